Background: an optimization exercise with open tools, aiming at small area, a short achievable clock period and few clock cycles per item. Do not read the settings as production practice. RTL that was checked went through simulation tests only; none was proved equivalent to the original. Runs are listed by start time; runs that overlapped did not see each other's results, and the first one shown may already differ from the original design. Not every run is shown, and edits may drop behaviour that the tests do not exercise. Only the layout flow was run in runs 2 to 5; the RTL was not checked for function there.

==> design/flow/design.v <==
`default_nettype none
package lstm_delta_pkg;
    localparam int DWIDTH = 16;
    localparam int NBIT   = 8;
    typedef logic signed [DWIDTH-1:0] data_t;
    localparam data_t ONE  = data_t'(1 << NBIT);
    localparam data_t DMAX = {1'b0, {(DWIDTH-1){1'b1}}};
    localparam data_t DMIN = {1'b1, {(DWIDTH-1){1'b0}}};
endpackage
`default_nettype wire
`default_nettype none
import lstm_delta_pkg::*;
module lstm_delta_fxmul
(
    input  logic signed [DWIDTH-1:0] x,
    input  logic signed [DWIDTH-1:0] y,
    output logic signed [DWIDTH-1:0] p
);
    logic signed [2*DWIDTH-1:0] full;
    logic signed [2*DWIDTH-1:0] shifted;
    always_comb begin
        full    = (2*DWIDTH)'(x) * (2*DWIDTH)'(y);
        shifted = full >>> NBIT;
        if (shifted[2*DWIDTH-1:DWIDTH-1] == '0 || shifted[2*DWIDTH-1:DWIDTH-1] == '1)
            p = shifted[DWIDTH-1:0];
        else
            p = shifted[2*DWIDTH-1] ? DMIN : DMAX;
    end
endmodule
`default_nettype wire
`default_nettype none
import lstm_delta_pkg::*;
module lstm_delta
(
    input  logic                     clk,
    input  logic                     xrst,
    input  logic                     in_valid,
    output logic                     in_ready,
    input  logic                     in_last,
    input  logic signed [DWIDTH-1:0] i,
    input  logic signed [DWIDTH-1:0] f,
    input  logic signed [DWIDTH-1:0] o,
    input  logic signed [DWIDTH-1:0] a,
    input  logic signed [DWIDTH-1:0] tanh_c,
    input  logic signed [DWIDTH-1:0] c_prev,
    input  logic signed [DWIDTH-1:0] dh,
    input  logic signed [DWIDTH-1:0] dc_next,
    output logic                     out_valid,
    input  logic                     out_ready,
    output logic                     out_last,
    output logic signed [DWIDTH-1:0] di,
    output logic signed [DWIDTH-1:0] df,
    output logic signed [DWIDTH-1:0] do_,
    output logic signed [DWIDTH-1:0] da,
    output logic signed [DWIDTH-1:0] dc_prev
);
    function automatic logic signed [DWIDTH-1:0] sat_add(input logic signed [DWIDTH-1:0] x,
                                                          input logic signed [DWIDTH-1:0] y);
        logic signed [DWIDTH:0] s;
        s = {x[DWIDTH-1], x} + {y[DWIDTH-1], y};
        if (s[DWIDTH] != s[DWIDTH-1]) sat_add = s[DWIDTH] ? DMIN : DMAX;
        else sat_add = s[DWIDTH-1:0];
    endfunction
    function automatic logic signed [DWIDTH-1:0] sat_sub(input logic signed [DWIDTH-1:0] x,
                                                          input logic signed [DWIDTH-1:0] y);
        logic signed [DWIDTH:0] s;
        s = {x[DWIDTH-1], x} - {y[DWIDTH-1], y};
        if (s[DWIDTH] != s[DWIDTH-1]) sat_sub = s[DWIDTH] ? DMIN : DMAX;
        else sat_sub = s[DWIDTH-1:0];
    endfunction
    logic    stall;
    logic    advance;
    logic    v1;
    logic    v2;
    logic signed [DWIDTH-1:0] s1_m1, s1_m2, s1_m3, s1_gi, s1_gf, s1_go, s1_m4;
    logic signed [DWIDTH-1:0] s1_f, s1_i, s1_a, s1_c_prev, s1_dc_next;
    logic    s1_last;
    logic signed [DWIDTH-1:0] s2_dc, s2_do_v, s2_ca, s2_cc, s2_ia, s2_f;
    logic    s2_last;
    assign stall    = out_valid && !out_ready;
    assign advance  = !stall;
    assign in_ready = !stall;
    logic signed [DWIDTH-1:0] one_m_i, one_m_f, one_m_o;
    logic signed [DWIDTH-1:0] m1_n, m2_n, m3_n, gi_n, gf_n, go_n, m4_n;
    assign one_m_i = sat_sub(ONE, i);
    assign one_m_f = sat_sub(ONE, f);
    assign one_m_o = sat_sub(ONE, o);
    lstm_delta_fxmul u_m1 (.x(dh),     .y(o),       .p(m1_n));
    lstm_delta_fxmul u_m2 (.x(dh),     .y(tanh_c),  .p(m2_n));
    lstm_delta_fxmul u_m3 (.x(tanh_c), .y(tanh_c),  .p(m3_n));
    lstm_delta_fxmul u_gi (.x(i),      .y(one_m_i), .p(gi_n));
    lstm_delta_fxmul u_gf (.x(f),      .y(one_m_f), .p(gf_n));
    lstm_delta_fxmul u_go (.x(o),      .y(one_m_o), .p(go_n));
    lstm_delta_fxmul u_m4 (.x(a),      .y(a),       .p(m4_n));
    logic signed [DWIDTH-1:0] one_m_m3, one_m_m4;
    logic signed [DWIDTH-1:0] dcm_n, dc_n, do_n, ca_n, cc_n, ia_n;
    assign one_m_m3 = sat_sub(ONE, s1_m3);
    assign one_m_m4 = sat_sub(ONE, s1_m4);
    assign dc_n     = sat_add(dcm_n, s1_dc_next);
    lstm_delta_fxmul u_dc (.x(s1_m1),     .y(one_m_m3), .p(dcm_n));
    lstm_delta_fxmul u_do (.x(s1_m2),     .y(s1_go),    .p(do_n));
    lstm_delta_fxmul u_ca (.x(s1_a),      .y(s1_gi),    .p(ca_n));
    lstm_delta_fxmul u_cc (.x(s1_c_prev), .y(s1_gf),    .p(cc_n));
    lstm_delta_fxmul u_ia (.x(s1_i),      .y(one_m_m4), .p(ia_n));
    logic signed [DWIDTH-1:0] di_n, df_n, da_n, dcp_n;
    lstm_delta_fxmul u_di  (.x(s2_dc), .y(s2_ca), .p(di_n));
    lstm_delta_fxmul u_df  (.x(s2_dc), .y(s2_cc), .p(df_n));
    lstm_delta_fxmul u_da  (.x(s2_dc), .y(s2_ia), .p(da_n));
    lstm_delta_fxmul u_dcp (.x(s2_dc), .y(s2_f),  .p(dcp_n));
    always_ff @(posedge clk or negedge xrst) begin
        if (!xrst) begin
            v1        <= 1'b0;
            v2        <= 1'b0;
            out_valid <= 1'b0;
            s1_m1      <= '0;
            s1_m2      <= '0;
            s1_m3      <= '0;
            s1_gi      <= '0;
            s1_gf      <= '0;
            s1_go      <= '0;
            s1_m4      <= '0;
            s1_f       <= '0;
            s1_i       <= '0;
            s1_a       <= '0;
            s1_c_prev  <= '0;
            s1_dc_next <= '0;
            s1_last    <= 1'b0;
            s2_dc      <= '0;
            s2_do_v    <= '0;
            s2_ca      <= '0;
            s2_cc      <= '0;
            s2_ia      <= '0;
            s2_f       <= '0;
            s2_last    <= 1'b0;
            out_last  <= 1'b0;
            di        <= '0;
            df        <= '0;
            do_       <= '0;
            da        <= '0;
            dc_prev   <= '0;
        end else if (advance) begin
            v1        <= in_valid;
            v2        <= v1;
            out_valid <= v2;
            s1_m1      <= m1_n;
            s1_m2      <= m2_n;
            s1_m3      <= m3_n;
            s1_gi      <= gi_n;
            s1_gf      <= gf_n;
            s1_go      <= go_n;
            s1_m4      <= m4_n;
            s1_f       <= f;
            s1_i       <= i;
            s1_a       <= a;
            s1_c_prev  <= c_prev;
            s1_dc_next <= dc_next;
            s1_last    <= in_last;
            s2_dc   <= dc_n;
            s2_do_v <= do_n;
            s2_ca   <= ca_n;
            s2_cc   <= cc_n;
            s2_ia   <= ia_n;
            s2_f    <= s1_f;
            s2_last <= s1_last;
            out_last <= s2_last;
            di       <= di_n;
            df       <= df_n;
            da       <= da_n;
            do_      <= s2_do_v;
            dc_prev  <= dcp_n;
        end
    end
endmodule
`default_nettype wire
==> design/flow/run.sh <==
#!/bin/bash
# synth_recipe.tcl (not shown) runs the flow's synth.tcl, then flattens the netlist and writes it again
# the make line also repeats each setting of config.mk as NAME=value (left out here)
make -C /OpenROAD-flow-scripts/flow DESIGN_CONFIG=/design/flow/config.mk WORK_HOME=/design/flow/orfs CLKGATE_MAP_FILE= SYNTH_SCRIPT=/design/flow/synth_recipe.tcl finish
==> design/flow/config.mk <==
export PLATFORM = sky130hd
export DESIGN_NAME = lstm_delta
export DESIGN_NICKNAME = lstm_delta
export VERILOG_FILES = /design/flow/design.v
export SDC_FILE = /design/flow/constraint.sdc
export NUM_CORES = 4
export LEC_CHECK = 0
export CAP_MARGIN = 20
export CORE_MARGIN = 2
export CORE_UTILIZATION = 40
export SLEW_MARGIN = 20
==> design/flow/constraint.sdc <==
create_clock -name core_clock -period 12.0 [get_ports {clk}]
set_input_delay 2.4000 -clock core_clock [delete_from_list [all_inputs] [get_ports {clk}]]
set_output_delay 2.4000 -clock core_clock [all_outputs]
set_load 0.01 [all_outputs]
==> reports/results.ini, run 1 <==
[outcome]
outcome = complete, no violations

[layout]
final_area_um2 = 181000
stdcell_count = 24082
multi_input_area_um2 = 140000
layout.nets = 23935
regArea_um2 = 9380
nFillCells = 41810
final_cell_mix = inv_1 (4600), fa_1 (4131), nand2_1 (2685)
layout-drive-gt1-share_pct = 4.04
area_delta_synth_final_pct = 6.62
final_common_cell = inv_1

[global_routing]
overflow = 0
antenna_found_initial = 15
grt_pass1_vias = 131052
grt_pass1_wl_um = 726000
grtUsageTotal_pct = 21.4
grt_max_degree = 152

[critical_path]
worstSetupStartpoint = s1_m3[4]$_DFFE_PN0N_
max_stage_delay_ps = 540
path_max_fanout = 13
arrival_ps = 12060
reg2reg_from = s1_m3[4]$_DFFE_PN0N_
slowest_stage = fa_1
crit_top_cell = fa_1
cp-start-kind = register
endpoint_kind = register
cp.required_ps = 12640
critPathKind = reg2reg

[synthesis]
synth_seq_cells = 374
synth_flop_cell = dfrtp_1
synth_top_area_share_pct = 48.8
synthMuxAreaShare_pct = 0.122
synthSimpleGateAreaFrac_pct = 14.9
syn_area_per_cell_um2 = 9.13
synth_top_cells_by_area = fa_1 (49%), inv_1 (10%), ha_1 (9.6%), nand2_1 (5.9%), dfrtp_1 (5.5%)
synthesis.nets = 24126
synth_largest_area_cell = fa_1
yosysWarnings = 2
syn_area_um2 = 169000
synth_comb_area_leader = adder cells
seq_area_frac_synth_pct = 5.52
synth_edf_count = 0
synth_cell_type_count = 102
synthAdderAreaFrac_pct = 58.5
synth_compound_area_share_pct = 5.90
netlist_instances = 18556
synthXorXnorAreaFrac_pct = 2.98
synth-async-reset-ratio_pct = 100

[worst_hold_path]
hold_path.class = reg2reg
hold_path.startpoint = v2$_DFFE_PN0N_

[timing]
fmax_mhz = 87.6
setup_viol = 0
period_minus_slack_ps = 11420
finalMaxSlewViolations = 0
final-hold-violation-count = 0
period_share_pct = 95.2
final.setup_skew_ps = 68.7
slew_headroom_pct = 21.6
max_slew.worst_pin.slew_ps = 1180
hold-worst-slack_ps = 454

[floorplan]
dieArea_um2 = 429000
initial_core_util_pct = 40.1
core-area_um2 = 423000
fp.dieH_um = 655
die_x_um = 655
ios = 216
fp-row-count = 239

[place]
dp_hpwl_um = 366000
io_buffers = 215
place_area_um2 = 178000
place.gp.congestion = 0.886
dp.cells = 23957

[drt]
vias_per_cell = 5.00
post_drt_wl_per_cell_um = 18.5
totalWireLength_um = 446000
drtPass1Iterations = 6
drtAntennaViolNets = 0
drc = 0
drt_iter0_drc = 6435
via_count = 120370

[clocking]
clockRootBuffer = clkbuf_16
cts_tree = done
cts_num_sinks = 374
cts_buffer_depth = 3
postCtsHoldBufs = 0
numCtsBuffers = 55
clkSlewWorstSetupHoldPaths_ps = 60
htreeDepth = 2
insertion_delay_ps = 780

[job]
cap_violations = 0

## metal layers
layer	GRT usage [%]	routed length, µm
met5	0	69
met4	6.23	14900
met3	2.77	23600
met2	36.1	214000
met1	28.9	193000
## layout make-up
cell class	instances	share of cell area, %
clock inverter	36	0.236
timing repair buffer	590	2.83
clock buffer	65	0.827
tap	5663	3.92
sequential	374	5.19
inverter	4603	9.57
antenna	10	0.0138
multi-input combinational	12741	77.4
## metrics by stage
| step | worst slack [ps] | setup TNS (ps) | utilization, % |
|---|---|---|---|
| 3_3_place_gp | -318 | -4220 | 42.2 |
| 2_1_floorplan | 68.9 | 0 | - |
| 5_1_grt | -112 | -913 | 42.7 |
| 4_1_cts | 112 | 0 | 42.7 |
| 6_report | 582 | 0 | 42.7 |
| 3_5_place_dp | -292 | -4140 | 42.2 |
## path summary, 6_finish.rpt
check,endpoint,slack (ps),cells after the start
worst max-delay path,s2_dc[13]$_DFFE_PN0N_,580,49
worst min-delay path,out_valid$_DFFE_PN0N_,450,1
worst max register to register,s2_dc[13]$_DFFE_PN0N_,580,49
worst min register to register,out_valid$_DFFE_PN0N_,450,1
max in group asynchronous,s1_f[11]$_DFFE_PN0N_,8530,3
min in group asynchronous,do_[12]$_DFFE_PN0N_,1580,1
## cell families after synthesis
family,after synthesis
AND/OR/NAND/NOR,5277
adder cells (fa/ha/maj),5450
XOR/XNOR,575
multiplexers,20
flip-flops,374
buffers and inverters,5441
AO/OA/AOI/OAI,1419
## repair_timing
action | 4_1_cts | 5_1_grt
setup buffers | 2 | 12
pin swaps | 1 | 11
setup endpoints to repair | 15 | 17
hold endpoints to repair | 0 | 0
gates resized for setup | 5 | 34
## synthesized netlist by cell type, drive strengths merged, types with 28 or more instances
master	instances
inv	4601
fa	4132
nand2	2688
ha	1305
and2	1260
clkbuf	799
nor2	408
xnor2	404
dfrtp	374
a21oi	359
o21ai	265
nand2b	221
nor2b	181
xor2	171
a21o	158
nor3	113
nand3	86
or2	77
o221a	72
o21a	71
nand4	62
a221o	55
o211ai	55
a31oi	53
o21bai	48
a211oi	46
and3	46
buf	39
nor4	33
or3	28
## worst max-delay path: cells and delay by family (launching register included)
family | cells | cell delay (ps)
AO/OA/AOI/OAI | 19 | 3660
XOR/XNOR | 2 | 320
AND/OR/NAND/NOR | 11 | 1900
adder cells (fa/ha/maj) | 10 | 4240
flip-flops | 1 | 410
buffers and inverters | 7 | 780
Testbench counts, summed over its fixed seeds: cycles 8,024, items 8,000.
Power of run 1 is left out: the tool's default activity adds up to more than one toggle a clock period on the data nets, which glitch-free logic cannot reach.
## Run 2: large edit since run 1, in outline
design/flow/design.v: 174 -> 8983 lines; modules unchanged: 0
  lstm_delta_fa: new, 11 lines
  lstm_delta_ha: new, 10 lines
  lstm_delta: edited, 141 -> 8952 lines, shown in part
  removed: lstm_delta_fxmul
  code outside the modules changed too, not shown
==> module lstm_delta_fa as of run 2 <==
module lstm_delta_fa
(
    input  logic a,
    input  logic b,
    input  logic c,
    output logic s,
    output logic co
);
    assign s  = a ^ b ^ c;
    assign co = (a & b) | (a & c) | (b & c);
endmodule
==> module lstm_delta_ha as of run 2 <==
module lstm_delta_ha
(
    input  logic a,
    input  logic b,
    output logic s,
    output logic co
);
    assign s  = a ^ b;
    assign co = a & b;
endmodule
==> module lstm_delta, changes in run 2, first 40 of 9069 lines <==
@@ -7,10 +7,10 @@
     input  logic                     in_last,
-    input  logic signed [DWIDTH-1:0] i,
-    input  logic signed [DWIDTH-1:0] f,
-    input  logic signed [DWIDTH-1:0] o,
-    input  logic signed [DWIDTH-1:0] a,
-    input  logic signed [DWIDTH-1:0] tanh_c,
-    input  logic signed [DWIDTH-1:0] c_prev,
-    input  logic signed [DWIDTH-1:0] dh,
-    input  logic signed [DWIDTH-1:0] dc_next,
+    input  logic signed [15:0] i,
+    input  logic signed [15:0] f,
+    input  logic signed [15:0] o,
+    input  logic signed [15:0] a,
+    input  logic signed [15:0] tanh_c,
+    input  logic signed [15:0] c_prev,
+    input  logic signed [15:0] dh,
+    input  logic signed [15:0] dc_next,
     output logic                     out_valid,
@@ -18,122 +18,8933 @@
     output logic                     out_last,
-    output logic signed [DWIDTH-1:0] di,
-    output logic signed [DWIDTH-1:0] df,
-    output logic signed [DWIDTH-1:0] do_,
-    output logic signed [DWIDTH-1:0] da,
-    output logic signed [DWIDTH-1:0] dc_prev
+    output logic signed [15:0] di,
+    output logic signed [15:0] df,
+    output logic signed [15:0] do_,
+    output logic signed [15:0] da,
+    output logic signed [15:0] dc_prev
 );
-    function automatic logic signed [DWIDTH-1:0] sat_add(input logic signed [DWIDTH-1:0] x,
-                                                          input logic signed [DWIDTH-1:0] y);
-        logic signed [DWIDTH:0] s;
-        s = {x[DWIDTH-1], x} + {y[DWIDTH-1], y};
-        if (s[DWIDTH] != s[DWIDTH-1]) sat_add = s[DWIDTH] ? DMIN : DMAX;
-        else sat_add = s[DWIDTH-1:0];
-    endfunction
-    function automatic logic signed [DWIDTH-1:0] sat_sub(input logic signed [DWIDTH-1:0] x,
--- a/design/flow/config.mk
+++ b/design/flow/config.mk
@@ -7,5 +7,8 @@
 export LEC_CHECK = 0
+export ABC_AREA = 1
+export ABC_CLOCK_PERIOD_IN_PS = 3500
 export CAP_MARGIN = 20
 export CORE_MARGIN = 2
-export CORE_UTILIZATION = 40
+export CORE_UTILIZATION = 55
 export SLEW_MARGIN = 20
+export SYNTH_HIERARCHICAL = 1
==> reports/results.ini, run 2 <==
[outcome]
outcome = complete, no violations

[synthesis]
synth_cell_type_count = 62
synth-async-reset-ratio_pct = 0.547
netlist_instances = 13315
synth_most_common_cell = nand2_1
yosysWarnings = 7
synth_seq_cells = 1463
syn_area_um2 = 133000
synthesis.nets = 15642
synth_edf_count = 1455
synth_flop_cell = edfxtp_1
synth_largest_area_cell = edfxtp_1
synth_top_cells_by_area = edfxtp_1 (33%), fa_1 (21%), xor2_1 (11%), ha_1 (7.7%), nand2_1 (7.0%)
synth_common_cells = nand2_1 (2479), xor2_1 (1617), edfxtp_1 (1455)
syn_area_per_cell_um2 = 9.98
synth_top_area_share_pct = 32.9
seq_area_frac_synth_pct = 33.0

[critical_path]
path_max_fanout = 55
reg2reg_from = s4_dc_enc[6]$_DFFE_PP_
reg2reg_setup_slack_ps = 7130
endpoint_kind = output port
critPathKind = reg2out
slowest_stage = dfstp_4
cp-start-kind = register
path_buf_inv = 1
worstSetupEndpoint = in_ready
cp.required_ps = 9600
worstSetupStartpoint = in_ready$_DFF_PN1_
r2r_cells = 8
r2r-end = s5_dp_a[10]$_DFFE_PP_
max_stage_delay_ps = 1010
arrival_ps = 2500
crit_cells = 1
cp_cell_sequence = clkdlybuf4s50_1
crit_family = flip-flops

[timing]
rsz0062_at_grt = false
final-hold-violation-count = 0
period_minus_slack_ps = 4900
fmax_mhz = 204
setup_tns_ps = 0
slew_headroom_pct = 23.7
max_slew.worst_pin.slew_ps = 1140
finalMaxSlewViolations = 0
setup_viol = 0
period_share_pct = 40.9
final.setup_skew_ps = 48.9

[global_routing]
antenna_found_initial = 3
grt_pass1_vias = 100286
overflow = 0
grt_max_degree = 180
grt_pass1_wl_um = 582000
grtUsageTotal_pct = 30.1

[layout]
nFillCells = 20577
final_cell_mix = nand2_1 (2479), xor2_1 (1617), edfxtp_1 (1455)
final_area_um2 = 143000
layout-drive-gt1-share_pct = 3.35
layout.nets = 15410
area_delta_synth_final_pct = 7.44
final_common_cell = nand2_1
top_register = skid
largest_reg_flops = 81

[floorplan]
fp-row-count = 180
fp.dieH_um = 496
ios = 216
initial_core_util_pct = 55.3
dieArea_um2 = 246000
core-area_um2 = 241000
die_x_um = 496

[clocking]
postCtsHoldBufs = 0
numCtsBuffers = 172
cts_tree = done
htreeDepth = 4
clockRootBuffer = clkbuf_16
cts_resized = 0
insertion_delay_ps = 840
cts_num_sinks = 1463
cts_buffer_depth = 3
clkSlewWorstSetupHoldPaths_ps = 60
post_cts_buffers = 0

[drt]
drtPass1Iterations = 9
vias_per_cell = 6.02
totalWireLength_um = 373000
drt_iter0_drc = 9691
drc = 0
drtAntennaViolNets = 0
via_count = 98830
post_drt_wl_per_cell_um = 22.7

[worst_hold_path]
hold_path.class = reg2reg

[job]
cap_violations = 0

[place]
io_buffers = 215
place_area_um2 = 137000
place.gp.congestion = 0.951
dp_hpwl_um = 271000

-- run 2: worst min-delay path by stage --
stage / start / end / depth (start not counted)
after global placement: s0_c_prev[12]$_DFFE_PP_ / s1_c_prev[12]$_DFFE_PP_ / 0
after CTS: s1_i[7]$_DFFE_PP_ / s2_i[7]$_DFFE_PP_ / 0
after global routing: s1_i[7]$_DFFE_PP_ / s2_i[7]$_DFFE_PP_ / 0
final: s1_i[7]$_DFFE_PP_ / s2_i[7]$_DFFE_PP_ / 0
after floorplan: s0_c_prev[0]$_DFFE_PP_ / s1_c_prev[0]$_DFFE_PP_ / 0
after detailed placement: s0_c_prev[3]$_DFFE_PP_ / s1_c_prev[3]$_DFFE_PP_ / 0
-- run 2: area by class of cell --
type | count | area [µm²] | area share [%]
clock buffer | 207 | 4440 | 3.11
tap | 3185 | 3990 | 2.79
clock inverter | 108 | 1370 | 0.960
multi-input combinational | 9895 | 81600 | 57.1
inverter | 1249 | 4690 | 3.28
antenna | 1 | 2.50 | 0.00175
sequential | 1463 | 43900 | 30.7
timing repair buffer | 302 | 2860 | 2.00
-- run 2: logic make-up after synthesis --
logic type / synth area share, %
xor gates and xnor gates: 11.3
DFF: 33.0
and+or+nand+nor: 11.2
adders and majority gates: 28.4
AOI/OAI and AO/OA: 10.3
buffers and inverters: 5.62
muxes: 0.0894
-- run 2: per-module statistics from Yosys (local to each module, per instance) --
module | area, µm² | flops+latches | cells
lstm_delta | 103000 | 1463 | 11690
lstm_delta_fa | 20.0 | 0 | 1
lstm_delta_ha | 12.5 | 0 | 1
-- run 2: through the flow --
step	hold slack, ps	util, %	cells	setup WS (ps)
after floorplan	400	-	13315	203
after global placement	401	57.0	16094	7290
after detailed placement	405	57.0	16094	7280
after CTS	387	59.4	16409	7020
after global routing	395	59.4	16410	6960
final	393	59.4	16410	7100
-- run 2: routing by layer --
layer  routed length [µm]  GRT usage [%]  vias to the layer above
li1                     -              -                    44669
met1               161000           43.0                    48974
met2               168000           46.7                     4444
met3                29300           4.93                      741
met4                14100           10.9                        2
met5                   13              0                        -
Power of run 2 is left out for the same reason.
==> run 3, diff against run 2 <==
==> design/flow/flow/run.sh (new file) <==
#!/bin/bash
# Standard ORFS layout (standard.sh, standard synthesis unchanged) with two
# changes to how the layout is optimised:
#  - port buffers use buf_4 instead of the default delay-buffer choice;
#  - timing repair aims for extra setup margin, so the resizer works on the
#    register-to-register paths although the 12 ns constraint is met anyway.
# The SDC (clock period, I/O delays, load) is the standard flow's, unchanged.
set -euo pipefail
bash standard.sh \
  "BUFFER_PORTS_ARGS=-buffer_cell sky130_fd_sc_hd__buf_4" \
  SETUP_SLACK_MARGIN=8.3 \
  finish > standard_flow.log 2>&1
==> design/flow/standard.sh (new file) <==
#!/bin/bash
# synth_recipe.tcl (not shown) runs the flow's synth.tcl, then flattens the netlist and writes it again
# the make line also repeats each setting of config.mk as NAME=value (left out here)
make -C /OpenROAD-flow-scripts/flow DESIGN_CONFIG=/design/flow/config.mk WORK_HOME=/design/flow/orfs CLKGATE_MAP_FILE= SYNTH_SCRIPT=/design/flow/synth_recipe.tcl "${@:-finish}"
removed: design/flow/run.sh
==> reports/results.ini, run 3 <==
[critical_path]
cp.required_ps = 9600
r2r-end = s5_da_a[16]$_DFFE_PP_
crit_cells = 1
endpoint_kind = output port
worstSetupEndpoint = in_ready
cp-start-kind = register
cp_cell_sequence = buf_12
slowest_stage = dfstp_4
reg2reg_setup_slack_ps = 8300
path_buf_inv = 1
max_stage_delay_ps = 710
crit_family = flip-flops
critPathKind = reg2out
arrival_ps = 1750
worstSetupStartpoint = in_ready$_DFF_PN1_
reg2reg_from = s4_dc_enc[12]$_DFFE_PP_
path_max_fanout = 4
r2r_cells = 7

[layout]
top_register = skid
layout-drive-gt1-share_pct = 10.2
multi_input_area_um2 = 82100
nFillCells = 20043
final_common_cell = nand2_1
regArea_um2 = 43900
final_cell_mix = nand2_1 (2468), xor2_1 (1607), edfxtp_1 (1455)
layout.nets = 15903
area_delta_synth_final_pct = 11.9
largest_reg_flops = 81

[clocking]
cts_buffer_depth = 3
numCtsBuffers = 169
htreeDepth = 4
clockRootBuffer = clkbuf_16
cts_num_sinks = 1463
cts_tree = done
clkSlewWorstSetupHoldPaths_ps = 70
insertion_delay_ps = 840

[synthesis]
netlist_instances = 13315
seq_area_frac_synth_pct = 33.0
syn_area_per_cell_um2 = 9.98
synth_top_cells_by_area = edfxtp_1 (33%), fa_1 (21%), xor2_1 (11%), ha_1 (7.7%), nand2_1 (7.0%)
syn_area_um2 = 133000
synth_cell_type_count = 62
synth_most_common_cell = nand2_1
synth_largest_area_cell = edfxtp_1
synth-async-reset-ratio_pct = 0.547
synth_top_area_share_pct = 32.9
yosysWarnings = 7
synth_flop_cell = edfxtp_1
synth_edf_count = 1455
synth_common_cells = nand2_1 (2479), xor2_1 (1617), edfxtp_1 (1455)
synthesis.nets = 15642
synth_seq_cells = 1463

[timing]
final-hold-violation-count = 0
slew_headroom_pct = 29.6
final.setup_skew_ps = 45.0
max_slew.worst_pin.slew_ps = 1050
setup_tns_ps = 0
setup_viol = 0
period_share_pct = 34.6
fmax_mhz = 241
period_minus_slack_ps = 4150
finalMaxSlewViolations = 0
rsz0062_at_grt = true

[global_routing]
grtUsageTotal_pct = 30.8
grt_use_met1_pct = 43.2
antenna_found_initial = 5
grt_busiest_layer = met2
overflow = 0
grt_max_degree = 155
grt_use_met2_pct = 48.8
use_met3_pct = 5.22
grt_pass1_vias = 100834
grt_pass1_wl_um = 592000

[floorplan]
die_x_um = 496
core-area_um2 = 241000
initial_core_util_pct = 55.3
fp-row-count = 180
fp.dieH_um = 496
dieArea_um2 = 246000
ios = 216

[job]
cap_violations = 0

[drt]
vias_per_cell = 6.00
drt_iter0_drc = 10050
drtAntennaViolNets = 0
drtPass1Iterations = 8
drc = 0
via_count = 101454
post_drt_wl_per_cell_um = 23.0
totalWireLength_um = 388000

[place]
place.gp.congestion = 0.935
io_buffers = 215
dp_hpwl_um = 273000

[outcome]
outcome = complete, no violations

[worst_hold_path]
hold_path.class = reg2reg

[run 3: worst min-delay path by stage]
stage | startpoint | endpoint | slack, ps | cells after the start
global route | s2_f[12]$_DFFE_PP_ | s3_f[12]$_DFFE_PP_ | 400 | 0
floorplan | s0_c_prev[0]$_DFFE_PP_ | s1_c_prev[0]$_DFFE_PP_ | 400 | 0
CTS | s2_f[12]$_DFFE_PP_ | s3_f[12]$_DFFE_PP_ | 380 | 0
detailed placement | s0_dc_next[7]$_DFFE_PP_ | s1_dc_next[7]$_DFFE_PP_ | 400 | 0
global placement | s0_c_prev[6]$_DFFE_PP_ | s1_c_prev[6]$_DFFE_PP_ | 400 | 0
finish | s2_f[12]$_DFFE_PP_ | s3_f[12]$_DFFE_PP_ | 400 | 0
[run 3: cell type report]
cell class	count	area share, %
diodes	3	0.00505
clock buffers	193	2.92
clock inverters	121	0.976
inverters	1249	3.56
multi-input cells	9899	55.2
flip-flops and latches	1463	29.5
well taps	3185	2.68
repair buffers	781	5.15
repair inverters	13	0.0505
[run 3: cell families after synthesis]
group | after synthesis | share of synthesized area (%)
flip-flops | 1463 | 33.0
AND/OR/NAND/NOR | 3672 | 11.2
multiplexers | 11 | 0.0894
buffers and inverters | 1957 | 5.62
adder cells (fa/ha/maj) | 2194 | 28.4
XOR/XNOR | 1717 | 11.3
AO/OA/AOI/OAI | 2301 | 10.3
[run 3: what timing repair did]
action / 4_1_cts / 5_1_grt
hold buffers: 0 / 0
cloned: 6 / 19
resized for setup: 252 / 257
setup endpoints to repair: 958 / 581
pin swaps: 5 / 71
setup buffers: 160 / 302
[run 3: layer usage]
layer  up-vias  routed length (µm)
li1      45706                   -
met1     50102              164000
met2      4740              178000
met3       904               31100
met4         2               14900
met5         -                  20
[run 3: modules after synthesis (local to each module, per instance)]
module / cell area [µm²] / cells inside / times used
lstm_delta: 103000 / 11690 / 1
lstm_delta_fa: 20.0 / 1 / 1344
lstm_delta_ha: 12.5 / 1 / 281
[run 3: per-stage QoR]
stage,util [%],hold slack [ps],area [µm²],setup WS (ps),cells
after global routing,61.9,403,149000,7770,16906
after floorplan,-,400,133000,206,13315
final,61.9,399,149000,7850,16907
after global placement,56.8,402,137000,7170,16102
after CTS,60.1,380,145000,7760,16583
after detailed placement,56.8,405,137000,7080,16103
Power of run 3 is left out for the same reason.
==> run 4, diff against run 3 <==
--- a/design/flow/design.v
+++ b/design/flow/design.v
@@ -55,2 +55,3 @@
     logic en;
+    logic held;
     logic v0, v1, v2, v3, v4, v5;
@@ -66,8 +67,10 @@
     logic [0:0] s0_last;
-    logic [23:0] s1_m1_a;
-    logic [23:0] s1_m1_b;
+    logic [14:0] s1_m1_a;
+    logic [14:0] s1_m1_b;
     logic [0:0] s1_m1_c;
-    logic [23:0] s1_m2_a;
-    logic [23:0] s1_m2_b;
+    logic [3:0] s1_m1_f;
+    logic [14:0] s1_m2_a;
+    logic [14:0] s1_m2_b;
     logic [0:0] s1_m2_c;
+    logic [3:0] s1_m2_f;
     logic [15:0] s1_n3_a;
@@ -114,14 +117,18 @@
     logic [0:0] s3_dcm_c;
-    logic [23:0] s3_dov_a;
-    logic [23:0] s3_dov_b;
+    logic [14:0] s3_dov_a;
+    logic [14:0] s3_dov_b;
     logic [0:0] s3_dov_c;
-    logic [23:0] s3_ca_a;
-    logic [23:0] s3_ca_b;
+    logic [3:0] s3_dov_f;
+    logic [14:0] s3_ca_a;
+    logic [14:0] s3_ca_b;
     logic [0:0] s3_ca_c;
-    logic [23:0] s3_cc_a;
-    logic [23:0] s3_cc_b;
+    logic [3:0] s3_ca_f;
+    logic [14:0] s3_cc_a;
+    logic [14:0] s3_cc_b;
     logic [0:0] s3_cc_c;
-    logic [23:0] s3_ia_a;
-    logic [23:0] s3_ia_b;
+    logic [3:0] s3_cc_f;
+    logic [14:0] s3_ia_a;
+    logic [14:0] s3_ia_b;
     logic [0:0] s3_ia_c;
+    logic [3:0] s3_ia_f;
     logic [15:0] s3_f;
@@ -136,14 +143,18 @@
     logic [0:0] s4_last;
-    logic [23:0] s5_di_a;
-    logic [23:0] s5_di_b;
+    logic [14:0] s5_di_a;
+    logic [14:0] s5_di_b;
     logic [0:0] s5_di_c;
-    logic [23:0] s5_df_a;
-    logic [23:0] s5_df_b;
+    logic [3:0] s5_di_f;
+    logic [14:0] s5_df_a;
+    logic [14:0] s5_df_b;
     logic [0:0] s5_df_c;
-    logic [23:0] s5_da_a;
-    logic [23:0] s5_da_b;
+    logic [3:0] s5_df_f;
+    logic [14:0] s5_da_a;
+    logic [14:0] s5_da_b;
     logic [0:0] s5_da_c;
-    logic [23:0] s5_dp_a;
-    logic [23:0] s5_dp_b;
+    logic [3:0] s5_da_f;
+    logic [14:0] s5_dp_a;
+    logic [14:0] s5_dp_b;
     logic [0:0] s5_dp_c;
+    logic [3:0] s5_dp_f;
     logic [15:0] s5_dov;
@@ -8739,2 +8750,5 @@
     wire [8:0] m1_lo = {1'b0, m1_r0[7:0]} + {1'b0, m1_r1[7:0]};
+    wire [8:0] m1_tx = m1_r0[31:23] ^ m1_r1[31:23];
+    wire [7:0] m1_to = m1_r0[30:23] | m1_r1[30:23];
+    wire [7:0] m1_ta = m1_r0[30:23] & m1_r1[30:23];
     wire [31:0] m2_r0 = {1'b1, pp509, xs730, fs728, hs726, fs724, fs722, fs720, fs718, fs716, fs714, fs712, fs710, fs708, fs706, fs704, fs702, fs700, fs698, fs696, fs694, fs692, fs690, fs688, fs686, fs684, fs682, fs680, hs678, hs676, pp375, pp374};
@@ -8742,2 +8756,5 @@
     wire [8:0] m2_lo = {1'b0, m2_r0[7:0]} + {1'b0, m2_r1[7:0]};
+    wire [8:0] m2_tx = m2_r0[31:23] ^ m2_r1[31:23];
+    wire [7:0] m2_to = m2_r0[30:23] | m2_r1[30:23];
+    wire [7:0] m2_ta = m2_r0[30:23] & m2_r1[30:23];
     wire [23:0] n3_r0 = {fs920, fs918, fs916, fs914, fs912, fs910, fs908, fs906, fs904, fs902, fs900, fs898, fs896, fs894, fs892, fs890, fs888, fs886, hs884, hs882, xs881, xs879, 1'b1, ~s0_tanh_c[0]};
@@ -8757,10 +8774,10 @@
     wire [8:0] go_lo = {1'b0, go_r0[7:0]} + {1'b0, go_r1[7:0]};
-    wire [24:0] c1m1_s = {s1_m1_a, s1_m1_c} + {s1_m1_b, s1_m1_c};
-    wire [23:0] c1m1_h = c1m1_s[24:1];
-    wire c1m1_ov = ~(&c1m1_h[23:15] | ~(|c1m1_h[23:15]));
-    wire [15:0] c1m1_v = c1m1_ov ? (c1m1_h[23] ? 16'h8000 : 16'h7fff) : c1m1_h[15:0];
-    wire [24:0] c1m2_s = {s1_m2_a, s1_m2_c} + {s1_m2_b, s1_m2_c};
-    wire [23:0] c1m2_h = c1m2_s[24:1];
-    wire c1m2_ov = ~(&c1m2_h[23:15] | ~(|c1m2_h[23:15]));
-    wire [15:0] c1m2_v = c1m2_ov ? (c1m2_h[23] ? 16'h8000 : 16'h7fff) : c1m2_h[15:0];
+    wire [16:0] c1m1_s = {s1_m1_a, s1_m1_c} + {s1_m1_b, s1_m1_c};
+    wire c1m1_ok = c1m1_s[16] ? s1_m1_f[1] : s1_m1_f[0];
+    wire c1m1_b15 = c1m1_s[16] ^ s1_m1_f[2];
+    wire [15:0] c1m1_v = c1m1_ok ? {c1m1_b15, c1m1_s[15:1]} : (s1_m1_f[3] ? 16'h8000 : 16'h7fff);
+    wire [16:0] c1m2_s = {s1_m2_a, s1_m2_c} + {s1_m2_b, s1_m2_c};
+    wire c1m2_ok = c1m2_s[16] ? s1_m2_f[1] : s1_m2_f[0];
+    wire c1m2_b15 = c1m2_s[16] ^ s1_m2_f[2];
+    wire [15:0] c1m2_v = c1m2_ok ? {c1m2_b15, c1m2_s[15:1]} : (s1_m2_f[3] ? 16'h8000 : 16'h7fff);
     wire [16:0] c1n3_s = {s1_n3_a, s1_n3_c} + {s1_n3_b, s1_n3_c};
@@ -8791,2 +8808,5 @@
     wire [8:0] dov_lo = {1'b0, dov_r0[7:0]} + {1'b0, dov_r1[7:0]};
+    wire [8:0] dov_tx = dov_r0[31:23] ^ dov_r1[31:23];
+    wire [7:0] dov_to = dov_r0[30:23] | dov_r1[30:23];
+    wire [7:0] dov_ta = dov_r0[30:23] & dov_r1[30:23];
     wire [31:0] ca_r0 = {1'b1, pp2726, xs2947, fs2945, hs2943, fs2941, fs2939, fs2937, fs2935, fs2933, fs2931, fs2929, fs2927, fs2925, fs2923, fs2921, fs2919, fs2917, fs2915, fs2913, fs2911, fs2909, fs2907, fs2905, fs2903, fs2901, fs2899, fs2897, hs2895, hs2893, pp2592, pp2591};
@@ -8794,2 +8814,5 @@
     wire [8:0] ca_lo = {1'b0, ca_r0[7:0]} + {1'b0, ca_r1[7:0]};
+    wire [8:0] ca_tx = ca_r0[31:23] ^ ca_r1[31:23];
+    wire [7:0] ca_to = ca_r0[30:23] | ca_r1[30:23];
+    wire [7:0] ca_ta = ca_r0[30:23] & ca_r1[30:23];
     wire [31:0] cc_r0 = {1'b1, pp3083, xs3304, fs3302, hs3300, fs3298, fs3296, fs3294, fs3292, fs3290, fs3288, fs3286, fs3284, fs3282, fs3280, fs3278, fs3276, fs3274, fs3272, fs3270, fs3268, fs3266, fs3264, fs3262, fs3260, fs3258, fs3256, fs3254, hs3252, hs3250, pp2949, pp2948};
@@ -8797,2 +8820,5 @@
     wire [8:0] cc_lo = {1'b0, cc_r0[7:0]} + {1'b0, cc_r1[7:0]};
+    wire [8:0] cc_tx = cc_r0[31:23] ^ cc_r1[31:23];
+    wire [7:0] cc_to = cc_r0[30:23] | cc_r1[30:23];
+    wire [7:0] cc_ta = cc_r0[30:23] & cc_r1[30:23];
     wire [31:0] ia_r0 = {1'b1, pp3440, xs3661, fs3659, hs3657, fs3655, fs3653, fs3651, fs3649, fs3647, fs3645, fs3643, fs3641, fs3639, fs3637, fs3635, fs3633, fs3631, fs3629, fs3627, fs3625, fs3623, fs3621, fs3619, fs3617, fs3615, fs3613, fs3611, hs3609, hs3607, pp3306, pp3305};
@@ -8800,2 +8826,5 @@
     wire [8:0] ia_lo = {1'b0, ia_r0[7:0]} + {1'b0, ia_r1[7:0]};
+    wire [8:0] ia_tx = ia_r0[31:23] ^ ia_r1[31:23];
+    wire [7:0] ia_to = ia_r0[30:23] | ia_r1[30:23];
+    wire [7:0] ia_ta = ia_r0[30:23] & ia_r1[30:23];
     wire [24:0] c2p_s = {s3_dcm_a, s3_dcm_c} + {s3_dcm_b, s3_dcm_c};
@@ -8810,18 +8839,18 @@
     wire [15:0] c2dc_v = c2p_ov ? (c2p_h[23] ? c2an_v : c2ap_v) : c2r_v;
-    wire [24:0] c2dov_s = {s3_dov_a, s3_dov_c} + {s3_dov_b, s3_dov_c};
-    wire [23:0] c2dov_h = c2dov_s[24:1];
-    wire c2dov_ov = ~(&c2dov_h[23:15] | ~(|c2dov_h[23:15]));
-    wire [15:0] c2dov_v = c2dov_ov ? (c2dov_h[23] ? 16'h8000 : 16'h7fff) : c2dov_h[15:0];
-    wire [24:0] c2ca_s = {s3_ca_a, s3_ca_c} + {s3_ca_b, s3_ca_c};
-    wire [23:0] c2ca_h = c2ca_s[24:1];
-    wire c2ca_ov = ~(&c2ca_h[23:15] | ~(|c2ca_h[23:15]));
-    wire [15:0] c2ca_v = c2ca_ov ? (c2ca_h[23] ? 16'h8000 : 16'h7fff) : c2ca_h[15:0];
-    wire [24:0] c2cc_s = {s3_cc_a, s3_cc_c} + {s3_cc_b, s3_cc_c};
-    wire [23:0] c2cc_h = c2cc_s[24:1];
-    wire c2cc_ov = ~(&c2cc_h[23:15] | ~(|c2cc_h[23:15]));
-    wire [15:0] c2cc_v = c2cc_ov ? (c2cc_h[23] ? 16'h8000 : 16'h7fff) : c2cc_h[15:0];
-    wire [24:0] c2ia_s = {s3_ia_a, s3_ia_c} + {s3_ia_b, s3_ia_c};
-    wire [23:0] c2ia_h = c2ia_s[24:1];
-    wire c2ia_ov = ~(&c2ia_h[23:15] | ~(|c2ia_h[23:15]));
-    wire [15:0] c2ia_v = c2ia_ov ? (c2ia_h[23] ? 16'h8000 : 16'h7fff) : c2ia_h[15:0];
+    wire [16:0] c2dov_s = {s3_dov_a, s3_dov_c} + {s3_dov_b, s3_dov_c};
+    wire c2dov_ok = c2dov_s[16] ? s3_dov_f[1] : s3_dov_f[0];
+    wire c2dov_b15 = c2dov_s[16] ^ s3_dov_f[2];
+    wire [15:0] c2dov_v = c2dov_ok ? {c2dov_b15, c2dov_s[15:1]} : (s3_dov_f[3] ? 16'h8000 : 16'h7fff);
+    wire [16:0] c2ca_s = {s3_ca_a, s3_ca_c} + {s3_ca_b, s3_ca_c};
+    wire c2ca_ok = c2ca_s[16] ? s3_ca_f[1] : s3_ca_f[0];
+    wire c2ca_b15 = c2ca_s[16] ^ s3_ca_f[2];
+    wire [15:0] c2ca_v = c2ca_ok ? {c2ca_b15, c2ca_s[15:1]} : (s3_ca_f[3] ? 16'h8000 : 16'h7fff);
+    wire [16:0] c2cc_s = {s3_cc_a, s3_cc_c} + {s3_cc_b, s3_cc_c};
+    wire c2cc_ok = c2cc_s[16] ? s3_cc_f[1] : s3_cc_f[0];
+    wire c2cc_b15 = c2cc_s[16] ^ s3_cc_f[2];
+    wire [15:0] c2cc_v = c2cc_ok ? {c2cc_b15, c2cc_s[15:1]} : (s3_cc_f[3] ? 16'h8000 : 16'h7fff);
+    wire [16:0] c2ia_s = {s3_ia_a, s3_ia_c} + {s3_ia_b, s3_ia_c};
+    wire c2ia_ok = c2ia_s[16] ? s3_ia_f[1] : s3_ia_f[0];
+    wire c2ia_b15 = c2ia_s[16] ^ s3_ia_f[2];
+    wire [15:0] c2ia_v = c2ia_ok ? {c2ia_b15, c2ia_s[15:1]} : (s3_ia_f[3] ? 16'h8000 : 16'h7fff);
     wire [23:0] e4dc_enc = {c2dc_v[15], b2_3677, b1_3676, c2dc_v[13], b2_3675, b1_3674, c2dc_v[11], b2_3673, b1_3672, c2dc_v[9], b2_3671, b1_3670, c2dc_v[7], b2_3669, b1_3668, c2dc_v[5], b2_3667, b1_3666, c2dc_v[3], b2_3665, b1_3664, c2dc_v[1], b2_3663, b1_3662};
@@ -8830,2 +8859,5 @@
     wire [8:0] di_lo = {1'b0, di_r0[7:0]} + {1'b0, di_r1[7:0]};
+    wire [8:0] di_tx = di_r0[31:23] ^ di_r1[31:23];
+    wire [7:0] di_to = di_r0[30:23] | di_r1[30:23];
+    wire [7:0] di_ta = di_r0[30:23] & di_r1[30:23];
     wire [31:0] df_r0 = {1'b1, pp4170, xs4391, fs4389, hs4387, fs4385, fs4383, fs4381, fs4379, fs4377, fs4375, fs4373, fs4371, fs4369, fs4367, fs4365, fs4363, fs4361, fs4359, fs4357, fs4355, fs4353, fs4351, fs4349, fs4347, fs4345, fs4343, fs4341, hs4339, hs4337, pp4036, pp4035};
@@ -8833,2 +8865,5 @@
     wire [8:0] df_lo = {1'b0, df_r0[7:0]} + {1'b0, df_r1[7:0]};
+    wire [8:0] df_tx = df_r0[31:23] ^ df_r1[31:23];
+    wire [7:0] df_to = df_r0[30:23] | df_r1[30:23];
+    wire [7:0] df_ta = df_r0[30:23] & df_r1[30:23];
     wire [31:0] da_r0 = {1'b1, pp4527, xs4748, fs4746, hs4744, fs4742, fs4740, fs4738, fs4736, fs4734, fs4732, fs4730, fs4728, fs4726, fs4724, fs4722, fs4720, fs4718, fs4716, fs4714, fs4712, fs4710, fs4708, fs4706, fs4704, fs4702, fs4700, fs4698, hs4696, hs4694, pp4393, pp4392};
@@ -8836,2 +8871,5 @@
     wire [8:0] da_lo = {1'b0, da_r0[7:0]} + {1'b0, da_r1[7:0]};
+    wire [8:0] da_tx = da_r0[31:23] ^ da_r1[31:23];
+    wire [7:0] da_to = da_r0[30:23] | da_r1[30:23];
+    wire [7:0] da_ta = da_r0[30:23] & da_r1[30:23];
     wire [31:0] dp_r0 = {1'b1, pp4884, xs5105, fs5103, hs5101, fs5099, fs5097, fs5095, fs5093, fs5091, fs5089, fs5087, fs5085, fs5083, fs5081, fs5079, fs5077, fs5075, fs5073, fs5071, fs5069, fs5067, fs5065, fs5063, fs5061, fs5059, fs5057, fs5055, hs5053, hs5051, pp4750, pp4749};
@@ -8839,20 +8877,23 @@
     wire [8:0] dp_lo = {1'b0, dp_r0[7:0]} + {1'b0, dp_r1[7:0]};
-    wire [24:0] c3di_s = {s5_di_a, s5_di_c} + {s5_di_b, s5_di_c};
-    wire [23:0] c3di_h = c3di_s[24:1];
-    wire c3di_ov = ~(&c3di_h[23:15] | ~(|c3di_h[23:15]));
-    wire [15:0] c3di_v = c3di_ov ? (c3di_h[23] ? 16'h8000 : 16'h7fff) : c3di_h[15:0];
-    wire [24:0] c3df_s = {s5_df_a, s5_df_c} + {s5_df_b, s5_df_c};
-    wire [23:0] c3df_h = c3df_s[24:1];
-    wire c3df_ov = ~(&c3df_h[23:15] | ~(|c3df_h[23:15]));
-    wire [15:0] c3df_v = c3df_ov ? (c3df_h[23] ? 16'h8000 : 16'h7fff) : c3df_h[15:0];
-    wire [24:0] c3da_s = {s5_da_a, s5_da_c} + {s5_da_b, s5_da_c};
-    wire [23:0] c3da_h = c3da_s[24:1];
-    wire c3da_ov = ~(&c3da_h[23:15] | ~(|c3da_h[23:15]));
-    wire [15:0] c3da_v = c3da_ov ? (c3da_h[23] ? 16'h8000 : 16'h7fff) : c3da_h[15:0];
-    wire [24:0] c3dp_s = {s5_dp_a, s5_dp_c} + {s5_dp_b, s5_dp_c};
-    wire [23:0] c3dp_h = c3dp_s[24:1];
-    wire c3dp_ov = ~(&c3dp_h[23:15] | ~(|c3dp_h[23:15]));
-    wire [15:0] c3dp_v = c3dp_ov ? (c3dp_h[23] ? 16'h8000 : 16'h7fff) : c3dp_h[15:0];
+    wire [8:0] dp_tx = dp_r0[31:23] ^ dp_r1[31:23];
+    wire [7:0] dp_to = dp_r0[30:23] | dp_r1[30:23];
+    wire [7:0] dp_ta = dp_r0[30:23] & dp_r1[30:23];
+    wire [16:0] c3di_s = {s5_di_a, s5_di_c} + {s5_di_b, s5_di_c};
+    wire c3di_ok = c3di_s[16] ? s5_di_f[1] : s5_di_f[0];
+    wire c3di_b15 = c3di_s[16] ^ s5_di_f[2];
+    wire [15:0] c3di_v = c3di_ok ? {c3di_b15, c3di_s[15:1]} : (s5_di_f[3] ? 16'h8000 : 16'h7fff);
+    wire [16:0] c3df_s = {s5_df_a, s5_df_c} + {s5_df_b, s5_df_c};
+    wire c3df_ok = c3df_s[16] ? s5_df_f[1] : s5_df_f[0];
+    wire c3df_b15 = c3df_s[16] ^ s5_df_f[2];
+    wire [15:0] c3df_v = c3df_ok ? {c3df_b15, c3df_s[15:1]} : (s5_df_f[3] ? 16'h8000 : 16'h7fff);
+    wire [16:0] c3da_s = {s5_da_a, s5_da_c} + {s5_da_b, s5_da_c};
+    wire c3da_ok = c3da_s[16] ? s5_da_f[1] : s5_da_f[0];
+    wire c3da_b15 = c3da_s[16] ^ s5_da_f[2];
+    wire [15:0] c3da_v = c3da_ok ? {c3da_b15, c3da_s[15:1]} : (s5_da_f[3] ? 16'h8000 : 16'h7fff);
+    wire [16:0] c3dp_s = {s5_dp_a, s5_dp_c} + {s5_dp_b, s5_dp_c};
+    wire c3dp_ok = c3dp_s[16] ? s5_dp_f[1] : s5_dp_f[0];
+    wire c3dp_b15 = c3dp_s[16] ^ s5_dp_f[2];
+    wire [15:0] c3dp_v = c3dp_ok ? {c3dp_b15, c3dp_s[15:1]} : (s5_dp_f[3] ? 16'h8000 : 16'h7fff);
     wire [80:0] res = {s5_last, c3di_v, c3df_v, s5_dov, c3da_v, c3dp_v};
-    assign en       = in_ready;
+    assign en       = ~held;
     always_ff @(posedge clk or negedge xrst) begin
@@ -8861,3 +8902,3 @@
         end else if (en) begin
-            v0 <= in_valid; v1 <= v0; v2 <= v1; v3 <= v2; v4 <= v3; v5 <= v4;
+            v0 <= in_valid && in_ready; v1 <= v0; v2 <= v1; v3 <= v2; v4 <= v3; v5 <= v4;
         end
@@ -8875,8 +8916,10 @@
             s0_last <= in_last;
-            s1_m1_a <= m1_r0[31:8];
-            s1_m1_b <= m1_r1[31:8];
+            s1_m1_a <= m1_r0[22:8];
+            s1_m1_b <= m1_r1[22:8];
             s1_m1_c <= m1_lo[8];
-            s1_m2_a <= m2_r0[31:8];
-            s1_m2_b <= m2_r1[31:8];
+            s1_m1_f <= {s0_o[15] ^ s0_dh_enc[23], m1_tx[0], ((m1_tx == {m1_to, 1'b1}) | (~m1_tx == {m1_ta, 1'b1})), ((m1_tx == {m1_to, 1'b0}) | (~m1_tx == {m1_ta, 1'b0}))};
+            s1_m2_a <= m2_r0[22:8];
+            s1_m2_b <= m2_r1[22:8];
             s1_m2_c <= m2_lo[8];
+            s1_m2_f <= {s0_tanh_c[15] ^ s0_dh_enc[23], m2_tx[0], ((m2_tx == {m2_to, 1'b1}) | (~m2_tx == {m2_ta, 1'b1})), ((m2_tx == {m2_to, 1'b0}) | (~m2_tx == {m2_ta, 1'b0}))};
             s1_n3_a <= n3_r0[23:8];
@@ -8923,14 +8966,18 @@
             s3_dcm_c <= dcm_lo[8];
-            s3_dov_a <= dov_r0[31:8];
-            s3_dov_b <= dov_r1[31:8];
+            s3_dov_a <= dov_r0[22:8];
+            s3_dov_b <= dov_r1[22:8];
             s3_dov_c <= dov_lo[8];
-            s3_ca_a <= ca_r0[31:8];
-            s3_ca_b <= ca_r1[31:8];
+            s3_dov_f <= {s2_m2[15] ^ s2_go_enc[23], dov_tx[0], ((dov_tx == {dov_to, 1'b1}) | (~dov_tx == {dov_ta, 1'b1})), ((dov_tx == {dov_to, 1'b0}) | (~dov_tx == {dov_ta, 1'b0}))};
+            s3_ca_a <= ca_r0[22:8];
+            s3_ca_b <= ca_r1[22:8];
             s3_ca_c <= ca_lo[8];
-            s3_cc_a <= cc_r0[31:8];
-            s3_cc_b <= cc_r1[31:8];
+            s3_ca_f <= {s2_a[15] ^ s2_gi_enc[23], ca_tx[0], ((ca_tx == {ca_to, 1'b1}) | (~ca_tx == {ca_ta, 1'b1})), ((ca_tx == {ca_to, 1'b0}) | (~ca_tx == {ca_ta, 1'b0}))};
+            s3_cc_a <= cc_r0[22:8];
+            s3_cc_b <= cc_r1[22:8];
             s3_cc_c <= cc_lo[8];
-            s3_ia_a <= ia_r0[31:8];
-            s3_ia_b <= ia_r1[31:8];
+            s3_cc_f <= {s2_c_prev[15] ^ s2_gf_enc[23], cc_tx[0], ((cc_tx == {cc_to, 1'b1}) | (~cc_tx == {cc_ta, 1'b1})), ((cc_tx == {cc_to, 1'b0}) | (~cc_tx == {cc_ta, 1'b0}))};
+            s3_ia_a <= ia_r0[22:8];
+            s3_ia_b <= ia_r1[22:8];
             s3_ia_c <= ia_lo[8];
+            s3_ia_f <= {s2_i[15] ^ s2_n4_enc[23], ia_tx[0], ((ia_tx == {ia_to, 1'b1}) | (~ia_tx == {ia_ta, 1'b1})), ((ia_tx == {ia_to, 1'b0}) | (~ia_tx == {ia_ta, 1'b0}))};
             s3_f <= s2_f;
@@ -8945,14 +8992,18 @@
             s4_last <= s3_last;
-            s5_di_a <= di_r0[31:8];
-            s5_di_b <= di_r1[31:8];
+            s5_di_a <= di_r0[22:8];
+            s5_di_b <= di_r1[22:8];
             s5_di_c <= di_lo[8];
-            s5_df_a <= df_r0[31:8];
-            s5_df_b <= df_r1[31:8];
+            s5_di_f <= {s4_ca[15] ^ s4_dc_enc[23], di_tx[0], ((di_tx == {di_to, 1'b1}) | (~di_tx == {di_ta, 1'b1})), ((di_tx == {di_to, 1'b0}) | (~di_tx == {di_ta, 1'b0}))};
+            s5_df_a <= df_r0[22:8];
+            s5_df_b <= df_r1[22:8];
             s5_df_c <= df_lo[8];
-            s5_da_a <= da_r0[31:8];
-            s5_da_b <= da_r1[31:8];
+            s5_df_f <= {s4_cc[15] ^ s4_dc_enc[23], df_tx[0], ((df_tx == {df_to, 1'b1}) | (~df_tx == {df_ta, 1'b1})), ((df_tx == {df_to, 1'b0}) | (~df_tx == {df_ta, 1'b0}))};
+            s5_da_a <= da_r0[22:8];
+            s5_da_b <= da_r1[22:8];
             s5_da_c <= da_lo[8];
-            s5_dp_a <= dp_r0[31:8];
-            s5_dp_b <= dp_r1[31:8];
+            s5_da_f <= {s4_ia[15] ^ s4_dc_enc[23], da_tx[0], ((da_tx == {da_to, 1'b1}) | (~da_tx == {da_ta, 1'b1})), ((da_tx == {da_to, 1'b0}) | (~da_tx == {da_ta, 1'b0}))};
+            s5_dp_a <= dp_r0[22:8];
+            s5_dp_b <= dp_r1[22:8];
             s5_dp_c <= dp_lo[8];
+            s5_dp_f <= {s4_f[15] ^ s4_dc_enc[23], dp_tx[0], ((dp_tx == {dp_to, 1'b1}) | (~dp_tx == {dp_ta, 1'b1})), ((dp_tx == {dp_to, 1'b0}) | (~dp_tx == {dp_ta, 1'b0}))};
             s5_dov <= s4_dov;
@@ -8961,2 +9012,11 @@
     end
+    logic held_n;
+    always_comb begin
+        held_n = held;
+        if (held) begin
+            if (out_ready) held_n = 1'b0;
+        end else if (out_valid && !out_ready && v5) begin
+            held_n = 1'b1;
+        end
+    end
     always_ff @(posedge clk or negedge xrst) begin
@@ -8964,9 +9024,8 @@
             out_valid <= 1'b0;
-            in_ready  <= 1'b1;
-        end else if (!in_ready) begin
-            if (out_ready) in_ready <= 1'b1;
-        end else if (!out_valid || out_ready) begin
-            out_valid <= v5;
-        end else if (v5) begin
-            in_ready <= 1'b0;
+            in_ready  <= 1'b0;
+            held      <= 1'b0;
+        end else begin
+            held     <= held_n;
+            in_ready <= ~held_n;
+            if (!held && (!out_valid || out_ready)) out_valid <= v5;
         end
@@ -8974,4 +9033,4 @@
     always_ff @(posedge clk) begin
-        if (in_ready) skid <= res;
-        if (!in_ready) begin
+        if (!held) skid <= res;
+        if (held) begin
             if (out_ready) {out_last, di, df, do_, da, dc_prev} <= skid;
--- a/design/flow/config.mk
+++ b/design/flow/config.mk
@@ -11,3 +11,3 @@
 export CORE_MARGIN = 2
-export CORE_UTILIZATION = 55
+export CORE_UTILIZATION = 65
 export SLEW_MARGIN = 20
==> reports/results.ini, run 4 <==
[global_routing]
grt_max_degree = 214
grt_pass1_vias = 97826
grtUsageTotal_pct = 35.3
grt_pass1_wl_um = 546000
antenna_found_initial = 9
overflow = 0

[synthesis]
yosysWarnings = 7
syn_area_per_cell_um2 = 10.4
synth_cell_type_count = 62
seq_area_frac_synth_pct = 32.0
synth_edf_count = 1335
synth_flop_cell = edfxtp_1
synth_common_cells = nand2_1 (1707), xor2_1 (1619), fa_1 (1377)
netlist_instances = 12118
synth_most_common_cell = nand2_1
synth_top_cells_by_area = edfxtp_1 (32%), fa_1 (22%), xor2_1 (11%), ha_1 (8.9%), o22ai_1 (6.5%)
synthesis.nets = 14525
synth_top_area_share_pct = 31.9
syn_area_um2 = 126000
synth_largest_area_cell = edfxtp_1
synth-async-reset-ratio_pct = 0.670
synth_seq_cells = 1344

[timing]
finalMaxSlewViolations = 0
final.setup_skew_ps = 58.2
period_minus_slack_ps = 4150
period_share_pct = 34.6
fmax_mhz = 241
setup_viol = 0
setup_tns_ps = 0
final-hold-violation-count = 0
max_slew.worst_pin.slew_ps = 1140
rsz0062_at_grt = true
slew_headroom_pct = 23.7

[drt]
drc = 0
via_count = 97802
totalWireLength_um = 365000
vias_per_cell = 6.37
drtPass1Iterations = 10
drt_iter0_drc = 12268
drtAntennaViolNets = 0
post_drt_wl_per_cell_um = 23.8

[floorplan]
fp.dieH_um = 444
die_x_um = 444
core-area_um2 = 192000
dieArea_um2 = 197000
fp-row-count = 161
initial_core_util_pct = 65.4
ios = 216

[clocking]
cts_tree = done
postCtsHoldBufs = 0
cts_buffer_depth = 3
htreeDepth = 4
numCtsBuffers = 150
clockRootBuffer = clkbuf_16
cts_num_sinks = 1344
insertion_delay_ps = 850
clkSlewWorstSetupHoldPaths_ps = 70

[critical_path]
cp_cell_sequence = buf_4, buf_4, nor2_4, nor2_1, xor2_1, fa_1, fa_1, inv_1, ha_1, xor2_1, nand2_1, a2111oi_4, nand4_1, mux2i_1
arrival_ps = 4820
endpoint_kind = register
crit_family = adder cells
slowest_stage = fa_1
path_buf_inv = 3
critPathKind = reg2reg
max_stage_delay_ps = 580
path_max_fanout = 5
cp.required_ps = 12670
cp-start-kind = register

[outcome]
outcome = complete, no violations

[layout]
area_delta_synth_final_pct = 16.2
final_common_cell = nand2_1
largest_reg_flops = 81
top_register = skid
layout-drive-gt1-share_pct = 17.5
nFillCells = 12550
final_cell_mix = nand2_1 (1687), xor2_1 (1566), edfxtp_1 (1335)
layout.nets = 15097

[place]
io_buffers = 215
dp_hpwl_um = 233000
place.gp.congestion = 0.939

[job]
cap_violations = 0

[worst_hold_path]
hold_path.class = reg2reg

[run 4: cell families (layout without fill, tap and decap cells)]
kind of cell	count (synthesis)	in the layout	share of synthesized area (%)
XOR/XNOR	1730	1730	12.0
adder cells (fa/ha/maj)	2274	2274	30.8
buffers and inverters	1962	2654	5.91
AND/OR/NAND/NOR	2498	2502	8.10
other	0	6	0
flip-flops	1344	1344	32.0
multiplexers	12	12	0.104
AO/OA/AOI/OAI	2298	2298	11.0
[run 4: worst paths after layout]
| kind | start | to | slack, ps | cells past startpoint |
|---|---|---|---|---|
| hold reg to reg | s1_f[2]$_DFFE_PN_ | s2_f[2]$_DFFE_PN_ | 400 | 0 |
| setup / recovery | s4_dc_enc[15]$_DFFE_PN_ | s5_df_f[1]$_DFFE_PN_ | 7850 | 14 |
| hold / removal | s1_f[2]$_DFFE_PN_ | s2_f[2]$_DFFE_PN_ | 400 | 0 |
| max in group asynchronous | xrst | held$_DFF_PN0_ | 10450 | 1 |
| min in group asynchronous | xrst | out_valid$_DFFE_PN0P_ | 1400 | 1 |
| setup reg to reg | s4_dc_enc[15]$_DFFE_PN_ | s5_df_f[1]$_DFFE_PN_ | 7850 | 14 |
[run 4: cell type report]
class,instances,area (µm²),area share [%]
Timing Repair Buffer,1122,10600,7.24
Inverter,1242,5460,3.74
Multi-Input combinational cell,8816,81500,55.7
Tap cell,2526,3160,2.16
Timing Repair inverter,14,101,0.0693
Sequential cell,1344,40300,27.6
Clock buffer,168,3820,2.61
Antenna cell,6,15.0,0.0103
Clock inverter,108,1220,0.835
[run 4: timing repair]
action	in CTS	in global routing
resized for setup	723	501
endpoints found under the setup margin	479	447
cloned	31	14
setup buffers	549	247
pin swaps	282	387
[run 4: modules after synthesis (local to each module, per instance)]
module | flops+latches | cell area [µm²]
lstm_delta_fa | 0 | 20.0
lstm_delta_ha | 0 | 12.5
lstm_delta | 1344 | 95400
[run 4: metrics by stage]
stage | utilization (%) | std cells | worst slack [ps] | hold slack, ps | area, µm²
floorplan | - | 12118 | 7910 | 400 | 126000
global placement | 66.8 | 14222 | 6900 | 401 | 129000
detailed placement | 66.8 | 14223 | 6980 | 405 | 129000
CTS | 73.6 | 15079 | 8010 | 410 | 142000
global route | 76.0 | 15342 | 7750 | 410 | 146000
finish | 76.0 | 15346 | 7850 | 404 | 146000
[run 4: metal layers]
metal	global-route usage [%]	wire length, µm
met4	16.9	22300
met2	55.3	165000
met5	0	54
met1	47.3	140000
met3	7.22	37500
Power of run 4 is left out for the same reason.
==> run 5, diff against run 4 <==
--- a/design/flow/design.v
+++ b/design/flow/design.v
@@ -67,10 +67,8 @@
     logic [0:0] s0_last;
-    logic [14:0] s1_m1_a;
-    logic [14:0] s1_m1_b;
+    logic [23:0] s1_m1_a;
+    logic [23:0] s1_m1_b;
     logic [0:0] s1_m1_c;
-    logic [3:0] s1_m1_f;
-    logic [14:0] s1_m2_a;
-    logic [14:0] s1_m2_b;
+    logic [23:0] s1_m2_a;
+    logic [23:0] s1_m2_b;
     logic [0:0] s1_m2_c;
-    logic [3:0] s1_m2_f;
     logic [15:0] s1_n3_a;
@@ -117,18 +115,14 @@
     logic [0:0] s3_dcm_c;
-    logic [14:0] s3_dov_a;
-    logic [14:0] s3_dov_b;
+    logic [23:0] s3_dov_a;
+    logic [23:0] s3_dov_b;
     logic [0:0] s3_dov_c;
-    logic [3:0] s3_dov_f;
-    logic [14:0] s3_ca_a;
-    logic [14:0] s3_ca_b;
+    logic [23:0] s3_ca_a;
+    logic [23:0] s3_ca_b;
     logic [0:0] s3_ca_c;
-    logic [3:0] s3_ca_f;
-    logic [14:0] s3_cc_a;
-    logic [14:0] s3_cc_b;
+    logic [23:0] s3_cc_a;
+    logic [23:0] s3_cc_b;
     logic [0:0] s3_cc_c;
-    logic [3:0] s3_cc_f;
-    logic [14:0] s3_ia_a;
-    logic [14:0] s3_ia_b;
+    logic [23:0] s3_ia_a;
+    logic [23:0] s3_ia_b;
     logic [0:0] s3_ia_c;
-    logic [3:0] s3_ia_f;
     logic [15:0] s3_f;
@@ -143,18 +137,14 @@
     logic [0:0] s4_last;
-    logic [14:0] s5_di_a;
-    logic [14:0] s5_di_b;
+    logic [23:0] s5_di_a;
+    logic [23:0] s5_di_b;
     logic [0:0] s5_di_c;
-    logic [3:0] s5_di_f;
-    logic [14:0] s5_df_a;
-    logic [14:0] s5_df_b;
+    logic [23:0] s5_df_a;
+    logic [23:0] s5_df_b;
     logic [0:0] s5_df_c;
-    logic [3:0] s5_df_f;
-    logic [14:0] s5_da_a;
-    logic [14:0] s5_da_b;
+    logic [23:0] s5_da_a;
+    logic [23:0] s5_da_b;
     logic [0:0] s5_da_c;
-    logic [3:0] s5_da_f;
-    logic [14:0] s5_dp_a;
-    logic [14:0] s5_dp_b;
+    logic [23:0] s5_dp_a;
+    logic [23:0] s5_dp_b;
     logic [0:0] s5_dp_c;
-    logic [3:0] s5_dp_f;
     logic [15:0] s5_dov;
@@ -8750,5 +8740,2 @@
     wire [8:0] m1_lo = {1'b0, m1_r0[7:0]} + {1'b0, m1_r1[7:0]};
-    wire [8:0] m1_tx = m1_r0[31:23] ^ m1_r1[31:23];
-    wire [7:0] m1_to = m1_r0[30:23] | m1_r1[30:23];
-    wire [7:0] m1_ta = m1_r0[30:23] & m1_r1[30:23];
     wire [31:0] m2_r0 = {1'b1, pp509, xs730, fs728, hs726, fs724, fs722, fs720, fs718, fs716, fs714, fs712, fs710, fs708, fs706, fs704, fs702, fs700, fs698, fs696, fs694, fs692, fs690, fs688, fs686, fs684, fs682, fs680, hs678, hs676, pp375, pp374};
@@ -8756,5 +8743,2 @@
     wire [8:0] m2_lo = {1'b0, m2_r0[7:0]} + {1'b0, m2_r1[7:0]};
-    wire [8:0] m2_tx = m2_r0[31:23] ^ m2_r1[31:23];
-    wire [7:0] m2_to = m2_r0[30:23] | m2_r1[30:23];
-    wire [7:0] m2_ta = m2_r0[30:23] & m2_r1[30:23];
     wire [23:0] n3_r0 = {fs920, fs918, fs916, fs914, fs912, fs910, fs908, fs906, fs904, fs902, fs900, fs898, fs896, fs894, fs892, fs890, fs888, fs886, hs884, hs882, xs881, xs879, 1'b1, ~s0_tanh_c[0]};
@@ -8774,10 +8758,10 @@
     wire [8:0] go_lo = {1'b0, go_r0[7:0]} + {1'b0, go_r1[7:0]};
-    wire [16:0] c1m1_s = {s1_m1_a, s1_m1_c} + {s1_m1_b, s1_m1_c};
-    wire c1m1_ok = c1m1_s[16] ? s1_m1_f[1] : s1_m1_f[0];
-    wire c1m1_b15 = c1m1_s[16] ^ s1_m1_f[2];
-    wire [15:0] c1m1_v = c1m1_ok ? {c1m1_b15, c1m1_s[15:1]} : (s1_m1_f[3] ? 16'h8000 : 16'h7fff);
-    wire [16:0] c1m2_s = {s1_m2_a, s1_m2_c} + {s1_m2_b, s1_m2_c};
-    wire c1m2_ok = c1m2_s[16] ? s1_m2_f[1] : s1_m2_f[0];
-    wire c1m2_b15 = c1m2_s[16] ^ s1_m2_f[2];
-    wire [15:0] c1m2_v = c1m2_ok ? {c1m2_b15, c1m2_s[15:1]} : (s1_m2_f[3] ? 16'h8000 : 16'h7fff);
+    wire [24:0] c1m1_s = {s1_m1_a, s1_m1_c} + {s1_m1_b, s1_m1_c};
+    wire [23:0] c1m1_h = c1m1_s[24:1];
+    wire c1m1_ov = ~(&c1m1_h[23:15] | ~(|c1m1_h[23:15]));
+    wire [15:0] c1m1_v = c1m1_ov ? (c1m1_h[23] ? 16'h8000 : 16'h7fff) : c1m1_h[15:0];
+    wire [24:0] c1m2_s = {s1_m2_a, s1_m2_c} + {s1_m2_b, s1_m2_c};
+    wire [23:0] c1m2_h = c1m2_s[24:1];
+    wire c1m2_ov = ~(&c1m2_h[23:15] | ~(|c1m2_h[23:15]));
+    wire [15:0] c1m2_v = c1m2_ov ? (c1m2_h[23] ? 16'h8000 : 16'h7fff) : c1m2_h[15:0];
     wire [16:0] c1n3_s = {s1_n3_a, s1_n3_c} + {s1_n3_b, s1_n3_c};
@@ -8808,5 +8792,2 @@
     wire [8:0] dov_lo = {1'b0, dov_r0[7:0]} + {1'b0, dov_r1[7:0]};
-    wire [8:0] dov_tx = dov_r0[31:23] ^ dov_r1[31:23];
-    wire [7:0] dov_to = dov_r0[30:23] | dov_r1[30:23];
-    wire [7:0] dov_ta = dov_r0[30:23] & dov_r1[30:23];
     wire [31:0] ca_r0 = {1'b1, pp2726, xs2947, fs2945, hs2943, fs2941, fs2939, fs2937, fs2935, fs2933, fs2931, fs2929, fs2927, fs2925, fs2923, fs2921, fs2919, fs2917, fs2915, fs2913, fs2911, fs2909, fs2907, fs2905, fs2903, fs2901, fs2899, fs2897, hs2895, hs2893, pp2592, pp2591};
@@ -8814,5 +8795,2 @@
     wire [8:0] ca_lo = {1'b0, ca_r0[7:0]} + {1'b0, ca_r1[7:0]};
-    wire [8:0] ca_tx = ca_r0[31:23] ^ ca_r1[31:23];
-    wire [7:0] ca_to = ca_r0[30:23] | ca_r1[30:23];
-    wire [7:0] ca_ta = ca_r0[30:23] & ca_r1[30:23];
     wire [31:0] cc_r0 = {1'b1, pp3083, xs3304, fs3302, hs3300, fs3298, fs3296, fs3294, fs3292, fs3290, fs3288, fs3286, fs3284, fs3282, fs3280, fs3278, fs3276, fs3274, fs3272, fs3270, fs3268, fs3266, fs3264, fs3262, fs3260, fs3258, fs3256, fs3254, hs3252, hs3250, pp2949, pp2948};
@@ -8820,5 +8798,2 @@
     wire [8:0] cc_lo = {1'b0, cc_r0[7:0]} + {1'b0, cc_r1[7:0]};
-    wire [8:0] cc_tx = cc_r0[31:23] ^ cc_r1[31:23];
-    wire [7:0] cc_to = cc_r0[30:23] | cc_r1[30:23];
-    wire [7:0] cc_ta = cc_r0[30:23] & cc_r1[30:23];
     wire [31:0] ia_r0 = {1'b1, pp3440, xs3661, fs3659, hs3657, fs3655, fs3653, fs3651, fs3649, fs3647, fs3645, fs3643, fs3641, fs3639, fs3637, fs3635, fs3633, fs3631, fs3629, fs3627, fs3625, fs3623, fs3621, fs3619, fs3617, fs3615, fs3613, fs3611, hs3609, hs3607, pp3306, pp3305};
@@ -8826,5 +8801,2 @@
     wire [8:0] ia_lo = {1'b0, ia_r0[7:0]} + {1'b0, ia_r1[7:0]};
-    wire [8:0] ia_tx = ia_r0[31:23] ^ ia_r1[31:23];
-    wire [7:0] ia_to = ia_r0[30:23] | ia_r1[30:23];
-    wire [7:0] ia_ta = ia_r0[30:23] & ia_r1[30:23];
     wire [24:0] c2p_s = {s3_dcm_a, s3_dcm_c} + {s3_dcm_b, s3_dcm_c};
@@ -8839,18 +8811,18 @@
     wire [15:0] c2dc_v = c2p_ov ? (c2p_h[23] ? c2an_v : c2ap_v) : c2r_v;
-    wire [16:0] c2dov_s = {s3_dov_a, s3_dov_c} + {s3_dov_b, s3_dov_c};
-    wire c2dov_ok = c2dov_s[16] ? s3_dov_f[1] : s3_dov_f[0];
-    wire c2dov_b15 = c2dov_s[16] ^ s3_dov_f[2];
-    wire [15:0] c2dov_v = c2dov_ok ? {c2dov_b15, c2dov_s[15:1]} : (s3_dov_f[3] ? 16'h8000 : 16'h7fff);
-    wire [16:0] c2ca_s = {s3_ca_a, s3_ca_c} + {s3_ca_b, s3_ca_c};
-    wire c2ca_ok = c2ca_s[16] ? s3_ca_f[1] : s3_ca_f[0];
-    wire c2ca_b15 = c2ca_s[16] ^ s3_ca_f[2];
-    wire [15:0] c2ca_v = c2ca_ok ? {c2ca_b15, c2ca_s[15:1]} : (s3_ca_f[3] ? 16'h8000 : 16'h7fff);
-    wire [16:0] c2cc_s = {s3_cc_a, s3_cc_c} + {s3_cc_b, s3_cc_c};
-    wire c2cc_ok = c2cc_s[16] ? s3_cc_f[1] : s3_cc_f[0];
-    wire c2cc_b15 = c2cc_s[16] ^ s3_cc_f[2];
-    wire [15:0] c2cc_v = c2cc_ok ? {c2cc_b15, c2cc_s[15:1]} : (s3_cc_f[3] ? 16'h8000 : 16'h7fff);
-    wire [16:0] c2ia_s = {s3_ia_a, s3_ia_c} + {s3_ia_b, s3_ia_c};
-    wire c2ia_ok = c2ia_s[16] ? s3_ia_f[1] : s3_ia_f[0];
-    wire c2ia_b15 = c2ia_s[16] ^ s3_ia_f[2];
-    wire [15:0] c2ia_v = c2ia_ok ? {c2ia_b15, c2ia_s[15:1]} : (s3_ia_f[3] ? 16'h8000 : 16'h7fff);
+    wire [24:0] c2dov_s = {s3_dov_a, s3_dov_c} + {s3_dov_b, s3_dov_c};
+    wire [23:0] c2dov_h = c2dov_s[24:1];
+    wire c2dov_ov = ~(&c2dov_h[23:15] | ~(|c2dov_h[23:15]));
+    wire [15:0] c2dov_v = c2dov_ov ? (c2dov_h[23] ? 16'h8000 : 16'h7fff) : c2dov_h[15:0];
+    wire [24:0] c2ca_s = {s3_ca_a, s3_ca_c} + {s3_ca_b, s3_ca_c};
+    wire [23:0] c2ca_h = c2ca_s[24:1];
+    wire c2ca_ov = ~(&c2ca_h[23:15] | ~(|c2ca_h[23:15]));
+    wire [15:0] c2ca_v = c2ca_ov ? (c2ca_h[23] ? 16'h8000 : 16'h7fff) : c2ca_h[15:0];
+    wire [24:0] c2cc_s = {s3_cc_a, s3_cc_c} + {s3_cc_b, s3_cc_c};
+    wire [23:0] c2cc_h = c2cc_s[24:1];
+    wire c2cc_ov = ~(&c2cc_h[23:15] | ~(|c2cc_h[23:15]));
+    wire [15:0] c2cc_v = c2cc_ov ? (c2cc_h[23] ? 16'h8000 : 16'h7fff) : c2cc_h[15:0];
+    wire [24:0] c2ia_s = {s3_ia_a, s3_ia_c} + {s3_ia_b, s3_ia_c};
+    wire [23:0] c2ia_h = c2ia_s[24:1];
+    wire c2ia_ov = ~(&c2ia_h[23:15] | ~(|c2ia_h[23:15]));
+    wire [15:0] c2ia_v = c2ia_ov ? (c2ia_h[23] ? 16'h8000 : 16'h7fff) : c2ia_h[15:0];
     wire [23:0] e4dc_enc = {c2dc_v[15], b2_3677, b1_3676, c2dc_v[13], b2_3675, b1_3674, c2dc_v[11], b2_3673, b1_3672, c2dc_v[9], b2_3671, b1_3670, c2dc_v[7], b2_3669, b1_3668, c2dc_v[5], b2_3667, b1_3666, c2dc_v[3], b2_3665, b1_3664, c2dc_v[1], b2_3663, b1_3662};
@@ -8859,5 +8831,2 @@
     wire [8:0] di_lo = {1'b0, di_r0[7:0]} + {1'b0, di_r1[7:0]};
-    wire [8:0] di_tx = di_r0[31:23] ^ di_r1[31:23];
-    wire [7:0] di_to = di_r0[30:23] | di_r1[30:23];
-    wire [7:0] di_ta = di_r0[30:23] & di_r1[30:23];
     wire [31:0] df_r0 = {1'b1, pp4170, xs4391, fs4389, hs4387, fs4385, fs4383, fs4381, fs4379, fs4377, fs4375, fs4373, fs4371, fs4369, fs4367, fs4365, fs4363, fs4361, fs4359, fs4357, fs4355, fs4353, fs4351, fs4349, fs4347, fs4345, fs4343, fs4341, hs4339, hs4337, pp4036, pp4035};
@@ -8865,5 +8834,2 @@
     wire [8:0] df_lo = {1'b0, df_r0[7:0]} + {1'b0, df_r1[7:0]};
-    wire [8:0] df_tx = df_r0[31:23] ^ df_r1[31:23];
-    wire [7:0] df_to = df_r0[30:23] | df_r1[30:23];
-    wire [7:0] df_ta = df_r0[30:23] & df_r1[30:23];
     wire [31:0] da_r0 = {1'b1, pp4527, xs4748, fs4746, hs4744, fs4742, fs4740, fs4738, fs4736, fs4734, fs4732, fs4730, fs4728, fs4726, fs4724, fs4722, fs4720, fs4718, fs4716, fs4714, fs4712, fs4710, fs4708, fs4706, fs4704, fs4702, fs4700, fs4698, hs4696, hs4694, pp4393, pp4392};
@@ -8871,5 +8837,2 @@
     wire [8:0] da_lo = {1'b0, da_r0[7:0]} + {1'b0, da_r1[7:0]};
-    wire [8:0] da_tx = da_r0[31:23] ^ da_r1[31:23];
-    wire [7:0] da_to = da_r0[30:23] | da_r1[30:23];
-    wire [7:0] da_ta = da_r0[30:23] & da_r1[30:23];
     wire [31:0] dp_r0 = {1'b1, pp4884, xs5105, fs5103, hs5101, fs5099, fs5097, fs5095, fs5093, fs5091, fs5089, fs5087, fs5085, fs5083, fs5081, fs5079, fs5077, fs5075, fs5073, fs5071, fs5069, fs5067, fs5065, fs5063, fs5061, fs5059, fs5057, fs5055, hs5053, hs5051, pp4750, pp4749};
@@ -8877,21 +8840,18 @@
     wire [8:0] dp_lo = {1'b0, dp_r0[7:0]} + {1'b0, dp_r1[7:0]};
-    wire [8:0] dp_tx = dp_r0[31:23] ^ dp_r1[31:23];
-    wire [7:0] dp_to = dp_r0[30:23] | dp_r1[30:23];
-    wire [7:0] dp_ta = dp_r0[30:23] & dp_r1[30:23];
-    wire [16:0] c3di_s = {s5_di_a, s5_di_c} + {s5_di_b, s5_di_c};
-    wire c3di_ok = c3di_s[16] ? s5_di_f[1] : s5_di_f[0];
-    wire c3di_b15 = c3di_s[16] ^ s5_di_f[2];
-    wire [15:0] c3di_v = c3di_ok ? {c3di_b15, c3di_s[15:1]} : (s5_di_f[3] ? 16'h8000 : 16'h7fff);
-    wire [16:0] c3df_s = {s5_df_a, s5_df_c} + {s5_df_b, s5_df_c};
-    wire c3df_ok = c3df_s[16] ? s5_df_f[1] : s5_df_f[0];
-    wire c3df_b15 = c3df_s[16] ^ s5_df_f[2];
-    wire [15:0] c3df_v = c3df_ok ? {c3df_b15, c3df_s[15:1]} : (s5_df_f[3] ? 16'h8000 : 16'h7fff);
-    wire [16:0] c3da_s = {s5_da_a, s5_da_c} + {s5_da_b, s5_da_c};
-    wire c3da_ok = c3da_s[16] ? s5_da_f[1] : s5_da_f[0];
-    wire c3da_b15 = c3da_s[16] ^ s5_da_f[2];
-    wire [15:0] c3da_v = c3da_ok ? {c3da_b15, c3da_s[15:1]} : (s5_da_f[3] ? 16'h8000 : 16'h7fff);
-    wire [16:0] c3dp_s = {s5_dp_a, s5_dp_c} + {s5_dp_b, s5_dp_c};
-    wire c3dp_ok = c3dp_s[16] ? s5_dp_f[1] : s5_dp_f[0];
-    wire c3dp_b15 = c3dp_s[16] ^ s5_dp_f[2];
-    wire [15:0] c3dp_v = c3dp_ok ? {c3dp_b15, c3dp_s[15:1]} : (s5_dp_f[3] ? 16'h8000 : 16'h7fff);
+    wire [24:0] c3di_s = {s5_di_a, s5_di_c} + {s5_di_b, s5_di_c};
+    wire [23:0] c3di_h = c3di_s[24:1];
+    wire c3di_ov = ~(&c3di_h[23:15] | ~(|c3di_h[23:15]));
+    wire [15:0] c3di_v = c3di_ov ? (c3di_h[23] ? 16'h8000 : 16'h7fff) : c3di_h[15:0];
+    wire [24:0] c3df_s = {s5_df_a, s5_df_c} + {s5_df_b, s5_df_c};
+    wire [23:0] c3df_h = c3df_s[24:1];
+    wire c3df_ov = ~(&c3df_h[23:15] | ~(|c3df_h[23:15]));
+    wire [15:0] c3df_v = c3df_ov ? (c3df_h[23] ? 16'h8000 : 16'h7fff) : c3df_h[15:0];
+    wire [24:0] c3da_s = {s5_da_a, s5_da_c} + {s5_da_b, s5_da_c};
+    wire [23:0] c3da_h = c3da_s[24:1];
+    wire c3da_ov = ~(&c3da_h[23:15] | ~(|c3da_h[23:15]));
+    wire [15:0] c3da_v = c3da_ov ? (c3da_h[23] ? 16'h8000 : 16'h7fff) : c3da_h[15:0];
+    wire [24:0] c3dp_s = {s5_dp_a, s5_dp_c} + {s5_dp_b, s5_dp_c};
+    wire [23:0] c3dp_h = c3dp_s[24:1];
+    wire c3dp_ov = ~(&c3dp_h[23:15] | ~(|c3dp_h[23:15]));
+    wire [15:0] c3dp_v = c3dp_ov ? (c3dp_h[23] ? 16'h8000 : 16'h7fff) : c3dp_h[15:0];
     wire [80:0] res = {s5_last, c3di_v, c3df_v, s5_dov, c3da_v, c3dp_v};
@@ -8916,10 +8876,8 @@
             s0_last <= in_last;
-            s1_m1_a <= m1_r0[22:8];
-            s1_m1_b <= m1_r1[22:8];
+            s1_m1_a <= m1_r0[31:8];
+            s1_m1_b <= m1_r1[31:8];
             s1_m1_c <= m1_lo[8];
-            s1_m1_f <= {s0_o[15] ^ s0_dh_enc[23], m1_tx[0], ((m1_tx == {m1_to, 1'b1}) | (~m1_tx == {m1_ta, 1'b1})), ((m1_tx == {m1_to, 1'b0}) | (~m1_tx == {m1_ta, 1'b0}))};
-            s1_m2_a <= m2_r0[22:8];
-            s1_m2_b <= m2_r1[22:8];
+            s1_m2_a <= m2_r0[31:8];
+            s1_m2_b <= m2_r1[31:8];
             s1_m2_c <= m2_lo[8];
-            s1_m2_f <= {s0_tanh_c[15] ^ s0_dh_enc[23], m2_tx[0], ((m2_tx == {m2_to, 1'b1}) | (~m2_tx == {m2_ta, 1'b1})), ((m2_tx == {m2_to, 1'b0}) | (~m2_tx == {m2_ta, 1'b0}))};
             s1_n3_a <= n3_r0[23:8];
@@ -8966,18 +8924,14 @@
             s3_dcm_c <= dcm_lo[8];
-            s3_dov_a <= dov_r0[22:8];
-            s3_dov_b <= dov_r1[22:8];
+            s3_dov_a <= dov_r0[31:8];
+            s3_dov_b <= dov_r1[31:8];
             s3_dov_c <= dov_lo[8];
-            s3_dov_f <= {s2_m2[15] ^ s2_go_enc[23], dov_tx[0], ((dov_tx == {dov_to, 1'b1}) | (~dov_tx == {dov_ta, 1'b1})), ((dov_tx == {dov_to, 1'b0}) | (~dov_tx == {dov_ta, 1'b0}))};
-            s3_ca_a <= ca_r0[22:8];
-            s3_ca_b <= ca_r1[22:8];
+            s3_ca_a <= ca_r0[31:8];
+            s3_ca_b <= ca_r1[31:8];
             s3_ca_c <= ca_lo[8];
-            s3_ca_f <= {s2_a[15] ^ s2_gi_enc[23], ca_tx[0], ((ca_tx == {ca_to, 1'b1}) | (~ca_tx == {ca_ta, 1'b1})), ((ca_tx == {ca_to, 1'b0}) | (~ca_tx == {ca_ta, 1'b0}))};
-            s3_cc_a <= cc_r0[22:8];
-            s3_cc_b <= cc_r1[22:8];
+            s3_cc_a <= cc_r0[31:8];
+            s3_cc_b <= cc_r1[31:8];
             s3_cc_c <= cc_lo[8];
-            s3_cc_f <= {s2_c_prev[15] ^ s2_gf_enc[23], cc_tx[0], ((cc_tx == {cc_to, 1'b1}) | (~cc_tx == {cc_ta, 1'b1})), ((cc_tx == {cc_to, 1'b0}) | (~cc_tx == {cc_ta, 1'b0}))};
-            s3_ia_a <= ia_r0[22:8];
-            s3_ia_b <= ia_r1[22:8];
+            s3_ia_a <= ia_r0[31:8];
+            s3_ia_b <= ia_r1[31:8];
             s3_ia_c <= ia_lo[8];
-            s3_ia_f <= {s2_i[15] ^ s2_n4_enc[23], ia_tx[0], ((ia_tx == {ia_to, 1'b1}) | (~ia_tx == {ia_ta, 1'b1})), ((ia_tx == {ia_to, 1'b0}) | (~ia_tx == {ia_ta, 1'b0}))};
             s3_f <= s2_f;
@@ -8992,18 +8946,14 @@
             s4_last <= s3_last;
-            s5_di_a <= di_r0[22:8];
-            s5_di_b <= di_r1[22:8];
+            s5_di_a <= di_r0[31:8];
+            s5_di_b <= di_r1[31:8];
             s5_di_c <= di_lo[8];
-            s5_di_f <= {s4_ca[15] ^ s4_dc_enc[23], di_tx[0], ((di_tx == {di_to, 1'b1}) | (~di_tx == {di_ta, 1'b1})), ((di_tx == {di_to, 1'b0}) | (~di_tx == {di_ta, 1'b0}))};
-            s5_df_a <= df_r0[22:8];
-            s5_df_b <= df_r1[22:8];
+            s5_df_a <= df_r0[31:8];
+            s5_df_b <= df_r1[31:8];
             s5_df_c <= df_lo[8];
-            s5_df_f <= {s4_cc[15] ^ s4_dc_enc[23], df_tx[0], ((df_tx == {df_to, 1'b1}) | (~df_tx == {df_ta, 1'b1})), ((df_tx == {df_to, 1'b0}) | (~df_tx == {df_ta, 1'b0}))};
-            s5_da_a <= da_r0[22:8];
-            s5_da_b <= da_r1[22:8];
+            s5_da_a <= da_r0[31:8];
+            s5_da_b <= da_r1[31:8];
             s5_da_c <= da_lo[8];
-            s5_da_f <= {s4_ia[15] ^ s4_dc_enc[23], da_tx[0], ((da_tx == {da_to, 1'b1}) | (~da_tx == {da_ta, 1'b1})), ((da_tx == {da_to, 1'b0}) | (~da_tx == {da_ta, 1'b0}))};
-            s5_dp_a <= dp_r0[22:8];
-            s5_dp_b <= dp_r1[22:8];
+            s5_dp_a <= dp_r0[31:8];
+            s5_dp_b <= dp_r1[31:8];
             s5_dp_c <= dp_lo[8];
-            s5_dp_f <= {s4_f[15] ^ s4_dc_enc[23], dp_tx[0], ((dp_tx == {dp_to, 1'b1}) | (~dp_tx == {dp_ta, 1'b1})), ((dp_tx == {dp_to, 1'b0}) | (~dp_tx == {dp_ta, 1'b0}))};
             s5_dov <= s4_dov;
==> reports/results.ini, run 5 <==
[place]
io_buffers = 215
place.gp.congestion = 0.952
dp_slack_ps = 7210
dp_hpwl_um = 263000

[job]
cap_violations = 0

[timing]
final.setup_skew_ps = 48.6
fmax_mhz = 250
setup_tns_ps = 0
max_slew.worst_pin.slew_ps = 1140
slew_headroom_pct = 23.9
setup_viol = 0
finalMaxSlewViolations = 0
period_share_pct = 33.3
period_minus_slack_ps = 4000
finalWorstSetupSlack_ps = 8000
final-hold-violation-count = 0
rsz0062_at_grt = true
hold-worst-slack_ps = 405

[clocking]
insertion_delay_ps = 870
cts_num_sinks = 1464
cts_buffer_depth = 3
htreeDepth = 4
clockRootBuffer = clkbuf_16
clkSlewWorstSetupHoldPaths_ps = 60
cts_tree = done
numCtsBuffers = 165
postCtsHoldBufs = 0

[critical_path]
path_buf_inv = 1
crit_cells = 1
reg2reg_from = s4_dc_enc[3]$_DFFE_PN_
worstSetupStartpoint = di[9]$_DFFE_PP_
max_stage_delay_ps = 560
cp_cell_sequence = buf_6
crit_family = flip-flops
critPathKind = reg2out
r2r-end = s5_df_a[9]$_DFFE_PN_
cp.required_ps = 9600
r2r_cells = 8
slowest_stage = edfxtp_1
cp-start-kind = register
worstSetupEndpoint = di[9]
endpoint_kind = output port
path_max_fanout = 1
reg2reg_setup_slack_ps = 8250
arrival_ps = 1600

[synthesis]
synth_common_cells = nand2_1 (2489), xor2_1 (1607), edfxtp_1 (1455)
synth_flop_cell = edfxtp_1
synth_cell_type_count = 64
synth_most_common_cell = nand2_1
synth_largest_area_cell = edfxtp_1
syn_area_per_cell_um2 = 9.96
synth_edf_count = 1455
seq_area_frac_synth_pct = 32.9
synth_top_area_share_pct = 32.8
syn_area_um2 = 133000
synth_top_cells_by_area = edfxtp_1 (33%), fa_1 (21%), xor2_1 (11%), ha_1 (7.7%), nand2_1 (7.0%)
synthesis.nets = 15717
yosysWarnings = 7
synth-async-reset-ratio_pct = 0.615
netlist_instances = 13390
synth_seq_cells = 1464

[global_routing]
grt_pass1_vias = 103506
grt_pass1_wl_um = 580000
antenna_found_initial = 3
grtUsageTotal_pct = 35.2
grt_max_degree = 189
overflow = 0

[floorplan]
fp.dieH_um = 457
dieArea_um2 = 209000
ios = 216
die_x_um = 457
core-area_um2 = 204000
initial_core_util_pct = 65.3
fp-row-count = 166

[layout]
top_register = skid
area_delta_synth_final_pct = 10.9
final_common_cell = nand2_1
largest_reg_flops = 81
layout-drive-gt1-share_pct = 10.1
layout.nets = 15933
final_cell_mix = nand2_1 (2479), xor2_1 (1598), edfxtp_1 (1455)
antennaDiodeCount = 0
fin_util_pct = 72.4

[drt]
totalWireLength_um = 377000
vias_per_cell = 6.33
drtAntennaViolNets = 0
via_count = 104028
drt_iter0_drc = 12447
drtPass1Iterations = 10
drc = 0
post_drt_wl_per_cell_um = 23.0

[worst_hold_path]
hold_path.class = reg2reg

[outcome]
outcome = complete, no violations

## run 5: how the worst min path moves through the flow
| stage | from | end | slack, ps | depth (start not counted) |
|---|---|---|---|---|
| 2_1_floorplan | s0_c_prev[0]$_DFFE_PN_ | s1_c_prev[0]$_DFFE_PN_ | 400 | 0 |
| 3_3_place_gp | s0_dc_next[5]$_DFFE_PN_ | s1_dc_next[5]$_DFFE_PN_ | 400 | 0 |
| 3_5_place_dp | s1_c_prev[0]$_DFFE_PN_ | s2_c_prev[0]$_DFFE_PN_ | 400 | 0 |
| 4_1_cts | s1_a[1]$_DFFE_PN_ | s2_a[1]$_DFFE_PN_ | 400 | 0 |
| 5_1_grt | s3_f[2]$_DFFE_PN_ | s4_f[2]$_DFFE_PN_ | 410 | 0 |
| 6_report | s1_a[1]$_DFFE_PN_ | s2_a[1]$_DFFE_PN_ | 400 | 0 |
## run 5: timing repair
item / in CTS / in global routing
gates resized for setup: 249 / 239
setup endpoints to repair: 555 / 467
setup buffers: 154 / 284
pin swaps: 2 / 53
cloned: 11 / 13
## run 5: kinds of logic after synthesis
kind of cell / synth area share (%)
DFF: 32.9
adders and majority gates: 28.3
AOI/OAI and AO/OA: 10.3
and+or+nand+nor: 11.4
buffers and inverters: 5.73
muxes: 0.0741
xor gates and xnor gates: 11.3
## run 5: per-stage QoR
| stage | instances | cell area, µm² |
|---|---|---|
| final | 16428 | 148000 |
| after floorplan | 13390 | 133000 |
| after CTS | 16131 | 144000 |
| after global placement | 15663 | 136000 |
| after global routing | 16428 | 148000 |
| after detailed placement | 15665 | 136000 |
## run 5: cell type report
class / count / area, µm²
fillers: 14695 / 56400
flip-flops and latches: 1464 / 43900
repair inverters: 12 / 77.6
multi-input cells: 9934 / 82200
repair buffers: 741 / 7250
well taps: 2688 / 3360
clock buffers: 191 / 4280
inverters: 1288 / 5560
clock inverters: 110 / 1300
## run 5: layer usage
| layer | up-vias | routed length, µm | GRT usage, % |
|---|---|---|---|
| li1 | 45797 | - | - |
| met1 | 50526 | 147000 | 47.4 |
| met2 | 6286 | 173000 | 55.8 |
| met3 | 1411 | 37700 | 7.07 |
| met4 | 8 | 19400 | 15.4 |
| met5 | - | 98 | 0 |
## run 5: Yosys stat by module, one instance, submodules excluded
module	copies in the design	cells	flops+latches
lstm_delta_ha	281	1	0
lstm_delta	1	11765	1464
lstm_delta_fa	1344	1	0
Power of run 5 is left out for the same reason.
==> run 6, diff against run 5 <==
--- a/design/flow/design.v
+++ b/design/flow/design.v
@@ -8885,3 +8885,3 @@
             s1_n3_c <= n3_lo[8];
-            s1_n3_f <= (($signed(s0_tanh_c) >= 16'sd2897) || ($signed(s0_tanh_c) <= -16'sd2897));
+            s1_n3_f <= ((~s0_tanh_c[15] && (s0_tanh_c >= 16'd2897)) || (s0_tanh_c[15] && (s0_tanh_c <= 16'hf4af)));
             s1_n4_a <= n4_r0[23:8];
@@ -8889,3 +8889,3 @@
             s1_n4_c <= n4_lo[8];
-            s1_n4_f <= (($signed(s0_a) >= 16'sd2897) || ($signed(s0_a) <= -16'sd2897));
+            s1_n4_f <= ((~s0_a[15] && (s0_a >= 16'd2897)) || (s0_a[15] && (s0_a <= 16'hf4af)));
             s1_gi_a <= gi_r0[23:8];
@@ -8893,3 +8893,3 @@
             s1_gi_c <= gi_lo[8];
-            s1_gi_f <= (($signed(s0_i) >= 16'sd3028) || ($signed(s0_i) <= -16'sd2772));
+            s1_gi_f <= ((~s0_i[15] && (s0_i >= 16'd3028)) || (s0_i[15] && (s0_i <= 16'hf52c)));
             s1_gf_a <= gf_r0[23:8];
@@ -8897,3 +8897,3 @@
             s1_gf_c <= gf_lo[8];
-            s1_gf_f <= (($signed(s0_f) >= 16'sd3028) || ($signed(s0_f) <= -16'sd2772));
+            s1_gf_f <= ((~s0_f[15] && (s0_f >= 16'd3028)) || (s0_f[15] && (s0_f <= 16'hf52c)));
             s1_go_a <= go_r0[23:8];
@@ -8901,3 +8901,3 @@
             s1_go_c <= go_lo[8];
-            s1_go_f <= (($signed(s0_o) >= 16'sd3028) || ($signed(s0_o) <= -16'sd2772));
+            s1_go_f <= ((~s0_o[15] && (s0_o >= 16'd3028)) || (s0_o[15] && (s0_o <= 16'hf52c)));
             s1_i <= s0_i;
==> reports/results.ini, run 6 <==
[clocking]
insertion_delay_ps = 830
numCtsBuffers = 164
clockRootBuffer = clkbuf_16
htreeDepth = 4
postCtsHoldBufs = 0
cts_tree = done
cts_buffer_depth = 3
cts_num_sinks = 1464
clkSlewWorstSetupHoldPaths_ps = 60

[floorplan]
initial_core_util_pct = 65.5
ios = 216
dieArea_um2 = 207000
core-area_um2 = 202000
die_x_um = 455
fp-row-count = 165
fp.dieH_um = 455

[synthesis]
yosysWarnings = 7
netlist_instances = 13179
synth-async-reset-ratio_pct = 0.615
synth_cell_type_count = 59
synth_largest_area_cell = edfxtp_1
synth_top_cells_by_area = edfxtp_1 (33%), fa_1 (21%), xor2_1 (11%), ha_1 (7.7%), nand2_1 (6.8%)
synth_top_area_share_pct = 33.0
syn_area_um2 = 132000
synth_common_cells = nand2_1 (2410), xor2_1 (1612), edfxtp_1 (1455)
synth_seq_cells = 1464
synth_most_common_cell = nand2_1
syn_area_per_cell_um2 = 10.1
synth_edf_count = 1455
synthesis.nets = 15506
synth_flop_cell = edfxtp_1
seq_area_frac_synth_pct = 33.2

[global_routing]
grt_pass1_vias = 102010
grt_pass1_wl_um = 571000
overflow = 0
antenna_found_initial = 9
grt_max_degree = 214
grtUsageTotal_pct = 34.7

[critical_path]
critPathKind = reg2out
crit_family = flip-flops
cp-start-kind = register
max_stage_delay_ps = 510
slowest_stage = edfxtp_1
path_buf_inv = 1
cp.required_ps = 9600
arrival_ps = 1490
cp_cell_sequence = buf_6
path_max_fanout = 1
endpoint_kind = output port

[drt]
drt_iter0_drc = 12301
vias_per_cell = 6.34
totalWireLength_um = 373000
post_drt_wl_per_cell_um = 23.0
drc = 0
drtAntennaViolNets = 0
via_count = 102733
drtPass1Iterations = 9

[layout]
layout.nets = 15733
fin_util_pct = 72.6
top_register = skid
final_cell_mix = nand2_1 (2398), xor2_1 (1602), edfxtp_1 (1455)
final_common_cell = nand2_1
layout-drive-gt1-share_pct = 9.97
largest_reg_flops = 81
area_delta_synth_final_pct = 10.9

[place]
dp_hpwl_um = 255000
place.gp.congestion = 0.952
io_buffers = 215

[job]
cap_violations = 0

[timing]
fmax_mhz = 257
period_minus_slack_ps = 3890
rsz0062_at_grt = true
finalMaxSlewViolations = 0
period_share_pct = 32.4
max_slew.worst_pin.slew_ps = 1100
setup_tns_ps = 0
final.setup_skew_ps = 37.1
setup_viol = 0
slew_headroom_pct = 26.7
final-hold-violation-count = 0

[worst_hold_path]
hold_path.class = reg2reg

[outcome]
outcome = complete, no violations

## run 6: cell types whose count changed after synthesis, moves of 8 or more
cell / delta
o21bai_1: -10
a21o_1: +12
nor2_1: -26
nand3_1: -28
inv_1: -54
nand2_1: -79
o21a_1: +9
nand2_2: -14
buf_6: -8
a21oi_1: -9
o21ai_0: +16
## run 6: cells by family after synthesis
group           synth area share, %
fa+ha+maj                      28.5
flops                          33.2
buf+inv                        5.58
xor+xnor                       11.4
mux                          0.0671
compound gates                 10.5
simple gates                   10.8
## run 6: worst paths after layout
check / from / endpoint / slack (ps) / cells after the start
max in group asynchronous: xrst / held$_DFF_PN0_ / 10470 / 1
worst min-delay path: s2_dc_next[2]$_DFFE_PN_ / s3_dc_next[2]$_DFFE_PN_ / 410 / 0
worst max-delay path: di[11]$_DFFE_PP_ / di[11] / 8110 / 1
worst min register to register: s2_dc_next[2]$_DFFE_PN_ / s3_dc_next[2]$_DFFE_PN_ / 410 / 0
worst max register to register: s4_dc_enc[19]$_DFFE_PN_ / s5_df_a[10]$_DFFE_PN_ / 8280 / 9
min in group asynchronous: xrst / out_valid$_DFFE_PN0P_ / 1390 / 1
## run 6: what timing repair did
item | in CTS | in global routing
pin swaps | 4 | 34
gates resized for setup | 224 | 226
endpoints found under the setup margin | 447 | 946
cloned | 6 | 22
setup buffers | 149 | 282
## run 6: layer usage
| layer | wire length (µm) | vias up | GRT usage [%] |
|---|---|---|---|
| met3 | 39300 | 1527 | 7.25 |
| met5 | 90 | - | 0 |
| met4 | 19000 | 14 | 14.5 |
| met2 | 169000 | 6289 | 54.4 |
| met1 | 146000 | 49683 | 47.4 |
| li1 | - | 45220 | - |
## run 6: final cells by class
cell class              instances  area (µm²)
repair inverters               14        83.8
well taps                    2672        3340
diodes                          2        5.00
repair buffers                749        7370
fillers                     14461       55400
clock inverters               115        1230
flip-flops and latches       1464       43900
inverters                    1232        5240
clock buffers                 182        4170
multi-input cells            9781       81500
## run 6: per-stage QoR
stage,instance area [µm²],setup WS (ps),hold WS (ps),instances
after floorplan,132000,7550,400,13179
after global placement,135000,7410,400,15453
after detailed placement,135000,7320,405,15453
after CTS,143000,8070,405,15905
after global routing,147000,8070,408,16210
final,147000,8110,410,16211
## run 6: per-module statistics from Yosys (local to each module, per instance)
module         copies in the design  flops+latches  area [µm²]  cells
lstm_delta_ha                   281              0        12.5      1
lstm_delta                        1           1464      102000  11554
lstm_delta_fa                  1344              0        20.0      1
Testbench counts for the RTL of run 6, summed over its fixed seeds: cycles 8,056, items 8,000.
Power of run 6 is left out for the same reason.
==> run 7, diff against run 6 <==
--- a/design/flow/config.mk
+++ b/design/flow/config.mk
@@ -12,2 +12,4 @@
 export CORE_UTILIZATION = 65
+export CTS_CLUSTER_DIAMETER = 100
+export CTS_CLUSTER_SIZE = 22
 export SLEW_MARGIN = 20
==> reports/results.ini, run 7 <==
[global_routing]
overflow = 0
grt_max_degree = 214
grt_pass1_wl_um = 565000
grtUsageTotal_pct = 34.4
antenna_found_initial = 6
grt_pass1_vias = 100552

[floorplan]
fp-row-count = 165
fp.dieH_um = 455
core-area_um2 = 202000
initial_core_util_pct = 65.5
dieArea_um2 = 207000
ios = 216
die_x_um = 455

[synthesis]
netlist_instances = 13179
seq_area_frac_synth_pct = 33.2
synth_edf_count = 1455
synth_most_common_cell = nand2_1
synth-async-reset-ratio_pct = 0.615
syn_area_per_cell_um2 = 10.1
synth_top_area_share_pct = 33.0
yosysWarnings = 7
synth_flop_cell = edfxtp_1
synthesis.nets = 15506
synth_top_cells_by_area = edfxtp_1 (33%), fa_1 (21%), xor2_1 (11%), ha_1 (7.7%), nand2_1 (6.8%)
synth_seq_cells = 1464
synth_common_cells = nand2_1 (2410), xor2_1 (1612), edfxtp_1 (1455)
synth_largest_area_cell = edfxtp_1
synth_cell_type_count = 59
syn_area_um2 = 132000

[timing]
period_share_pct = 32.2
final.setup_skew_ps = 43.2
final-hold-violation-count = 0
max_slew.worst_pin.slew_ps = 1070
hold-worst-slack_ps = 411
finalMaxSlewViolations = 0
finalWorstSetupSlack_ps = 8140
period_minus_slack_ps = 3860
rsz0062_at_grt = true
fmax_mhz = 259
slew_headroom_pct = 28.8
setup_viol = 0
setup_tns_ps = 0

[clocking]
cts_num_sinks = 1464
cts_tree = done
htreeDepth = 3
insertion_delay_ps = 790
numCtsBuffers = 85
cts_buffer_depth = 3
postCtsHoldBufs = 0
clkSlewWorstSetupHoldPaths_ps = 90
clockRootBuffer = clkbuf_16

[layout]
stdcell_count = 16080
area_delta_synth_final_pct = 9.05
regArea_um2 = 43900
layout-drive-gt1-share_pct = 9.31
layout.nets = 15691
nFillCells = 14840
final_common_cell = nand2_1
multi_input_area_um2 = 81500
largest_reg_flops = 81
top_register = skid
final_cell_mix = nand2_1 (2401), xor2_1 (1601), edfxtp_1 (1455)

[critical_path]
arrival_ps = 1460
crit_family = flip-flops
path_max_fanout = 1
critPathKind = reg2out
cp_cell_sequence = buf_6
cp-start-kind = register
slowest_stage = edfxtp_1
endpoint_kind = output port
cp.required_ps = 9600
path_buf_inv = 1
max_stage_delay_ps = 510

[drt]
drc = 0
drt_iter0_drc = 11917
totalWireLength_um = 368000
drtAntennaViolNets = 0
post_drt_wl_per_cell_um = 22.9
drtPass1Iterations = 10
via_count = 101526
vias_per_cell = 6.31

[place]
place.gp.congestion = 0.952
dp.cells = 15453
dp_slack_ps = 7320
dp_hpwl_um = 255000
io_buffers = 215

[worst_hold_path]
hold_path.class = reg2reg

[job]
cap_violations = 0

[outcome]
outcome = complete, no violations

[run 7: changes by cell type in the layout (fill, tap and decap cells not counted), moves of 5 or more]
cell / previous run / this run
buf_12: 79 / 85
buf_4: 553 / 588
bufinv_16: 15 / 1
clkbuf_1: 18 / 8
clkbuf_16: 174 / 93
clkinv_1: 27 / 22
clkinv_2: 52 / 20
clkinv_4: 28 / 16
inv_1: 1043 / 1029
inv_6: 18 / 9
[run 7: Yosys stat by module, one instance, submodules excluded]
module | flip-flops and latches | cell area [µm²] | cells | times used
lstm_delta_fa | 0 | 20.0 | 1 | 1344
lstm_delta | 1464 | 102000 | 11554 | 1
lstm_delta_ha | 0 | 12.5 | 1 | 281
[run 7: cell type report]
class	count	share of cell area, %
antenna	2	0.00346
clock buffer	93	1.49
clock inverter	36	0.276
inverter	1232	3.66
multi-input combinational	9780	56.4
sequential	1464	30.4
tap	2672	2.31
timing repair buffer	789	5.35
timing repair inverter	12	0.0502
[run 7: cell families (layout without fill, tap and decap cells)]
group	after synthesis	count (layout)	share of synthesized area, %
flip-flops	1464	1464	33.2
other	0	2	0
buffers and inverters	1938	2162	5.58
AO/OA/AOI/OAI	2319	2319	10.5
multiplexers	8	8	0.0671
AND/OR/NAND/NOR	3535	3538	10.8
XOR/XNOR	1721	1721	11.4
adder cells (fa/ha/maj)	2194	2194	28.5
[run 7: metrics by stage]
| step | util [%] | instance area [µm²] |
|---|---|---|
| CTS | 69.1 | 140000 |
| finish | 71.4 | 144000 |
| global placement | 66.9 | 135000 |
| global route | 71.4 | 144000 |
| floorplan | - | 132000 |
| detailed placement | 66.9 | 135000 |
[run 7: what timing repair did]
action / in CTS / in global routing
gates cloned: 7 / 17
pin swaps: 5 / 37
setup endpoints to repair: 452 / 909
gates resized for setup: 227 / 230
setup buffers: 123 / 349
[run 7: metal layers]
metal | global-route usage (%) | share of wire [%]
met1 | 47.5 | 40
met2 | 53.9 | 45
met3 | 6.35 | 9.9
met4 | 14.1 | 5.0
met5 | 0 | 0.0033
[run 7: final timing paths]
check,start,end,slack (ps),cells after the start
setup / recovery,di[14]$_DFFE_PP_,di[14],8140,1
hold / removal,s0_c_prev[15]$_DFFE_PN_,s1_c_prev[15]$_DFFE_PN_,410,0
hold reg to reg,s0_c_prev[15]$_DFFE_PN_,s1_c_prev[15]$_DFFE_PN_,410,0
setup reg to reg,s4_ia[15]$_DFFE_PN_,s5_da_a[12]$_DFFE_PN_,8240,8
max in group asynchronous,xrst,held$_DFF_PN0_,10420,1
min in group asynchronous,xrst,out_valid$_DFFE_PN0P_,1440,1
[run 7: worst reg2reg max path, cell delays in order (launching register included)]
cell and delay, ps:
edfxtp_1 580, clkinvlp_4 330, buf_4 220, nor2_1 160, xor2_1 260, fa_1 470, fa_1 540, fa_1 520
fa_1 470
Power of run 7 is left out for the same reason.
==> run 8, diff against run 7 <==
--- a/design/flow/flow/run.sh
+++ b/design/flow/flow/run.sh
@@ -10,3 +10,3 @@
   "BUFFER_PORTS_ARGS=-buffer_cell sky130_fd_sc_hd__buf_4" \
-  SETUP_SLACK_MARGIN=8.3 \
+  SETUP_SLACK_MARGIN=8.05 \
   finish > standard_flow.log 2>&1
==> reports/results.ini, run 8 <==
[outcome]
outcome = complete, no violations

[clocking]
cts_buffer_depth = 3
clkSlewWorstSetupHoldPaths_ps = 100
cts_num_sinks = 1464
numCtsBuffers = 85
htreeDepth = 3
insertion_delay_ps = 790
cts_tree = done
clockRootBuffer = clkbuf_16

[drt]
drtAntennaViolNets = 0
drtPass1Iterations = 7
via_count = 99152
drt_iter0_drc = 11291
drc = 0
totalWireLength_um = 357000
post_drt_wl_per_cell_um = 22.7
vias_per_cell = 6.32

[synthesis]
synth_edf_count = 1455
yosysWarnings = 7
netlist_instances = 13179
synth_most_common_cell = nand2_1
synth_top_cells_by_area = edfxtp_1 (33%), fa_1 (21%), xor2_1 (11%), ha_1 (7.7%), nand2_1 (6.8%)
synth_top_area_share_pct = 33.0
syn_area_per_cell_um2 = 10.1
seq_area_frac_synth_pct = 33.2
syn_area_um2 = 132000
synth_common_cells = nand2_1 (2410), xor2_1 (1612), edfxtp_1 (1455)
synth_cell_type_count = 59
synth_largest_area_cell = edfxtp_1
synthesis.nets = 15506
synth_seq_cells = 1464
synth_flop_cell = edfxtp_1
synth-async-reset-ratio_pct = 0.615

[timing]
period_share_pct = 32.7
max_slew.worst_pin.slew_ps = 1150
slew_headroom_pct = 23.1
period_minus_slack_ps = 3930
final.setup_skew_ps = 44.0
finalMaxSlewViolations = 0
finalWorstSetupSlack_ps = 8070
setup_tns_ps = 0
fmax_mhz = 255
rsz0062_at_grt = false
final-hold-violation-count = 0
setup_viol = 0

[critical_path]
cp-start-kind = register
reg2reg_from = s4_dc_enc[10]$_DFFE_PN_
slowest_stage = fa_1
endpoint_kind = register
crit_top_cell = fa_1
critPathKind = reg2reg
cp_cell_sequence = clkinv_2, buf_12, o22ai_1, xor2_2, fa_1, fa_1, fa_1, fa_1
arrival_ps = 4440
max_stage_delay_ps = 600
worstSetupStartpoint = s4_dc_enc[10]$_DFFE_PN_
cp.required_ps = 12510
path_max_fanout = 45

[global_routing]
grt_max_degree = 214
grt_pass1_vias = 100064
overflow = 0
antenna_found_initial = 5
grt_pass1_wl_um = 561000
grtUsageTotal_pct = 34.1

[place]
dp_hpwl_um = 255000
place.gp.congestion = 0.952
io_buffers = 215
place_area_um2 = 135000
dp_slack_ps = 7320

[job]
cap_violations = 0

[layout]
layout-drive-gt1-share_pct = 5.11
final_common_cell = nand2_1
top_register = skid
largest_reg_flops = 81
final_cell_mix = nand2_1 (2407), xor2_1 (1610), edfxtp_1 (1455)
final_area_um2 = 139000
layout.nets = 15290
area_delta_synth_final_pct = 5.02

[floorplan]
core-area_um2 = 202000
initial_core_util_pct = 65.5
dieArea_um2 = 207000
die_x_um = 455
fp.dieH_um = 455
ios = 216
fp-row-count = 165

[worst_hold_path]
hold_path.startpoint = s0_c_prev[15]$_DFFE_PN_
hold_path.class = reg2reg

[run 8: cell counts after synthesis]
Identical to the previous run, type by type.
[run 8: kinds of logic after synthesis]
group	count (synthesis)	share of synthesized area [%]
adders and majority gates	2194	28.5
muxes	8	0.0671
AOI/OAI and AO/OA	2319	10.5
xor gates and xnor gates	1721	11.4
DFF	1464	33.2
buffers and inverters	1938	5.58
and+or+nand+nor	3535	10.8
[run 8: metal layers]
layer / up-vias / part of all wire, % / track usage, %
met1: 48332 / 40 / 47.1
li1: 44231 / - / -
met4: 2 / 4.7 / 14.3
met3: 1144 / 9.3 / 6.39
met2: 5443 / 45 / 53.3
met5: - / 0.0036 / 0
[run 8: Yosys stat by module (local to each module, per instance)]
module,cells,copies in the design,flip-flops and latches
lstm_delta_fa,1,1344,0
lstm_delta_ha,1,281,0
lstm_delta,11554,1,1464
[run 8: critical path: cells and delay by family (launching register included)]
kind	cells	cell delay (ps)
XOR/XNOR	1	160
flip-flops	1	430
adder cells (fa/ha/maj)	4	2060
AO/OA/AOI/OAI	1	300
buffers and inverters	2	640
[run 8: timing repair]
item / in CTS / in global routing
setup endpoints to repair: 206 / 117
cloned: 3 / 1
setup buffers: 42 / 48
pin swaps: 0 / 3
resized for setup: 63 / 56
hold buffers: 0 / 0
endpoints found under the hold margin: 0 / 0
[run 8: path summary, 6_finish.rpt]
check	cells past startpoint	to	slack [ps]
min in group asynchronous	1	out_valid$_DFFE_PN0P_	1430
worst max register to register	8	s5_df_a[6]$_DFFE_PN_	8070
worst max-delay path	8	s5_df_a[6]$_DFFE_PN_	8070
worst min register to register	0	s1_c_prev[15]$_DFFE_PN_	410
worst min-delay path	0	s1_c_prev[15]$_DFFE_PN_	410
max in group asynchronous	1	held$_DFF_PN0_	10420
[run 8: layout make-up]
cell class                 instances  area (µm²)
multi-input combinational       9778       81200
fill                           15546       63200
sequential                      1464       43900
inverter                        1232        4760
tap                             2672        3340
timing repair buffer             399        3280
clock buffer                      93        2160
clock inverter                    36         399
timing repair inverter             3        15.0
antenna                            2        5.00
[run 8: stage by stage]
stage               utilization (%)  instances  hold slack (ps)
floorplan                         -      13179              400
global placement               66.9      15453              400
detailed placement             66.9      15453              405
CTS                            68.4      15627              408
global route                   68.8      15678              420
finish                         68.8      15679              408
Power of run 8 is left out for the same reason.
==> run 9, diff against run 8 <==
--- a/design/flow/config.mk
+++ b/design/flow/config.mk
@@ -11,3 +11,3 @@
 export CORE_MARGIN = 2
-export CORE_UTILIZATION = 65
+export CORE_UTILIZATION = 70
 export CTS_CLUSTER_DIAMETER = 100
==> reports/results.ini, run 9 <==
[timing]
final-hold-violation-count = 0
period_share_pct = 33.1
max_slew.worst_pin.slew_ps = 1170
period_minus_slack_ps = 3970
setup_viol = 0
finalMaxSlewViolations = 0
fmax_mhz = 252
setup_tns_ps = 0
rsz0062_at_grt = false
slew_headroom_pct = 21.9
final.setup_skew_ps = 58.9

[synthesis]
synth_most_common_cell = nand2_1
synth-async-reset-ratio_pct = 0.615
synth_common_cells = nand2_1 (2410), xor2_1 (1612), edfxtp_1 (1455)
synthesis.nets = 15506
synth_cell_type_count = 59
syn_area_um2 = 132000
synth_seq_cells = 1464
synth_flop_cell = edfxtp_1
yosysWarnings = 7
seq_area_frac_synth_pct = 33.2
synth_edf_count = 1455
synth_top_cells_by_area = edfxtp_1 (33%), fa_1 (21%), xor2_1 (11%), ha_1 (7.7%), nand2_1 (6.8%)
netlist_instances = 13179
syn_area_per_cell_um2 = 10.1
synth_largest_area_cell = edfxtp_1
synth_top_area_share_pct = 33.0

[critical_path]
arrival_ps = 4490
endpoint_kind = register
crit_top_cell = fa_1
critPathKind = reg2reg
cp-start-kind = register
slowest_stage = fa_1
path_max_fanout = 60
reg2reg_setup_slack_ps = 8030
max_stage_delay_ps = 560
reg2reg_from = s4_dc_enc[13]$_DFFE_PN_
r2r_cells = 8
cp.required_ps = 12510
r2r-end = s5_di_a[7]$_DFFE_PN_
cp_cell_sequence = clkinv_1, buf_8, o22ai_1, xor2_1, fa_1, fa_1, fa_1, fa_1

[drt]
drtPass1Iterations = 7
drt_iter0_drc = 12122
vias_per_cell = 6.52
via_count = 101108
post_drt_wl_per_cell_um = 23.4
drc = 0
totalWireLength_um = 362000
drtAntennaViolNets = 0

[layout]
final_cell_mix = nand2_1 (2409), xor2_1 (1612), edfxtp_1 (1455)
largest_reg_flops = 81
layout.nets = 15299
final_common_cell = nand2_1
area_delta_synth_final_pct = 4.79
fin_util_pct = 73.8
top_register = skid
layout-drive-gt1-share_pct = 5.17

[outcome]
outcome = complete, no violations

[clocking]
insertion_delay_ps = 800
cts_num_sinks = 1464
clockRootBuffer = clkbuf_16
clkSlewWorstSetupHoldPaths_ps = 90
cts_buffer_depth = 3
cts_tree = done
htreeDepth = 3
numCtsBuffers = 81

[worst_hold_path]
holdPathEnd = s2_dc_next[1]$_DFFE_PN_
hold_path.class = reg2reg
holdPathStages = 0
hold_path.startpoint = s1_dc_next[1]$_DFFE_PN_

[floorplan]
initial_core_util_pct = 70.5
ios = 216
fp.dieH_um = 439
core-area_um2 = 188000
dieArea_um2 = 193000
die_x_um = 439
fp-row-count = 159

[global_routing]
antenna_found_initial = 6
overflow = 0
grtUsageTotal_pct = 37.2
grt_pass1_vias = 101701
grt_pass1_wl_um = 564000
grt_max_degree = 199

[place]
io_buffers = 215
place.gp.congestion = 0.987
dp_hpwl_um = 259000

[job]
cap_violations = 0

run 9: cell counts after synthesis:
Identical to the previous run, type by type.
run 9: kinds of logic after synthesis:
| group | share of synthesized area, % |
|---|---|
| AND/OR/NAND/NOR | 10.8 |
| AO/OA/AOI/OAI | 10.5 |
| adder cells (fa/ha/maj) | 28.5 |
| buffers and inverters | 5.58 |
| XOR/XNOR | 11.4 |
| flip-flops | 33.2 |
| multiplexers | 0.0671 |
run 9: how the worst max path moves through the flow:
stage                             from                      end  cells after the start
5_1_grt          s3_dcm_a[0]$_DFFE_PN_  s4_dc_enc[12]$_DFFE_PN_                     20
3_5_place_dp    s4_dc_enc[9]$_DFFE_PN_    s5_dp_a[12]$_DFFE_PN_                      8
2_1_floorplan           held$_DFF_PN0_        s0_a[0]$_DFFE_PN_                      3
4_1_cts        s0_tanh_c[10]$_DFFE_PN_     s1_m2_a[5]$_DFFE_PN_                      7
3_3_place_gp    s4_dc_enc[9]$_DFFE_PN_    s5_di_a[11]$_DFFE_PN_                      8
6_report       s4_dc_enc[13]$_DFFE_PN_     s5_di_a[7]$_DFFE_PN_                      8
run 9: routing by layer:
metal | global-route usage (%) | part of all wire, % | vias to the layer above
li1 | - | - | 44206
met1 | 50.4 | 39 | 48902
met4 | 17.2 | 5.5 | 8
met5 | 0 | 0.016 | -
met3 | 7.62 | 11 | 1404
met2 | 58.2 | 45 | 6588
run 9: metrics by stage:
step	std cells	setup WS, ps	hold WS, ps	area, µm²
after floorplan	13179	7550	400	132000
after global placement	15272	7460	401	135000
after detailed placement	15272	7280	405	135000
after CTS	15429	8050	375	138000
after global routing	15501	8030	393	139000
final	15502	8030	385	139000
run 9: critical path: cells and delay by family, from the launching register on:
family                   cells  cell delay [ps]
adder cells (fa/ha/maj)      4             2060
flip-flops                   1              530
buffers and inverters        2              520
XOR/XNOR                     1              280
AO/OA/AOI/OAI                1              220
run 9: cell type report:
type	instances	area, µm²
flip-flops and latches	1464	43900
fillers	13078	49200
diodes	2	5.00
repair inverters	6	30.0
inverters	1232	4750
clock buffers	92	2120
clock inverters	24	295
well taps	2495	3120
repair buffers	409	3340
multi-input cells	9778	81200
run 9: Yosys stat by module, one instance, submodules excluded:
module	times used	cell area [µm²]
lstm_delta_fa	1344	20.0
lstm_delta_ha	281	12.5
lstm_delta	1	102000
run 9: timing repair:
action | CTS | global route
setup endpoints to repair | 333 | 253
hold buffers | 0 | 0
setup buffers | 36 | 68
gates cloned | 5 | 2
pin swaps | 0 | 3
gates resized for setup | 66 | 47
Power of run 9 is left out for the same reason.
==> run 10, diff against run 9 <==
--- a/design/flow/config.mk
+++ b/design/flow/config.mk
@@ -11,5 +11,6 @@
 export CORE_MARGIN = 2
-export CORE_UTILIZATION = 70
+export CORE_UTILIZATION = 65
 export CTS_CLUSTER_DIAMETER = 100
 export CTS_CLUSTER_SIZE = 22
+export GPL_TIMING_DRIVEN = 1
 export SLEW_MARGIN = 20
==> reports/results.ini, run 10 <==
[synthesis]
synthMuxAreaShare_pct = 0.0671
synth_edf_count = 1455
synth_cell_type_count = 59
synth_common_cells = nand2_1 (2410), xor2_1 (1612), edfxtp_1 (1455)
netlist_instances = 13179
synth_compound_area_share_pct = 10.5
synthXorXnorAreaFrac_pct = 11.4
syn_area_um2 = 132000
yosysWarnings = 7
synth_most_common_cell = nand2_1
synth_top_cells_by_area = edfxtp_1 (33%), fa_1 (21%), xor2_1 (11%), ha_1 (7.7%), nand2_1 (6.8%)
synth_largest_area_cell = edfxtp_1
synthAdderAreaFrac_pct = 28.5
syn_area_per_cell_um2 = 10.1
synth_comb_area_leader = adder cells
synth_seq_cells = 1464
synth_flop_cell = edfxtp_1
synth_top_area_share_pct = 33.0
seq_area_frac_synth_pct = 33.2
synthSimpleGateAreaFrac_pct = 10.8
synthesis.nets = 15506
synth-async-reset-ratio_pct = 0.615

[timing]
final-hold-violation-count = 0
fmax_mhz = 255
period_share_pct = 32.7
max_slew.worst_pin.slew_ps = 1150
final.setup_skew_ps = 44.0
setup_viol = 0
finalMaxSlewViolations = 0
rsz0062_at_grt = false
setup_tns_ps = 0
slew_headroom_pct = 23.1
period_minus_slack_ps = 3930

[global_routing]
overflow = 0
antenna_found_initial = 5
grtUsageTotal_pct = 34.1
grt_pass1_vias = 100064
grt_max_degree = 214
grt_pass1_wl_um = 561000

[drt]
via_count = 99152
drc = 0
drtPass1Iterations = 7
drt_iter0_drc = 11291
totalWireLength_um = 357000
post_drt_wl_per_cell_um = 22.7
vias_per_cell = 6.32
drtAntennaViolNets = 0

[critical_path]
cp_cell_sequence = clkinv_2, buf_12, o22ai_1, xor2_2, fa_1, fa_1, fa_1, fa_1
crit_family = adder cells
path_max_fanout = 45
critPathKind = reg2reg
endpoint_kind = register
cp.required_ps = 12510
arrival_ps = 4440
cp-start-kind = register
slowest_stage = fa_1
max_stage_delay_ps = 600
path_buf_inv = 2
crit_top_cell = fa_1

[place]
place.gp.congestion = 0.952
io_buffers = 215
dp_hpwl_um = 255000

[floorplan]
fp-row-count = 165
core-area_um2 = 202000
ios = 216
dieArea_um2 = 207000
initial_core_util_pct = 65.5
fp.dieH_um = 455
die_x_um = 455

[clocking]
cts_num_sinks = 1464
clkSlewWorstSetupHoldPaths_ps = 100
cts_buffer_depth = 3
insertion_delay_ps = 790
cts_tree = done
numCtsBuffers = 85
clockRootBuffer = clkbuf_16
htreeDepth = 3
postCtsHoldBufs = 0

[layout]
multi_input_area_um2 = 81200
final_common_cell = nand2_1
layout.nets = 15290
layout-drive-gt1-share_pct = 5.11
largest_reg_flops = 81
regArea_um2 = 43900
nFillCells = 15546
top_register = skid
area_delta_synth_final_pct = 5.02
final_cell_mix = nand2_1 (2407), xor2_1 (1610), edfxtp_1 (1455)

[job]
cap_violations = 0

[outcome]
outcome = complete, no violations

[worst_hold_path]
hold_path.class = reg2reg

-- run 10: cell counts after synthesis --
No cell type changed its count.
-- run 10: logic make-up (layout without fill, tap and decap cells) --
logic type	count (synthesis)	count (layout)
other cells	0	2
compound gates	2319	2319
xor+xnor	1721	1721
fa+ha+maj	2194	2194
simple gates	3535	3536
mux	8	8
flops	1464	1464
buf+inv	1938	1763
-- run 10: worst register-to-register path, cell delays in order (launching register included) --
cell	delay (ps)
edfxtp_1	430
clkinv_2	320
buf_12	330
o22ai_1	350
xor2_2	160
fa_1	600
fa_1	450
fa_1	520
fa_1	490
-- run 10: metal layers --
metal / track usage [%] / vias to the layer above / wire length (µm)
li1: - / 44231 / -
met1: 47.1 / 48332 / 144000
met2: 53.3 / 5443 / 162000
met3: 6.39 / 1144 / 33300
met4: 14.3 / 2 / 16800
met5: 0 / - / 13
-- run 10: cell type report --
| class | count | share of cell area (%) |
|---|---|---|
| antenna | 2 | 0.00360 |
| clock buffer | 93 | 1.55 |
| clock inverter | 36 | 0.287 |
| inverter | 1232 | 3.42 |
| multi-input combinational | 9778 | 58.4 |
| sequential | 1464 | 31.6 |
| tap | 2672 | 2.40 |
| timing repair buffer | 399 | 2.36 |
| timing repair inverter | 3 | 0.0108 |
-- run 10: per-stage QoR --
step	std cells	worst slack, ps	cell area (µm²)	util, %	hold WS, ps
2_1_floorplan	13179	7550	132000	-	400
3_3_place_gp	15453	7410	135000	66.9	400
3_5_place_dp	15453	7320	135000	66.9	405
4_1_cts	15627	7990	138000	68.4	408
5_1_grt	15678	8030	139000	68.8	420
6_report	15679	8070	139000	68.8	408
-- run 10: what timing repair did --
action / in CTS / in global routing
setup endpoints to repair: 206 / 117
pin swaps: 0 / 3
gates resized for setup: 63 / 56
gates cloned: 3 / 1
setup buffers: 42 / 48
-- run 10: path summary, 6_finish.rpt --
kind / endpoint / slack, ps / start / cells after the start
max: s5_df_a[6]$_DFFE_PN_ / 8070 / s4_dc_enc[10]$_DFFE_PN_ / 8
min: s1_c_prev[15]$_DFFE_PN_ / 410 / s0_c_prev[15]$_DFFE_PN_ / 0
max reg2reg: s5_df_a[6]$_DFFE_PN_ / 8070 / s4_dc_enc[10]$_DFFE_PN_ / 8
min reg2reg: s1_c_prev[15]$_DFFE_PN_ / 410 / s0_c_prev[15]$_DFFE_PN_ / 0
max in group asynchronous: held$_DFF_PN0_ / 10420 / xrst / 1
min in group asynchronous: out_valid$_DFFE_PN0P_ / 1430 / xrst / 1
-- run 10: Yosys stat by module (local to each module, per instance) --
| module | flip-flops and latches | cell area (µm²) |
|---|---|---|
| lstm_delta_fa | 0 | 20.0 |
| lstm_delta | 1464 | 102000 |
| lstm_delta_ha | 0 | 12.5 |
Power of run 10 is left out for the same reason.
==> run 11, diff against run 10 <==
--- a/design/flow/flow/run.sh
+++ b/design/flow/flow/run.sh
@@ -10,3 +10,3 @@
   "BUFFER_PORTS_ARGS=-buffer_cell sky130_fd_sc_hd__buf_4" \
-  SETUP_SLACK_MARGIN=8.05 \
+  SETUP_SLACK_MARGIN=8.3 \
   finish > standard_flow.log 2>&1
--- a/design/flow/config.mk
+++ b/design/flow/config.mk
@@ -14,4 +14,4 @@
 export CTS_CLUSTER_SIZE = 22
-export GPL_TIMING_DRIVEN = 1
 export SLEW_MARGIN = 20
 export SYNTH_HIERARCHICAL = 1
+export TNS_END_PERCENT = 0
==> reports/results.ini, run 11 <==
[outcome]
outcome = complete, no violations

[critical_path]
reg2reg_from = s4_ia[7]$_DFFE_PN_
cp.required_ps = 12530
arrival_ps = 4440
r2r_cells = 7
reg2reg_setup_slack_ps = 8080
worstSetupEndpoint = s5_da_a[7]$_DFFE_PN_
cp-start-kind = register
worstSetupStartpoint = s4_ia[7]$_DFFE_PN_
endpoint_kind = register
critPathKind = reg2reg
r2r-end = s5_da_a[7]$_DFFE_PN_
path_max_fanout = 16

[synthesis]
synth_cell_type_count = 59
synth_most_common_cell = nand2_1
synth_seq_cells = 1464
synth_edf_count = 1455
syn_area_um2 = 132000
syn_area_per_cell_um2 = 10.1
synth_flop_cell = edfxtp_1
synth_largest_area_cell = edfxtp_1
seq_area_frac_synth_pct = 33.2
synth-async-reset-ratio_pct = 0.615
netlist_instances = 13179
synth_top_cells_by_area = edfxtp_1 (33%), fa_1 (21%), xor2_1 (11%), ha_1 (7.7%), nand2_1 (6.8%)
synth_common_cells = nand2_1 (2410), xor2_1 (1612), edfxtp_1 (1455)
synth_top_area_share_pct = 33.0
synthesis.nets = 15506
yosysWarnings = 7

[drt]
drt_iter0_drc = 10962
via_count = 99251
totalWireLength_um = 356000
drc = 0
post_drt_wl_per_cell_um = 22.7
drtPass1Iterations = 7
drtAntennaViolNets = 0
vias_per_cell = 6.33

[timing]
final.setup_skew_ps = 43.5
period_share_pct = 32.7
setup_tns_ps = 0
finalMaxSlewViolations = 0
fmax_mhz = 255
final-hold-violation-count = 0
slew_headroom_pct = 24.1
rsz0062_at_grt = true
max_slew.worst_pin.slew_ps = 1140
setup_viol = 0
period_minus_slack_ps = 3920

[floorplan]
core-area_um2 = 202000
die_x_um = 455
fp.dieH_um = 455
initial_core_util_pct = 65.5
dieArea_um2 = 207000
fp-row-count = 165
ios = 216

[global_routing]
grt_pass1_vias = 100070
grtUsageTotal_pct = 34.1
grt_pass1_wl_um = 561000
grt_max_degree = 214
antenna_found_initial = 5
overflow = 0

[layout]
final_common_cell = nand2_1
multi_input_area_um2 = 81200
layout-drive-gt1-share_pct = 5.19
final_cell_mix = nand2_1 (2407), xor2_1 (1611), edfxtp_1 (1455)
nFillCells = 15528
top_register = skid
regArea_um2 = 43900
area_delta_synth_final_pct = 5.10
layout.nets = 15301
largest_reg_flops = 81

[clocking]
cts_tree = done
insertion_delay_ps = 790
cts_buffer_depth = 3
clkSlewWorstSetupHoldPaths_ps = 100
clockRootBuffer = clkbuf_16
numCtsBuffers = 85
htreeDepth = 3
cts_num_sinks = 1464

[place]
dp_hpwl_um = 255000
place.gp.congestion = 0.952
io_buffers = 215

[worst_hold_path]
hold_path.startpoint = s0_c_prev[15]$_DFFE_PN_
hold_path.class = reg2reg

[job]
cap_violations = 0

[run 11: timing repair]
| action | CTS | global route |
|---|---|---|
| setup buffers | 41 | 60 |
| pin swaps | 0 | 3 |
| hold buffers | 0 | 0 |
| cloned | 3 | 1 |
| gates resized for setup | 64 | 57 |
| endpoints found under the setup margin | 452 | 1067 |
[run 11: modules after synthesis, one instance, submodules excluded]
| module | copies in the design | cells | flops+latches |
|---|---|---|---|
| lstm_delta_fa | 1344 | 1 | 0 |
| lstm_delta_ha | 281 | 1 | 0 |
| lstm_delta | 1 | 11554 | 1464 |
[run 11: cell type report]
cell class / instances / share of cell area [%]
multi-input combinational: 9778 / 58.3
sequential: 1464 / 31.5
inverter: 1232 / 3.42
timing repair buffer: 410 / 2.44
tap: 2672 / 2.40
clock buffer: 93 / 1.55
clock inverter: 36 / 0.287
timing repair inverter: 3 / 0.0108
antenna: 1 / 0.00180
[run 11: kinds of logic (layout without fill, tap and decap cells)]
group,count (synthesis),after routing,share of synthesized area (%)
and+or+nand+nor,3535,3536,10.8
AOI/OAI and AO/OA,2319,2319,10.5
adders and majority gates,2194,2194,28.5
buffers and inverters,1938,1774,5.58
xor gates and xnor gates,1721,1721,11.4
DFF,1464,1464,33.2
muxes,8,8,0.0671
other,0,1,0
[run 11: metal layers]
metal	global-route usage, %	up-vias	share of wire [%]
met2	53.3	5554	45
li1	-	44251	-
met3	6.39	1129	9.4
met1	47.1	48315	40
met5	0	-	0.0036
met4	14.2	2	4.7
[run 11: how the worst min path moves through the flow]
stage / slack [ps] / cells past startpoint / end
detailed placement: 400 / 0 / s2_c_prev[4]$_DFFE_PN_
finish: 410 / 0 / s1_c_prev[15]$_DFFE_PN_
global route: 420 / 0 / s1_c_prev[4]$_DFFE_PN_
global placement: 400 / 0 / s1_c_prev[7]$_DFFE_PN_
floorplan: 400 / 0 / s1_c_prev[0]$_DFFE_PN_
CTS: 410 / 0 / s1_c_prev[15]$_DFFE_PN_
[run 11: critical path, stage by stage, from the launching register on]
cell and delay [ps]:
edfxtp_1 500, inv_1 670, o22ai_1 240, xor2_1 260
fa_1 480, fa_1 500, fa_1 540, fa_1 490
[run 11: metrics by stage]
step                cells  setup slack [ps]  hold WS, ps  util (%)  instance area, µm²
floorplan           13179              7550          400         -              132000
global placement    15453              7410          400      66.9              135000
detailed placement  15453              7320          405      66.9              135000
CTS                 15626              8050          408      68.4              138000
global route        15689              8030          420      68.8              139000
finish              15689              8080          411      68.8              139000
Power of run 11 is left out for the same reason.

[static timing again, ports no longer ideal]
The results above use ideal ports. As a check the final layouts listed here were re-extracted and re-timed, cells and wires unchanged.
Step 1 assumes that a clkbuf_16 drives the clock port and a buf_2 every other input.
Step 2 times the ports against the registers' clock, not the clock port: input delays grow and output delays shrink by t, the midpoint of the rising clock arrivals with the driver on.
Three values: no drivers, after step 1, after step 2; two values: the first two.
run | shift t [ns] | setup slack, ns | worst setup path after step 2 | worst data-port slew with drivers (ns)
run 1 | 0.865 | 0.582 / 0.582 / -0.111 | input to register | 0.30
run 2 | 0.909 | 7.095 / 7.000 / 7.126 | register to register | 0.09
run 3 | 0.917 | 7.850 / 7.751 / 7.708 | input to register | 0.15
run 4 | 0.903 | 7.851 / 7.851 / 7.849 | input to register | 0.15
run 5 | 0.935 | 8.004 / 7.912 / 7.685 | input to register | 0.10
run 6 | 0.901 | 8.108 / 8.019 / 7.754 | input to register | 0.11
run 7 | 0.853 | 8.140 / 8.051 / 7.764 | input to register | 0.11
run 8 | 0.859 | 8.073 / 8.046 / 7.768 | input to register | 0.11
run 9 | 0.866 | 8.026 / 8.010 / 7.779 | input to register | 0.10
run 10 | 0.859 | 8.073 / 8.046 / 7.768 | input to register | 0.11
run 11 | 0.858 | 8.081 / 8.059 / 7.756 | input to register | 0.11
With both steps, setup timing fails in run 1, where it was met with ideal ports. For run 1, which loses most, drivers alone change the setup slack by 0.000 ns; drivers and shift together by -0.693 ns.
